This design comes from an exercise in tuning for small area on the open sky130 flow, not from production work.
Where RTL was checked, it was by simulation tests only, not by an equivalence proof against the original.
Runs are listed by start time; runs that overlapped did not see each other's results, and the first one shown may already differ from the original design.
The series may have gaps, and a smaller design here may also do less where the tests do not look.
No functional check of the RTL was part of runs 1 and 3 to 5.
The flow treats the clock pin as an ideal source, which a real chip does not have.

File: run.sh
#!/bin/bash
# synth_recipe.tcl (not shown) runs the flow's synth.tcl, then flattens the netlist and writes it again
# the make line also repeats each setting of config.mk as NAME=value (left out here)
make -C /OpenROAD-flow-scripts/flow DESIGN_CONFIG=/design/flow/config.mk WORK_HOME=/design/flow/orfs CLKGATE_MAP_FILE= SYNTH_SCRIPT=/design/flow/synth_recipe.tcl finish
File: config.mk
export PLATFORM = sky130hd
export DESIGN_NAME = board_top
export DESIGN_NICKNAME = board_top
export VERILOG_FILES = /design/flow/design.v
export SDC_FILE = /design/flow/constraint.sdc
export NUM_CORES = 4
export LEC_CHECK = 0
export CAP_MARGIN = 20
export CORE_MARGIN = 2
export CORE_UTILIZATION = 40
export SLEW_MARGIN = 20
File: constraint.sdc
create_clock -name core_clock -period 6.0 [get_ports {clock_in}]
set_input_delay 1.2000 -clock core_clock [delete_from_list [all_inputs] [get_ports {clock_in}]]
set_output_delay 1.2000 -clock core_clock [all_outputs]
set_load 0.01 [all_outputs]
File: design.v
package board_pkg;
    localparam int BOARD_CELLS = 81;
    localparam int BOARD_BITS = 162;
    localparam int FRAME_BITS = 164;
    localparam int BIT_CYCLES = 8;
    localparam int DEBOUNCE_CYCLES = 16;
    typedef logic [1:0] cell_t;
    typedef logic [BOARD_BITS-1:0] board_t;
    typedef logic [6:0] cell_index_t;
    typedef logic [15:0] wb_data_t;
    typedef logic [7:0] wb_addr_t;
    localparam cell_t CELL_EMPTY = 2'd0;
    localparam cell_t CELL_X = 2'd1;
    localparam cell_t CELL_O = 2'd2;
    localparam wb_addr_t ADR_CLEAR = 8'hFE;
    localparam wb_addr_t ADR_STATUS = 8'hFF;
    typedef struct packed {
        logic     cyc;
        logic     stb;
        logic     we;
        wb_addr_t adr;
        wb_data_t dat_w;
    } wb_req_t;
    typedef struct packed {
        logic     ack;
        wb_data_t dat_r;
    } wb_rsp_t;
    typedef enum logic [2:0] {
        ST_IDLE,
        ST_CHECK,
        ST_PLACE,
        ST_LOAD,
        ST_CLEAR,
        ST_ACK
    } game_state_t;
endpackage
`timescale 1ns/1ps
module debounce (
    input  logic clock_in,
    input  logic reset_in,
    input  logic noisy,
    output logic clean,
    output logic rise
);
    logic sample;
    logic [$clog2(board_pkg::DEBOUNCE_CYCLES+1)-1:0] stable_cnt;
    logic clean_prev;
    always_ff @(posedge clock_in) begin
        if (reset_in) begin
            sample <= 1'b0;
            stable_cnt <= '0;
            clean <= 1'b0;
            clean_prev <= 1'b0;
        end else begin
            clean_prev <= clean;
            if (noisy != sample) begin
                sample <= noisy;
                stable_cnt <= '0;
            end else if (stable_cnt == board_pkg::DEBOUNCE_CYCLES) begin
                clean <= sample;
            end else begin
                stable_cnt <= stable_cnt + 1'b1;
            end
        end
    end
    assign rise = clean && !clean_prev;
endmodule
`timescale 1ns/1ps
module bit_timer (
    input  logic       clock_in,
    input  logic       reset_in,
    input  logic       start,
    output logic       active,
    output logic       mid,
    output logic       bit_end,
    output logic [7:0] bit_index
);
    logic [$clog2(board_pkg::BIT_CYCLES)-1:0] cycle_cnt;
    assign mid = active && (cycle_cnt == board_pkg::BIT_CYCLES / 2 - 1);
    assign bit_end = active && (cycle_cnt == board_pkg::BIT_CYCLES - 1);
    always_ff @(posedge clock_in) begin
        if (reset_in) begin
            active <= 1'b0;
            cycle_cnt <= '0;
            bit_index <= '0;
        end else if (start) begin
            active <= 1'b1;
            cycle_cnt <= '0;
            bit_index <= '0;
        end else if (active) begin
            cycle_cnt <= cycle_cnt + 1'b1;
            if (bit_end) begin
                cycle_cnt <= '0;
                if (bit_index == 8'(board_pkg::FRAME_BITS - 1)) begin
                    active <= 1'b0;
                end else begin
                    bit_index <= bit_index + 8'd1;
                end
            end
        end
    end
endmodule
`timescale 1ns/1ps
module board_link_tx (
    input  logic              clock_in,
    input  logic              reset_in,
    input  logic              send,
    input  board_pkg::board_t board,
    output logic              line,
    output logic              busy
);
    logic       timer_start;
    logic       timer_active;
    logic [7:0] bit_index;
    board_pkg::board_t tx_data;
    assign timer_start = send && !timer_active;
    assign busy = timer_active;
    bit_timer tx_timer (
        .clock_in  (clock_in),
        .reset_in  (reset_in),
        .start     (timer_start),
        .active    (timer_active),
        .mid       (),
        .bit_end   (),
        .bit_index (bit_index)
    );
    always_ff @(posedge clock_in) begin
        if (timer_start) begin
            tx_data <= board;
        end
    end
    always_comb begin
        if (!timer_active) begin
            line = 1'b1;
        end else if (bit_index == 8'd0) begin
            line = 1'b0;
        end else if (bit_index == 8'(board_pkg::FRAME_BITS - 1)) begin
            line = 1'b1;
        end else begin
            line = tx_data[bit_index - 8'd1];
        end
    end
endmodule
`timescale 1ns/1ps
module board_link_rx (
    input  logic              clock_in,
    input  logic              reset_in,
    input  logic              line,
    output logic              rx_valid,
    output board_pkg::board_t rx_board
);
    logic sync1;
    logic sync2;
    logic line_prev;
    logic receiving;
    logic start_edge;
    logic       timer_mid;
    logic [7:0] bit_index;
    board_pkg::board_t rx_shift;
    assign start_edge = !receiving && line_prev && !sync2;
    bit_timer rx_timer (
        .clock_in  (clock_in),
        .reset_in  (reset_in),
        .start     (start_edge),
        .active    (),
        .mid       (timer_mid),
        .bit_end   (),
        .bit_index (bit_index)
    );
    always_ff @(posedge clock_in) begin
        if (reset_in) begin
            sync1 <= 1'b1;
            sync2 <= 1'b1;
            line_prev <= 1'b1;
            receiving <= 1'b0;
            rx_valid <= 1'b0;
        end else begin
            sync1 <= line;
            sync2 <= sync1;
            line_prev <= sync2;
            rx_valid <= 1'b0;
            if (start_edge) begin
                receiving <= 1'b1;
            end else if (receiving && timer_mid) begin
                if (bit_index == 8'd0 && sync2) begin
                    receiving <= 1'b0;
                end
                if (bit_index == 8'(board_pkg::FRAME_BITS - 1)) begin
                    receiving <= 1'b0;
                    rx_valid <= sync2;
                end
            end
        end
    end
    always_ff @(posedge clock_in) begin
        if (receiving && timer_mid) begin
            if (bit_index != 8'd0 && bit_index != 8'(board_pkg::FRAME_BITS - 1)) begin
                rx_shift <= {sync2, rx_shift[board_pkg::BOARD_BITS-1:1]};
            end
            if (bit_index == 8'(board_pkg::FRAME_BITS - 1) && sync2) begin
                rx_board <= rx_shift;
            end
        end
    end
endmodule
`timescale 1ns/1ps
module game_fsm (
    input  logic                 clock_in,
    input  logic                 reset_in,
    input  board_pkg::wb_req_t   wb_req,
    output board_pkg::wb_rsp_t   wb_rsp,
    input  logic                 follow,
    input  logic                 rx_valid,
    input  board_pkg::board_t    rx_board,
    output board_pkg::board_t    board
);
    board_pkg::game_state_t state;
    logic       player;
    logic [7:0] illegal_cnt;
    logic       rx_pend;
    board_pkg::wb_addr_t req_adr;
    logic                req_we;
    board_pkg::wb_data_t rdata;
    board_pkg::cell_index_t req_idx;
    board_pkg::cell_t       req_cell;
    logic                   req_in_board;
    logic                   bus_start;
    assign bus_start = wb_req.cyc && wb_req.stb;
    assign req_idx = board_pkg::cell_index_t'(req_adr[6:0]);
    assign req_in_board = req_adr < board_pkg::wb_addr_t'(board_pkg::BOARD_CELLS);
    assign req_cell = board[2*req_idx +: 2];
    always_comb begin
        wb_rsp.ack = (state == board_pkg::ST_ACK);
        wb_rsp.dat_r = rdata;
    end
    always_ff @(posedge clock_in) begin
        if (reset_in) begin
            state <= board_pkg::ST_IDLE;
            player <= 1'b0;
            illegal_cnt <= '0;
            rx_pend <= 1'b0;
            board <= '0;
        end else begin
            case (state)
                board_pkg::ST_IDLE: begin
                    if (rx_pend) begin
                        if (follow) begin
                            state <= board_pkg::ST_LOAD;
                        end else begin
                            rx_pend <= 1'b0;
                        end
                    end else if (bus_start) begin
                        if (wb_req.we && wb_req.adr == board_pkg::ADR_CLEAR) begin
                            state <= board_pkg::ST_CLEAR;
                        end else begin
                            state <= board_pkg::ST_CHECK;
                        end
                    end
                end
                board_pkg::ST_CHECK: begin
                    if (req_we && req_in_board && req_cell == board_pkg::CELL_EMPTY) begin
                        state <= board_pkg::ST_PLACE;
                    end else begin
                        if (req_we && illegal_cnt != 8'hFF) begin
                            illegal_cnt <= illegal_cnt + 8'd1;
                        end
                        state <= board_pkg::ST_ACK;
                    end
                end
                board_pkg::ST_PLACE: begin
                    board[2*req_idx +: 2] <= player ? board_pkg::CELL_O : board_pkg::CELL_X;
                    player <= !player;
                    state <= board_pkg::ST_ACK;
                end
                board_pkg::ST_LOAD: begin
                    board <= rx_board;
                    rx_pend <= 1'b0;
                    state <= board_pkg::ST_IDLE;
                end
                board_pkg::ST_CLEAR: begin
                    board <= '0;
                    player <= 1'b0;
                    state <= board_pkg::ST_ACK;
                end
                default: begin
                    state <= board_pkg::ST_IDLE;
                end
            endcase
            if (rx_valid) begin
                rx_pend <= 1'b1;
            end
        end
    end
    always_ff @(posedge clock_in) begin
        if (state == board_pkg::ST_IDLE && bus_start) begin
            req_adr <= wb_req.adr;
            req_we <= wb_req.we;
            rdata <= '0;
        end else if (state == board_pkg::ST_CHECK && !req_we) begin
            if (req_in_board) begin
                rdata <= board_pkg::wb_data_t'(req_cell);
            end else if (req_adr == board_pkg::ADR_STATUS) begin
                rdata <= {illegal_cnt, 7'd0, player};
            end
        end
    end
endmodule
`timescale 1ns/1ps
module board_top (
    input  logic               clock_in,
    input  logic               reset_in,
    input  board_pkg::wb_req_t wb_req,
    output board_pkg::wb_rsp_t wb_rsp,
    input  logic               button,
    input  logic               follow,
    input  logic               link_rx,
    output logic               link_tx
);
    logic btn_rise;
    board_pkg::board_t board;
    logic              rx_valid;
    board_pkg::board_t rx_board;
    debounce btn_db (
        .clock_in (clock_in),
        .reset_in (reset_in),
        .noisy    (button),
        .clean    (),
        .rise     (btn_rise)
    );
    game_fsm game (
        .clock_in (clock_in),
        .reset_in (reset_in),
        .wb_req   (wb_req),
        .wb_rsp   (wb_rsp),
        .follow   (follow),
        .rx_valid (rx_valid),
        .rx_board (rx_board),
        .board    (board)
    );
    board_link_tx link_out (
        .clock_in (clock_in),
        .reset_in (reset_in),
        .send     (btn_rise),
        .board    (board),
        .line     (link_tx),
        .busy     ()
    );
    board_link_rx link_in (
        .clock_in (clock_in),
        .reset_in (reset_in),
        .line     (link_rx),
        .rx_valid (rx_valid),
        .rx_board (rx_board)
    );
endmodule
==> flow_metrics.py, run 1 <==
metrics = {
    "detailed_routing": {
        "post_drt_wl_per_cell_um": 24.5,
        "met3_length_um": 5970,
        "ant_nets": 0,
        "firstDrtPassIters": 5,
        "drcViolationCount": 0,
        "routed-wl-met2_um": 36500,
        "finalWirelength_um": 78300,
        "dr.max_layer_used": "met5",
        "vias_per_cell": 6.02,
        "vias": 19300,
        "wl_met1_um": 33100,
        "drt_iter0_markers": 2184,
    },
    "synth": {
        "yosys_warnings": 5,
        "synthTopCellsByCount": "495 x edfxtp_1, 239 x nor2_1, 222 x dfxtp_1, 163 x a211oi_1, 126 x clkbuf_1",
        "async_reset_ff_share_pct": 0,
        "ys_top_cells_by_area": "edfxtp_1 49%, dfxtp_1 15%, mux4_2 5.9%",
        "ys_seq_area_share_pct": 63.7,
        "synth.most_common_cell": "edfxtp_1",
        "syn_area_um2": 30300,
        "ys_seq_elements": 717,
        "synth-edff-count": 495,
        "synth_top_area_share_pct": 49.1,
        "ys_types": 77,
        "postSynthAreaPerCell_um2": 13.7,
        "synth_ff_type": "edfxtp_1",
        "synth_cells": 2212,
        "synth_top_cell_by_area": "edfxtp_1",
    },
    "finish": {
        "syn_to_final_growth_pct": 12.0,
        "diodes": 0,
        "nets": 2219,
        "final_layout_size_suffix_gt1_share_pct": 16.4,
    },
    "clock_network": {
        "clkSinkCount": 717,
        "post_cts_buffers": 0,
        "ctsResizeCount": 0,
        "root_buffer": "clkbuf_16",
        "cts_max_level": 3,
        "cts_inserted_buffers": 76,
        "cts_tree": "done",
        "clock_latency_ns": 0.63,
        "clk_pin_slew_worst_paths_ns": 0.06,
        "cts_hold_buf": 0,
        "clock_path_buffers": 3,
    },
    "timing": {
        "finClkSkew_ns": 0.0196,
        "rsz0062_at_grt": "false",
        "slew_violations": 0,
        "fin_crit_sh_pct": 94.1,
        "worst_slew_pin_slew_ns": 1.20,
        "setup_viol": 0,
        "worst_hold_slack_ns": 0.420,
        "fin_crit_ns": 5.64,
        "relSlewSlack_pct": 19.4,
        "fmax_mhz": 177,
        "final_hold_viol_count": 0,
    },
    "setup_path": {
        "reg2reg_to": "game.board[129]",
        "worstPathArrival_ns": 4.44,
        "critPathCaptureType": "output pin",
        "crit_end": "link_tx",
        "timing.rr.start": "game.req_adr[0]",
        "path_cells": "inv_1 -> ha_2 -> buf_12 -> mux4_2 -> mux4_2 -> mux2i_1 -> mux2i_1 -> a21oi_1 -> o21ai_1 -> clkdlybuf4s50_1",
        "crit_slowest_cell": "ha_2",
        "crit_start": "link_out.tx_timer.bit_index[1]",
        "r2r_cells": 11,
        "critPathMaxStageDelay_ns": 0.89,
        "critPathKind": "flip-flop to output pin",
        "path_max_fanout": 26,
        "critPathRequiredTime_ns": 4.80,
        "reg2reg_slack_ns": 1.80,
        "critPathLaunchType": "flip-flop",
    },
    "worst_hold_path": {
        "hold_path.class": "flip-flop to flip-flop",
    },
    "floorplanning": {
        "core_area_um2": 74700,
        "start_util_pct": 40.6,
        "die_w_um": 279,
        "boundaryPins": 50,
        "rows": 100,
        "fp.dieH_um": 279,
        "die-area_um2": 78000,
    },
    "grt": {
        "antenna_found_initial": 2,
        "grt_pass1_wl_um": 118000,
        "grt_pass1_vias": 18800,
        "grt_max_degree": 165,
        "overflow": 0,
        "grt_usage_pct": 20.0,
    },
    "placed_design": {
        "io_buffers": 27,
        "dp_hpwl_um": 46600,
        "gp_congestion": 0.829,
    },
    "flow_run": {
        "drv_cap": 0,
    },
    "status": {
        "status": "timing/DRC/antenna clean",
    },
}
==> state kept, by name (all words and copies together) (netlist names), 3 cells and up <==
signal                       cells
game.board                     162
link_in.rx_board               162
link_in.rx_shift               162
link_out.tx_data               162
game.rdata                      10
game.illegal_cnt                 8
game.req_adr                     8
link_in.rx_timer.bit_index       8
link_out.tx_timer.bit_index      8
btn_db.stable_cnt                5
game.state                       3
link_in.rx_timer.cycle_cnt       3
link_out.tx_timer.cycle_cnt      3
==> cells by family after synthesis <==
kind of cell               count (synthesis)  synth area share [%]
adders and majority gates                 16                 0.661
muxes                                    200                  10.6
and+or+nand+nor                          531                  8.53
xor gates and xnor gates                  28                 0.809
DFF                                      717                  63.7
other                                      1                0.0124
AOI/OAI and AO/OA                        512                  12.5
buffers and inverters                    207                  3.13
==> layout by cell type, fill, tap and decap left out, drive strengths merged, types with 63 or more instances in the layout <==
cell type | Yosys | final
edfxtp | 495 | 495
nor2 | 239 | 239
dfxtp | 222 | 222
a211oi | 165 | 165
clkbuf | 127 | 102
a21oi | 91 | 91
mux4 | 88 | 88
nand3 | 78 | 78
a22oi | 77 | 77
mux2 | 63 | 63
==> layer usage <==
layer	vias to the layer above	track usage, %
met5	-	0
met4	2	8.46
met3	154	3.92
met2	766	31.4
met1	9764	27.1
li1	8588	-
==> area by class of cell <==
type	instances	area (µm²)
clock buffer	102	2140
clock inverter	36	347
fill	6434	40800
inverter	18	67.6
multi-input combinational	1293	10200
sequential	717	19300
tap	969	1210
timing repair buffer	65	664
==> worst max-delay path: cells and delay by family (launching register included) <==
kind | cells | cell delay, ns
multiplexers | 4 | 1.24
adder cells (fa/ha/maj) | 1 | 0.89
buffers and inverters | 3 | 0.87
flip-flops | 1 | 0.44
AO/OA/AOI/OAI | 2 | 0.34
==> worst min path at each step <==
stage	startpoint	end	slack (ns)	cells past startpoint
2_1_floorplan	link_in.sync1	link_in.sync2	0.39	1
3_3_place_gp	link_in.sync1	link_in.sync2	0.40	1
3_5_place_dp	link_in.sync1	link_in.sync2	0.40	1
4_1_cts	link_in.rx_shift[0]	link_in.rx_board[0]	0.42	0
5_1_grt	link_in.rx_shift[0]	link_in.rx_board[0]	0.44	0
6_report	link_in.rx_shift[0]	link_in.rx_board[0]	0.42	0
==> stage by stage <==
stage	cells	worst slack (ns)	cell area [µm²]	setup TNS [ns]	util, %
finish	3200	0.356	33900	0	45.4
global route	3200	0.193	33900	0	45.4
CTS	3199	0.353	33900	0	45.4
detailed placement	3061	1.03	31400	0	42.0
global placement	3061	0.987	31400	0	42.0
floorplan	2217	-0.577	30300	-93.91	-
Power of run 1 is not shown: the default activity estimate is doubtful for this run.
==> run 2, diff against run 1 <==
--- a/design.v
+++ b/design.v
@@ -40,9 +40,9 @@
     input  logic reset_in,
     input  logic noisy,
-    output logic clean,
     output logic rise
 );
     logic sample;
     logic [$clog2(board_pkg::DEBOUNCE_CYCLES+1)-1:0] stable_cnt;
+    logic clean;
     logic clean_prev;
     always_ff @(posedge clock_in) begin
@@ -68,34 +68,14 @@
 `timescale 1ns/1ps
 module bit_timer (
-    input  logic       clock_in,
-    input  logic       reset_in,
-    input  logic       start,
-    output logic       active,
-    output logic       mid,
-    output logic       bit_end,
-    output logic [7:0] bit_index
+    input  logic        clock_in,
+    input  logic        restart,
+    input  logic        run,
+    output logic [10:0] pos
 );
-    logic [$clog2(board_pkg::BIT_CYCLES)-1:0] cycle_cnt;
-    assign mid = active && (cycle_cnt == board_pkg::BIT_CYCLES / 2 - 1);
-    assign bit_end = active && (cycle_cnt == board_pkg::BIT_CYCLES - 1);
     always_ff @(posedge clock_in) begin
-        if (reset_in) begin
-            active <= 1'b0;
-            cycle_cnt <= '0;
-            bit_index <= '0;
-        end else if (start) begin
-            active <= 1'b1;
-            cycle_cnt <= '0;
-            bit_index <= '0;
-        end else if (active) begin
-            cycle_cnt <= cycle_cnt + 1'b1;
-            if (bit_end) begin
-                cycle_cnt <= '0;
-                if (bit_index == 8'(board_pkg::FRAME_BITS - 1)) begin
-                    active <= 1'b0;
-                end else begin
-                    bit_index <= bit_index + 8'd1;
-                end
-            end
+        if (restart) begin
+            pos <= '0;
+        end else if (run) begin
+            pos <= pos + 11'd1;
         end
     end
@@ -107,38 +87,37 @@
     input  logic              send,
     input  board_pkg::board_t board,
-    output logic              line,
-    output logic              busy
+    output logic              line
 );
-    logic       timer_start;
-    logic       timer_active;
-    logic [7:0] bit_index;
+    logic        active;
+    logic        start;
+    logic [10:0] pos;
+    logic        last;
     board_pkg::board_t tx_data;
-    assign timer_start = send && !timer_active;
-    assign busy = timer_active;
+    logic [board_pkg::FRAME_BITS-1:0] frame;
+    assign start = send && !active;
+    assign last = pos == 11'((board_pkg::FRAME_BITS - 1) * board_pkg::BIT_CYCLES
+                             + board_pkg::BIT_CYCLES - 1);
     bit_timer tx_timer (
-        .clock_in  (clock_in),
-        .reset_in  (reset_in),
-        .start     (timer_start),
-        .active    (timer_active),
-        .mid       (),
-        .bit_end   (),
-        .bit_index (bit_index)
+        .clock_in (clock_in),
+        .restart  (start),
+        .run      (active),
+        .pos      (pos)
     );
     always_ff @(posedge clock_in) begin
-        if (timer_start) begin
-            tx_data <= board;
+        if (reset_in) begin
+            active <= 1'b0;
+        end else if (start) begin
+            active <= 1'b1;
+        end else if (last) begin
+            active <= 1'b0;
         end
     end
-    always_comb begin
-        if (!timer_active) begin
-            line = 1'b1;
-        end else if (bit_index == 8'd0) begin
-            line = 1'b0;
-        end else if (bit_index == 8'(board_pkg::FRAME_BITS - 1)) begin
-            line = 1'b1;
-        end else begin
-            line = tx_data[bit_index - 8'd1];
+    always_ff @(posedge clock_in) begin
+        if (start) begin
+            tx_data <= board;
         end
     end
+    assign frame = {1'b1, tx_data, 1'b0};
+    assign line = !active || frame[pos[10:3]];
 endmodule
 `timescale 1ns/1ps
@@ -155,16 +134,17 @@
     logic receiving;
     logic start_edge;
-    logic       timer_mid;
-    logic [7:0] bit_index;
-    board_pkg::board_t rx_shift;
+    logic mid;
+    logic first;
+    logic stop;
+    logic [10:0] pos;
     assign start_edge = !receiving && line_prev && !sync2;
+    assign mid = receiving && pos[2:0] == 3'(board_pkg::BIT_CYCLES / 2 - 1);
+    assign first = pos[10:3] == 8'd0;
+    assign stop = pos[10:3] == 8'(board_pkg::FRAME_BITS - 1);
     bit_timer rx_timer (
-        .clock_in  (clock_in),
-        .reset_in  (reset_in),
-        .start     (start_edge),
-        .active    (),
-        .mid       (timer_mid),
-        .bit_end   (),
-        .bit_index (bit_index)
+        .clock_in (clock_in),
+        .restart  (start_edge),
+        .run      (receiving),
+        .pos      (pos)
     );
     always_ff @(posedge clock_in) begin
@@ -182,9 +162,9 @@
             if (start_edge) begin
                 receiving <= 1'b1;
-            end else if (receiving && timer_mid) begin
-                if (bit_index == 8'd0 && sync2) begin
+            end else if (mid) begin
+                if (first && sync2) begin
                     receiving <= 1'b0;
                 end
-                if (bit_index == 8'(board_pkg::FRAME_BITS - 1)) begin
+                if (stop) begin
                     receiving <= 1'b0;
                     rx_valid <= sync2;
@@ -194,11 +174,6 @@
     end
     always_ff @(posedge clock_in) begin
-        if (receiving && timer_mid) begin
-            if (bit_index != 8'd0 && bit_index != 8'(board_pkg::FRAME_BITS - 1)) begin
-                rx_shift <= {sync2, rx_shift[board_pkg::BOARD_BITS-1:1]};
-            end
-            if (bit_index == 8'(board_pkg::FRAME_BITS - 1) && sync2) begin
-                rx_board <= rx_shift;
-            end
+        if (mid && !first && !stop) begin
+            rx_board <= {sync2, rx_board[board_pkg::BOARD_BITS-1:1]};
         end
     end
@@ -219,18 +194,39 @@
     logic [7:0] illegal_cnt;
     logic       rx_pend;
-    board_pkg::wb_addr_t req_adr;
-    logic                req_we;
-    board_pkg::wb_data_t rdata;
-    board_pkg::cell_index_t req_idx;
+    logic                   bus_start;
+    board_pkg::cell_t       cells [board_pkg::BOARD_CELLS];
     board_pkg::cell_t       req_cell;
     logic                   req_in_board;
-    logic                   bus_start;
+    logic                   req_status;
     assign bus_start = wb_req.cyc && wb_req.stb;
-    assign req_idx = board_pkg::cell_index_t'(req_adr[6:0]);
-    assign req_in_board = req_adr < board_pkg::wb_addr_t'(board_pkg::BOARD_CELLS);
-    assign req_cell = board[2*req_idx +: 2];
+    assign req_in_board = wb_req.adr < board_pkg::wb_addr_t'(board_pkg::BOARD_CELLS);
+    assign req_status = !wb_req.we && wb_req.adr == board_pkg::ADR_STATUS;
+    always_comb begin
+        for (int i = 0; i < board_pkg::BOARD_CELLS; i++) begin
+            cells[i] = board[2*i +: 2];
+        end
+    end
+    assign req_cell = cells[wb_req.adr[6:0]];
+    board_pkg::cell_t rd_cell;
+    logic             rd_status;
     always_comb begin
         wb_rsp.ack = (state == board_pkg::ST_ACK);
-        wb_rsp.dat_r = rdata;
+        wb_rsp.dat_r = '0;
+        wb_rsp.dat_r[1:0] = rd_cell;
+        if (rd_status) begin
+            wb_rsp.dat_r[15:8] = illegal_cnt;
+            wb_rsp.dat_r[0] = player;
+        end
+    end
+    always_ff @(posedge clock_in) begin
+        if (state == board_pkg::ST_IDLE && bus_start) begin
+            rd_cell <= '0;
+            rd_status <= 1'b0;
+        end else if (state == board_pkg::ST_CHECK && !wb_req.we) begin
+            if (req_in_board) begin
+                rd_cell <= req_cell;
+            end
+            rd_status <= req_status;
+        end
     end
     always_ff @(posedge clock_in) begin
@@ -259,8 +255,8 @@
                 end
                 board_pkg::ST_CHECK: begin
-                    if (req_we && req_in_board && req_cell == board_pkg::CELL_EMPTY) begin
+                    if (wb_req.we && req_in_board && req_cell == board_pkg::CELL_EMPTY) begin
                         state <= board_pkg::ST_PLACE;
                     end else begin
-                        if (req_we && illegal_cnt != 8'hFF) begin
+                        if (wb_req.we && illegal_cnt != 8'hFF) begin
                             illegal_cnt <= illegal_cnt + 8'd1;
                         end
@@ -269,5 +265,5 @@
                 end
                 board_pkg::ST_PLACE: begin
-                    board[2*req_idx +: 2] <= player ? board_pkg::CELL_O : board_pkg::CELL_X;
+                    board[2*wb_req.adr[6:0] +: 2] <= player ? board_pkg::CELL_O : board_pkg::CELL_X;
                     player <= !player;
                     state <= board_pkg::ST_ACK;
@@ -292,17 +288,4 @@
         end
     end
-    always_ff @(posedge clock_in) begin
-        if (state == board_pkg::ST_IDLE && bus_start) begin
-            req_adr <= wb_req.adr;
-            req_we <= wb_req.we;
-            rdata <= '0;
-        end else if (state == board_pkg::ST_CHECK && !req_we) begin
-            if (req_in_board) begin
-                rdata <= board_pkg::wb_data_t'(req_cell);
-            end else if (req_adr == board_pkg::ADR_STATUS) begin
-                rdata <= {illegal_cnt, 7'd0, player};
-            end
-        end
-    end
 endmodule
 `timescale 1ns/1ps
@@ -325,5 +308,4 @@
         .reset_in (reset_in),
         .noisy    (button),
-        .clean    (),
         .rise     (btn_rise)
     );
@@ -343,6 +325,5 @@
         .send     (btn_rise),
         .board    (board),
-        .line     (link_tx),
-        .busy     ()
+        .line     (link_tx)
     );
     board_link_rx link_in (
==> run 2 against run 1 <==
Worst hold slack got worse by 0.012 ns. Maximum frequency rose by 7.1%. Register-to-register slack improved by 1.1 ns. Clock skew rose by 0.0023 ns. Wire length rose by 7.6%. First-iteration DRC count rose by 19%. Critical path type unchanged.
==> flow_metrics.py, run 2 <==
metrics = {
    "synth": {
        "yosys_warnings": 6,
        "synth_cells": 2318,
        "ys_seq_area_share_pct": 56.1,
        "async_reset_ff_share_pct": 0,
        "postSynthAreaPerCell_um2": 10.8,
        "syn_area_um2": 25000,
        "synthTopCellsByCount": "324 x edfxtp_1, 277 x nor2_1, 214 x dfxtp_1, 176 x a21oi_1, 151 x nor3_1",
        "ys_types": 92,
        "synth_ff_type": "edfxtp_1",
        "synth-edff-count": 324,
        "synth_top_area_share_pct": 39.0,
        "synth_top_cell_by_area": "edfxtp_1",
        "synth.most_common_cell": "edfxtp_1",
        "yosys.area_share.xor_xnor_pct": 0.807,
        "synth_simple_gate_area_share_pct": 15.2,
        "muxShareOfSynthArea_pct": 6.90,
        "synth_adder_area_share_pct": 0.601,
        "synth-compound-area-share_pct": 16.0,
        "ys_seq_elements": 538,
        "ys_top_cells_by_area": "edfxtp_1 39%, dfxtp_1 17%, mux4_2 4.4%",
        "synth_comb_area_leader": "compound AO/OA/AOI/OAI gates",
    },
    "clock_network": {
        "clock_path_buffers": 3,
        "cts_max_level": 2,
        "ctsResizeCount": 0,
        "cts_inserted_buffers": 56,
        "clk_pin_slew_worst_paths_ns": 0.07,
        "root_buffer": "clkbuf_16",
        "cts_tree": "done",
        "clkSinkCount": 538,
        "cts_hold_buf": 0,
        "clock_latency_ns": 0.63,
        "post_cts_buffers": 0,
    },
    "worst_hold_path": {
        "hold_depth": 1,
        "hold_path.class": "flip-flop to flip-flop",
        "hold_path_end": "link_in.sync2",
        "hold_path.startpoint": "link_in.sync1",
    },
    "floorplanning": {
        "fp.dieH_um": 254,
        "start_util_pct": 40.5,
        "die-area_um2": 64400,
        "rows": 91,
        "boundaryPins": 50,
        "die_w_um": 254,
        "core_area_um2": 61700,
    },
    "setup_path": {
        "critPathLaunchType": "flip-flop",
        "worstPathArrival_ns": 4.07,
        "path_max_fanout": 28,
        "reg2reg_to": "game.illegal_cnt[3]",
        "reg2reg_slack_ns": 2.85,
        "critPathKind": "flip-flop to output pin",
        "r2r_cells": 9,
        "timing.rr.start": "game.board[91]",
        "critPathRequiredTime_ns": 4.80,
        "critPathCaptureType": "output pin",
    },
    "grt": {
        "grt_pass1_vias": 18800,
        "grt_usage_pct": 26.0,
        "grt_max_degree": 163,
        "antenna_found_initial": 2,
        "overflow": 0,
        "grt_pass1_wl_um": 125000,
    },
    "timing": {
        "relSlewSlack_pct": 22.1,
        "setup_ws_ns": 0.730,
        "fmax_mhz": 190,
        "worst_hold_slack_ns": 0.408,
        "rsz0062_at_grt": "false",
        "slew_violations": 0,
        "final_hold_viol_count": 0,
        "finalSetupTns_ns": 0,
        "finClkSkew_ns": 0.0219,
        "worst_slew_pin_slew_ns": 1.17,
        "setup_viol": 0,
        "fin_crit_ns": 5.27,
        "fin_crit_sh_pct": 87.8,
    },
    "detailed_routing": {
        "drt_iter0_markers": 2590,
        "finalWirelength_um": 84300,
        "ant_nets": 0,
        "firstDrtPassIters": 7,
        "post_drt_wl_per_cell_um": 26.7,
        "vias_per_cell": 6.30,
        "drcViolationCount": 0,
        "vias": 19900,
    },
    "status": {
        "status": "timing/DRC/antenna clean",
    },
    "placed_design": {
        "pre_cts_ws_ns": 0.787,
        "gp_congestion": 0.920,
        "dp_hpwl_um": 52400,
        "io_buffers": 27,
    },
    "finish": {
        "reg.largest.list": "game.board x162, link_in.rx_board x162, link_out.tx_data x162",
        "syn_to_final_growth_pct": 11.6,
        "nets": 2315,
        "mostFrequentLayoutCells": "324 x edfxtp_1, 274 x nor2_1, 210 x dfxtp_1",
        "final_layout_size_suffix_gt1_share_pct": 11.4,
        "final_common_cell": "edfxtp_1",
        "final_util_pct": 45.2,
        "filler_cell_count": 5715,
    },
    "flow_run": {
        "drv_cap": 0,
    },
}
## run 2: cell types whose count changed in the layout (fill, tap and decap cells not counted), sizes merged, moves of 39 or more
cell    change
edfxtp    -171
nor3      +136
o21ai     +119
a21oi      +87
a211oi     -83
a221oi     +75
a22oi      -61
nand2      +57
mux2       -46
nand3      +40
mux4       -39
## run 2: worst max path at each step
stage	start	endpoint	slack (ns)
after floorplan	link_in.rx_timer.pos[0]	link_in.rx_board[0]	0.39
after global placement	wb_req[16]	game.illegal_cnt[2]	0.83
after detailed placement	wb_req[16]	game.illegal_cnt[7]	0.79
after CTS	link_out.tx_timer.pos[3]	link_tx	0.64
after global routing	link_out.tx_timer.pos[3]	link_tx	0.52
final	link_out.tx_timer.pos[3]	link_tx	0.73
## run 2: kinds of logic after synthesis
logic type | count (synthesis)
XOR/XNOR | 23
multiplexers | 108
other | 1
buffers and inverters | 240
AND/OR/NAND/NOR | 790
adder cells (fa/ha/maj) | 12
AO/OA/AOI/OAI | 606
flip-flops | 538
## run 2: worst max-delay path: stages, from the launching register on
cell	delay, ns
dfxtp_4	0.64
buf_12	0.32
mux4_2	0.56
mux4_2	0.50
mux2_2	0.37
nand2_1	0.10
o21ai_0	0.07
o21ai_0	0.22
o211ai_1	0.13
clkdlybuf4s50_1	0.51
## run 2: per-layer routing
layer / GRT usage (%) / wire length [µm]
met1: 36.7 / 36100
met2: 39.2 / 37600
met3: 5.68 / 7640
met4: 9.29 / 2910
met5: 0 / 0
## run 2: cell type report
class                           count  area [µm²]  share of cell area [%]
Tap cell                          837        1050                    3.76
Sequential cell                   538       14000                    50.3
Timing Repair Buffer               93         845                    3.03
Antenna cell                        6        15.0                  0.0539
Inverter                           37         144                   0.516
Multi-Input combinational cell   1545        9990                    35.8
Clock inverter                     27         236                   0.849
Clock buffer                       79        1570                    5.63
## run 2: stage by stage
stage,cells,area (µm²)
6_report,3162,27900
2_1_floorplan,2323,25000
3_3_place_gp,3050,26000
5_1_grt,3156,27900
4_1_cts,3156,27800
3_5_place_dp,3050,26000
Power of run 2 is not shown: the default activity estimate is doubtful for this run.
==> run 3, diff against run 2 <==
--- a/design.v
+++ b/design.v
@@ -119,5 +119,27 @@
     end
     assign frame = {1'b1, tx_data, 1'b0};
-    assign line = !active || frame[pos[10:3]];
+    logic [7:0]  bit_lo;
+    logic [20:0] bit_hi;
+    logic [20:0] grp_bit;
+    logic        bit_val;
+    always_comb begin
+        for (int k = 0; k < 8; k++) begin
+            bit_lo[k] = pos[5:3] == 3'(k);
+        end
+        for (int m = 0; m < 21; m++) begin
+            bit_hi[m] = pos[10:6] == 5'(m);
+        end
+        bit_val = 1'b0;
+        for (int m = 0; m < 21; m++) begin
+            grp_bit[m] = 1'b0;
+            for (int k = 0; k < 8; k++) begin
+                if (8*m + k < board_pkg::FRAME_BITS) begin
+                    grp_bit[m] = grp_bit[m] | (bit_lo[k] & frame[8*m+k]);
+                end
+            end
+            bit_val = bit_val | (bit_hi[m] & grp_bit[m]);
+        end
+    end
+    assign line = !active || bit_val;
 endmodule
 `timescale 1ns/1ps
@@ -195,5 +217,4 @@
     logic       rx_pend;
     logic                   bus_start;
-    board_pkg::cell_t       cells [board_pkg::BOARD_CELLS];
     board_pkg::cell_t       req_cell;
     logic                   req_in_board;
@@ -202,10 +223,29 @@
     assign req_in_board = wb_req.adr < board_pkg::wb_addr_t'(board_pkg::BOARD_CELLS);
     assign req_status = !wb_req.we && wb_req.adr == board_pkg::ADR_STATUS;
+    logic [7:0]  adr_lo;
+    logic [10:0] adr_hi;
     always_comb begin
-        for (int i = 0; i < board_pkg::BOARD_CELLS; i++) begin
-            cells[i] = board[2*i +: 2];
+        for (int k = 0; k < 8; k++) begin
+            adr_lo[k] = wb_req.adr[2:0] == 3'(k);
+        end
+        for (int m = 0; m < 11; m++) begin
+            adr_hi[m] = wb_req.adr[6:3] == 4'(m);
+        end
+    end
+    logic [1:0] grp_cell [11];
+    always_comb begin
+        for (int m = 0; m < 11; m++) begin
+            grp_cell[m] = '0;
+            for (int k = 0; k < 8; k++) begin
+                if (8*m + k < board_pkg::BOARD_CELLS) begin
+                    grp_cell[m] = grp_cell[m] | ({2{adr_lo[k]}} & board[2*(8*m+k) +: 2]);
+                end
+            end
+        end
+        req_cell = '0;
+        for (int m = 0; m < 11; m++) begin
+            req_cell = req_cell | ({2{adr_hi[m]}} & grp_cell[m]);
         end
     end
-    assign req_cell = cells[wb_req.adr[6:0]];
     board_pkg::cell_t rd_cell;
     logic             rd_status;
@@ -230,4 +270,33 @@
         end
     end
+    logic       st_place;
+    logic       st_load;
+    logic       st_clear;
+    logic       b_hold;
+    logic       b_load;
+    logic [1:0] mark;
+    logic [1:0] put_hi [11];
+    board_pkg::board_t board_next;
+    assign st_place = state == board_pkg::ST_PLACE;
+    assign st_load = state == board_pkg::ST_LOAD;
+    assign st_clear = state == board_pkg::ST_CLEAR;
+    assign b_hold = !reset_in && !st_load && !st_clear;
+    assign b_load = !reset_in && st_load;
+    assign mark = {player, !player} & {2{!reset_in && st_place}};
+    always_comb begin
+        for (int m = 0; m < 11; m++) begin
+            put_hi[m] = mark & {2{adr_hi[m]}};
+        end
+        for (int j = 0; j < board_pkg::BOARD_CELLS; j++) begin
+            for (int b = 0; b < 2; b++) begin
+                board_next[2*j+b] = (rx_board[2*j+b] & b_load)
+                                  | (board[2*j+b] & b_hold)
+                                  | (adr_lo[j % 8] & put_hi[j / 8][b]);
+            end
+        end
+    end
+    always_ff @(posedge clock_in) begin
+        board <= board_next;
+    end
     always_ff @(posedge clock_in) begin
         if (reset_in) begin
@@ -236,5 +305,4 @@
             illegal_cnt <= '0;
             rx_pend <= 1'b0;
-            board <= '0;
         end else begin
             case (state)
@@ -265,15 +333,12 @@
                 end
                 board_pkg::ST_PLACE: begin
-                    board[2*wb_req.adr[6:0] +: 2] <= player ? board_pkg::CELL_O : board_pkg::CELL_X;
                     player <= !player;
                     state <= board_pkg::ST_ACK;
                 end
                 board_pkg::ST_LOAD: begin
-                    board <= rx_board;
                     rx_pend <= 1'b0;
                     state <= board_pkg::ST_IDLE;
                 end
                 board_pkg::ST_CLEAR: begin
-                    board <= '0;
                     player <= 1'b0;
                     state <= board_pkg::ST_ACK;
--- a/config.mk
+++ b/config.mk
@@ -9,3 +9,4 @@
 export CORE_MARGIN = 2
 export CORE_UTILIZATION = 40
+export CTS_BUF_LIST = sky130_fd_sc_hd__clkbuf_4
 export SLEW_MARGIN = 20
==> run 3 against run 2 <==
Synthesized area shrank 15%. Critical endpoint unchanged. Via count shrank 27%. Clock skew grew 0.044 ns. Non-clock buffer count shrank 35. Synthesized cell count shrank 33%. Setup slack lost 0.43 ns. Still clean on timing, DRC and antenna. Flip-flop and latch count is the same. Maximum frequency shrank 7.6%. Die area shrank 15%. First-iteration DRC count shrank 18%. Critical path type unchanged. Sequential share of layout area grew 7.9 points. Register-to-register slack lost 0.17 ns.
==> flow_metrics.py, run 3 <==
metrics = {
    "status": {
        "status": "timing/DRC/antenna clean",
    },
    "clock_network": {
        "cts_inserted_buffers": 139,
        "clk_pin_slew_worst_paths_ns": 0.06,
        "clkSinkCount": 538,
        "cts_max_level": 4,
        "root_buffer": "clkbuf_4",
        "clock_path_buffers": 3,
        "cts_tree": "done",
        "clock_latency_ns": 0.87,
    },
    "floorplanning": {
        "die-area_um2": 54800,
        "start_util_pct": 40.4,
        "rows": 84,
        "core_area_um2": 52400,
        "die_w_um": 234,
        "fp.dieH_um": 234,
        "boundaryPins": 50,
    },
    "timing": {
        "final_hold_viol_count": 0,
        "fin_crit_sh_pct": 95.1,
        "relSlewSlack_pct": 25.8,
        "setup_viol": 0,
        "finalSetupTns_ns": 0,
        "fin_crit_ns": 5.70,
        "rsz0062_at_grt": "false",
        "finClkSkew_ns": 0.0660,
        "slew_violations": 0,
        "worst_slew_pin_slew_ns": 1.11,
        "fmax_mhz": 175,
    },
    "setup_path": {
        "critPathRequiredTime_ns": 4.80,
        "critPathLaunchType": "flip-flop",
        "path_cells": "buf_4 -> nor2_1 -> a221oi_1 -> o22a_1 -> mux4_2 -> o311ai_0 -> a221o_1 -> clkdlybuf4s50_1",
        "crit_slowest_cell": "nor2_1",
        "critPathMaxStageDelay_ns": 0.63,
        "critPathKind": "flip-flop to output pin",
        "critPathCaptureType": "output pin",
        "path_max_fanout": 20,
        "worstPathArrival_ns": 4.50,
    },
    "grt": {
        "grt_pass1_wl_um": 88300,
        "overflow": 0,
        "antenna_found_initial": 1,
        "grt_pass1_vias": 14100,
        "grt_usage_pct": 21.6,
        "grt_max_degree": 163,
    },
    "synth": {
        "synthTopCellsByCount": "324 x edfxtp_1, 214 x dfxtp_1, 174 x inv_1, 161 x a222oi_1, 80 x clkbuf_1",
        "syn_area_um2": 21200,
        "synth_top_area_share_pct": 45.9,
        "postSynthAreaPerCell_um2": 13.6,
        "synth.most_common_cell": "edfxtp_1",
        "ys_seq_elements": 538,
        "synth_top_cell_by_area": "edfxtp_1",
        "yosys_warnings": 7,
        "ys_types": 80,
        "synth-edff-count": 324,
        "synth_ff_type": "edfxtp_1",
        "async_reset_ff_share_pct": 0,
        "ys_top_cells_by_area": "edfxtp_1 46%, dfxtp_1 20%, a222oi_1 7.6%",
        "synth_cells": 1553,
        "ys_seq_area_share_pct": 66.2,
    },
    "detailed_routing": {
        "routed-wl-met2_um": 26400,
        "finalWirelength_um": 59000,
        "met3_length_um": 6280,
        "drt_iter0_markers": 2131,
        "dr.max_layer_used": "met4",
        "wl_met1_um": 24700,
        "vias": 14500,
        "drcViolationCount": 0,
        "firstDrtPassIters": 10,
        "vias_per_cell": 5.91,
        "ant_nets": 0,
        "post_drt_wl_per_cell_um": 24.1,
    },
    "finish": {
        "reg.largest.list": "game.board x162, link_in.rx_board x162, link_out.tx_data x162",
        "mostFrequentLayoutCells": "324 x edfxtp_1, 216 x clkbuf_4, 212 x dfxtp_1",
        "filler_cell_count": 4656,
        "final_layout_size_suffix_gt1_share_pct": 19.9,
        "syn_to_final_growth_pct": 13.7,
        "final_common_cell": "edfxtp_1",
        "nets": 1679,
    },
    "placed_design": {
        "gp_congestion": 0.892,
        "dp_hpwl_um": 35400,
        "io_buffers": 27,
    },
    "worst_hold_path": {
        "hold_path.class": "flip-flop to flip-flop",
    },
    "flow_run": {
        "drv_cap": 0,
    },
}
run 3: cell count changes in the layout (fill, tap and decap cells not counted), sizes merged, moves of 91 or more:
cell / before / now
a222oi: 1 / 161
clkbuf: 79 / 216
inv: 39 / 180
nor2: 277 / 79
nand3: 118 / 27
nor3: 154 / 13
a21oi: 178 / 33
o21ai: 131 / 22
run 3: worst max-delay path: cells and delay by family (launching register included):
family | cells | cell delay, ns
multiplexers | 1 | 0.46
AND/OR/NAND/NOR | 1 | 0.63
AO/OA/AOI/OAI | 4 | 1.16
flip-flops | 1 | 0.50
buffers and inverters | 2 | 0.87
run 3: repair_timing:
action	in CTS	in global routing
setup endpoints to repair	0	1
gates resized for setup	0	1
hold buffers	0	0
setup buffers	0	0
endpoints found under the hold margin	0	0
run 3: logic make-up after synthesis:
family                     Yosys count  share of synthesized area (%)
AOI/OAI and AO/OA                  322                           13.1
xor gates and xnor gates            15                          0.620
adders and majority gates            6                          0.354
buffers and inverters              292                           5.53
DFF                                538                           66.2
muxes                               96                           7.02
other                                1                         0.0177
and+or+nand+nor                    283                           7.17
run 3: layout make-up:
type,count,area (µm²),share of cell area (%)
diodes,2,5.00,0.0208
well taps,688,861,3.58
flip-flops and latches,538,14000,58.2
inverters,176,672,2.79
repair buffers,58,528,2.19
clock buffers,216,1620,6.74
multi-input cells,728,6070,25.2
clock inverters,40,298,1.24
run 3: stage by stage:
| stage | utilization (%) | area (µm²) | cells | hold slack (ns) | setup slack, ns |
|---|---|---|---|---|---|
| finish | 45.9 | 24100 | 2446 | 0.410 | 0.295 |
| global route | 45.9 | 24100 | 2446 | 0.434 | 0.149 |
| CTS | 45.9 | 24100 | 2444 | 0.408 | 0.139 |
| detailed placement | 42.2 | 22100 | 2188 | 0.396 | 1.08 |
| global placement | 42.2 | 22100 | 2188 | 0.394 | 1.14 |
| floorplan | - | 21200 | 1558 | 0.389 | 0.869 |
run 3: worst paths after layout:
check,startpoint,endpoint,slack [ns],depth (start not counted)
worst min register to register,link_in.sync1,link_in.sync2,0.41,1
worst max register to register,game.board[42],game.illegal_cnt[4],2.68,7
worst max-delay path,link_out.tx_timer.pos[5],link_tx,0.30,8
worst min-delay path,link_in.sync1,link_in.sync2,0.41,1
run 3: per-layer routing:
layer / GRT usage, % / up-vias
li1: - / 6352
met1: 30.3 / 7163
met2: 32.0 / 841
met3: 5.89 / 98
met4: 8.21 / 0
met5: 0 / -
Power of run 3 is not shown: the default activity estimate is doubtful for this run.
==> run 4, diff against run 3 <==
--- a/config.mk
+++ b/config.mk
@@ -9,4 +9,6 @@
 export CORE_MARGIN = 2
 export CORE_UTILIZATION = 40
-export CTS_BUF_LIST = sky130_fd_sc_hd__clkbuf_4
+export CTS_BUF_LIST = sky130_fd_sc_hd__clkbuf_16
+export CTS_CLUSTER_DIAMETER = 70
+export CTS_CLUSTER_SIZE = 20
 export SLEW_MARGIN = 20
==> run 4 against run 3 <==
Via count shrank 5.5%. Flip-flop and latch count is the same. First-iteration DRC count grew 2.2%. Still clean. Largest cell class unchanged. Global-route usage shrank 0.70 points.
==> flow_metrics.py, run 4 <==
metrics = {
    "status": {
        "status": "timing/DRC/antenna clean",
    },
    "clock_network": {
        "clk_pin_slew_worst_paths_ns": 0.08,
        "clock_path_buffers": 3,
        "clock_latency_ns": 0.57,
        "cts_tree": "done",
        "cts_max_level": 2,
        "cts_inserted_buffers": 34,
        "post_cts_buffers": 0,
        "clkSinkCount": 538,
        "root_buffer": "clkbuf_16",
        "ctsResizeCount": 0,
        "cts_hold_buf": 0,
    },
    "setup_path": {
        "critPathTopFamily": "compound AO/OA/AOI/OAI gates",
        "crit_slowest_cell": "dfxtp_2",
        "path_cells": "clkinv_1 -> a221oi_1 -> o22a_1 -> mux4_2 -> o311ai_0 -> a221o_1 -> clkdlybuf4s50_1",
        "critical_path_buf_inv_count": 2,
        "reg2reg_slack_ns": 2.74,
        "path_max_fanout": 28,
        "critPathCaptureType": "output pin",
        "critPathMaxStageDelay_ns": 0.93,
        "critPathRequiredTime_ns": 4.80,
        "critPathKind": "flip-flop to output pin",
        "critPathLaunchType": "flip-flop",
        "worstPathArrival_ns": 4.33,
    },
    "finish": {
        "mostFrequentLayoutCells": "324 x edfxtp_1, 212 x dfxtp_1, 191 x inv_1",
        "final_common_cell": "edfxtp_1",
        "nets": 1574,
        "reg.largest.list": "game.board x162, link_in.rx_board x162, link_out.tx_data x162",
        "diodes": 0,
        "filler_cell_count": 4661,
        "syn_to_final_growth_pct": 9.52,
        "fin_cells": 2249,
        "final_layout_size_suffix_gt1_share_pct": 10.2,
    },
    "grt": {
        "grt_pass1_vias": 13100,
        "met3_usage_pct": 4.07,
        "top_usage_layer": "met2",
        "grt_max_degree": 163,
        "grt_usage_pct": 20.9,
        "grt_use_met1_pct": 30.4,
        "grt_use_met2_pct": 31.5,
        "overflow": 0,
        "antenna_found_initial": 0,
        "grt_pass1_wl_um": 85600,
    },
    "floorplanning": {
        "start_util_pct": 40.4,
        "core_area_um2": 52400,
        "boundaryPins": 50,
        "rows": 84,
        "die-area_um2": 54800,
        "fp.dieH_um": 234,
        "die_w_um": 234,
    },
    "synth": {
        "ys_seq_area_share_pct": 66.2,
        "synth_adder_area_share_pct": 0.354,
        "synth-edff-count": 324,
        "synth_top_area_share_pct": 45.9,
        "muxShareOfSynthArea_pct": 7.02,
        "synth_top_cell_by_area": "edfxtp_1",
        "synth_comb_area_leader": "compound AO/OA/AOI/OAI gates",
        "synth_ff_type": "edfxtp_1",
        "ys_types": 80,
        "syn_area_um2": 21200,
        "synth_simple_gate_area_share_pct": 7.17,
        "synthTopCellsByCount": "324 x edfxtp_1, 214 x dfxtp_1, 174 x inv_1, 161 x a222oi_1, 80 x clkbuf_1",
        "yosys.area_share.xor_xnor_pct": 0.620,
        "ys_top_cells_by_area": "edfxtp_1 46%, dfxtp_1 20%, a222oi_1 7.6%",
        "async_reset_ff_share_pct": 0,
        "postSynthAreaPerCell_um2": 13.6,
        "synth.most_common_cell": "edfxtp_1",
        "ys_seq_elements": 538,
        "yosys_warnings": 7,
        "synth-compound-area-share_pct": 13.1,
        "synth_cells": 1553,
    },
    "detailed_routing": {
        "ant_nets": 0,
        "drt_iter0_markers": 2177,
        "post_drt_wl_per_cell_um": 25.4,
        "finalWirelength_um": 57200,
        "vias": 13700,
        "firstDrtPassIters": 8,
        "drcViolationCount": 0,
        "vias_per_cell": 6.08,
    },
    "timing": {
        "fin_crit_sh_pct": 92.2,
        "final_hold_viol_count": 0,
        "relSlewSlack_pct": 26.9,
        "finClkSkew_ns": 0.0349,
        "fmax_mhz": 181,
        "slew_violations": 0,
        "finalSetupTns_ns": 0,
        "worst_slew_pin_slew_ns": 1.09,
        "rsz0062_at_grt": "false",
        "fin_crit_ns": 5.53,
        "setup_viol": 0,
    },
    "placed_design": {
        "io_buffers": 27,
        "gp_congestion": 0.892,
        "dp_hpwl_um": 35400,
        "place_inst": 2188,
    },
    "flow_run": {
        "drv_cap": 0,
    },
    "worst_hold_path": {
        "hold_path.class": "flip-flop to flip-flop",
    },
}
-- run 4: cell counts after synthesis --
Identical to the previous run, type by type.
-- run 4: logic make-up (layout without fill, tap and decap cells) --
logic type | count (synthesis) | count (layout)
buf+inv | 292 | 295
mux | 96 | 96
flops | 538 | 538
other cells | 1 | 6
simple gates | 283 | 283
compound gates | 322 | 322
fa+ha+maj | 6 | 6
xor+xnor | 15 | 15
-- run 4: through the flow --
step	cell area (µm²)	hold slack, ns	setup WS (ns)	utilization (%)
floorplan	21200	0.389	0.869	-
global placement	22100	0.394	1.14	42.2
detailed placement	22100	0.396	1.08	42.2
CTS	23200	0.415	0.458	44.2
global route	23200	0.441	0.307	44.2
finish	23200	0.414	0.468	44.2
-- run 4: worst register-to-register path: cells and delay by family (launching register included) --
kind | cells | cell delay [ns]
muxes | 2 | 0.89
DFF | 1 | 0.34
AOI/OAI and AO/OA | 2 | 0.51
and+or+nand+nor | 3 | 1.41
-- run 4: final timing paths --
check	startpoint	endpoint	depth (start not counted)
min reg2reg	link_in.sync1	link_in.sync2	1
min	link_in.sync1	link_in.sync2	1
max reg2reg	game.board[42]	game.illegal_cnt[4]	7
max	link_out.tx_timer.pos[4]	link_tx	7
-- run 4: layout make-up --
cell class / instances / area [µm²] / share of cell area [%]
clock buffers: 35 / 876 / 3.78
clock inverters: 26 / 176 / 0.760
inverters: 176 / 668 / 2.88
multi-input cells: 728 / 6070 / 26.2
flip-flops and latches: 538 / 14000 / 60.4
well taps: 688 / 861 / 3.71
repair buffers: 58 / 528 / 2.28
-- run 4: routing by layer --
layer	share of wire, %	wire, µm
met1	43	24400
met2	45	25700
met3	9.6	5510
met4	2.7	1550
met5	0	0
Power of run 4 is not shown: the default activity estimate is doubtful for this run.
==> run 5, diff against run 4 <==
==> config.mk (replaced) <==
export PLATFORM = sky130hd
export DESIGN_NAME = board_top
export DESIGN_NICKNAME = board_top
export VERILOG_FILES = /design/flow/design.v
export SDC_FILE = /design/flow/constraint.sdc
export NUM_CORES = 4
export LEC_CHECK = 0
export CAP_MARGIN = 5
export CORE_MARGIN = 2
export CORE_UTILIZATION = 40
export CTS_BUF_LIST = sky130_fd_sc_hd__clkbuf_8
export CTS_CLUSTER_DIAMETER = 70
export CTS_CLUSTER_SIZE = 12
export SLEW_MARGIN = 5
==> run 5 against run 4 <==
Still clean on timing, DRC and antenna. Clock skew increased by 0.036 ns. Register-to-register slack worse by 0.02 ns. Final cell count is 1.2% higher. Clock-buffer cell count grew 17. Critical path depth unchanged. Global-route usage grew 0.19 points. Wire length grew 1.2%. Utilization shrank 0.35 points. Synthesized cell count stayed put. Worst hold slack lost 0.0030 ns. Highest routed layer unchanged. Die area unchanged.
==> flow_metrics.py, run 5 <==
metrics = {
    "grt": {
        "antenna_found_initial": 0,
        "grt_pass1_vias": 13400,
        "grt_pass1_wl_um": 86500,
        "overflow": 0,
        "grt_max_degree": 163,
        "grt_usage_pct": 21.1,
    },
    "clock_network": {
        "ctsResizeCount": 0,
        "cts_max_level": 2,
        "clock_latency_ns": 0.68,
        "clkSinkCount": 538,
        "cts_hold_buf": 0,
        "cts_tree": "done",
        "root_buffer": "clkbuf_8",
        "clock_path_buffers": 3,
        "post_cts_buffers": 0,
        "clk_pin_slew_worst_paths_ns": 0.09,
        "cts_inserted_buffers": 51,
    },
    "finish": {
        "final_layout_size_suffix_gt1_share_pct": 10.9,
        "syn_to_final_growth_pct": 8.65,
        "reg.largest.list": "game.board x162, link_in.rx_board x162, link_out.tx_data x162",
        "fin_cells": 2277,
        "nets": 1591,
        "filler_cell_count": 4699,
        "final_util_pct": 43.9,
        "final_common_cell": "edfxtp_1",
        "mostFrequentLayoutCells": "324 x edfxtp_1, 212 x dfxtp_1, 206 x inv_1",
    },
    "synth": {
        "ys_types": 80,
        "ys_top_cells_by_area": "edfxtp_1 46%, dfxtp_1 20%, a222oi_1 7.6%",
        "synth_cells": 1553,
        "synth_top_cell_by_area": "edfxtp_1",
        "ys_seq_area_share_pct": 66.2,
        "ys_seq_elements": 538,
        "syn_area_um2": 21200,
        "synth-edff-count": 324,
        "yosys_warnings": 7,
        "synth_top_area_share_pct": 45.9,
        "synth.most_common_cell": "edfxtp_1",
        "postSynthAreaPerCell_um2": 13.6,
        "async_reset_ff_share_pct": 0,
        "synthTopCellsByCount": "324 x edfxtp_1, 214 x dfxtp_1, 174 x inv_1, 161 x a222oi_1, 80 x clkbuf_1",
        "synth_ff_type": "edfxtp_1",
    },
    "detailed_routing": {
        "drcViolationCount": 0,
        "post_drt_wl_per_cell_um": 25.4,
        "vias": 13900,
        "finalWirelength_um": 57800,
        "firstDrtPassIters": 9,
        "drt_iter0_markers": 2169,
        "vias_per_cell": 6.09,
        "ant_nets": 0,
    },
    "floorplanning": {
        "die-area_um2": 54800,
        "start_util_pct": 40.4,
        "fp.dieH_um": 234,
        "rows": 84,
        "core_area_um2": 52400,
        "boundaryPins": 50,
        "die_w_um": 234,
    },
    "placed_design": {
        "io_buffers": 27,
        "place_inst": 2188,
        "pre_cts_ws_ns": 1.08,
        "dp_hpwl_um": 35400,
        "gp_congestion": 0.892,
    },
    "setup_path": {
        "critPathCaptureType": "output pin",
        "critPathKind": "flip-flop to output pin",
        "reg2reg_slack_ns": 2.72,
        "crit_start": "link_out.tx_timer.pos[4]",
        "worstPathArrival_ns": 4.45,
        "critPathLaunchType": "flip-flop",
        "r2r_cells": 7,
        "path_max_fanout": 28,
        "timing.rr.start": "game.board[42]",
        "critPathRequiredTime_ns": 4.80,
        "crit_end": "link_tx",
        "reg2reg_to": "game.state[0]",
    },
    "timing": {
        "setup_ws_ns": 0.352,
        "rsz0062_at_grt": "false",
        "relSlewSlack_pct": 24.0,
        "finClkSkew_ns": 0.0708,
        "fmax_mhz": 177,
        "final_hold_viol_count": 0,
        "slew_violations": 0,
        "setup_viol": 0,
        "finalSetupTns_ns": 0,
        "fin_crit_ns": 5.65,
        "fin_crit_sh_pct": 94.1,
        "worst_slew_pin_slew_ns": 1.14,
    },
    "worst_hold_path": {
        "hold_path.class": "flip-flop to flip-flop",
        "hold_depth": 1,
    },
    "flow_run": {
        "drv_cap": 0,
    },
    "status": {
        "status": "timing/DRC/antenna clean",
    },
}
run 5: metal layers:
| layer | vias to the layer above | track usage, % | wire (µm) |
|---|---|---|---|
| met3 | 108 | 5.34 | 5530 |
| met4 | 0 | 6.39 | 1660 |
| met5 | - | 0 | 0 |
| li1 | 6043 | - | - |
| met2 | 722 | 31.9 | 26000 |
| met1 | 6995 | 30.0 | 24700 |
run 5: area by class of cell:
type                            instances  area (µm²)  area share (%)
Sequential cell                       538       14000            60.9
Inverter                              176         666            2.89
Timing Repair Buffer                   58         528            2.29
Tap cell                              688         861            3.74
Multi-Input combinational cell        728        6070            26.4
Clock buffer                           52         716            3.11
Antenna cell                            1        2.50          0.0109
Clock inverter                         36         153           0.663
run 5: worst max-delay path, cell delays in order, from the launching register on:
cell             delay [ns]
dfxtp_2                0.93
clkinv_1               0.72
a221oi_1               0.61
o22a_1                 0.24
mux4_2                 0.23
o311ai_0               0.12
a221o_1                0.41
clkdlybuf4s50_1        0.51
run 5: worst min-delay path by stage:
stage / start / to / slack [ns]
final: link_in.sync1 / link_in.sync2 / 0.41
after global routing: link_in.rx_board[142] / link_in.rx_board[141] / 0.44
after CTS: link_in.sync1 / link_in.sync2 / 0.41
after detailed placement: link_in.sync1 / link_in.sync2 / 0.40
after global placement: link_in.sync1 / link_in.sync2 / 0.39
after floorplan: link_in.sync1 / link_in.sync2 / 0.39
run 5: kinds of logic (layout without fill, tap and decap cells):
group                      Yosys count  count (layout)  share of synthesized area [%]
muxes                               96              96                           7.02
other                                1               7                         0.0177
xor gates and xnor gates            15              15                          0.620
adders and majority gates            6               6                          0.354
AOI/OAI and AO/OA                  322             322                           13.1
buffers and inverters              292             322                           5.53
and+or+nand+nor                    283             283                           7.17
DFF                                538             538                           66.2
run 5: through the flow:
step | hold slack [ns] | cell area [µm²]
detailed placement | 0.396 | 22100
floorplan | 0.389 | 21200
CTS | 0.414 | 23000
finish | 0.411 | 23000
global placement | 0.394 | 22100
global route | 0.438 | 23000
Power of run 5 is not shown: the default activity estimate is doubtful for this run.
==> run 6, diff against run 5 <==
--- a/design.v
+++ b/design.v
@@ -81,4 +81,37 @@
     end
 endmodule
+module aoi222 (
+    input  logic a1, a2, b1, b2, c1, c2,
+    output logic y
+);
+    assign y = !((a1 && a2) || (b1 && b2) || (c1 && c2));
+endmodule
+module aoi22 (
+    input  logic a1, a2, b1, b2,
+    output logic y
+);
+    assign y = !((a1 && a2) || (b1 && b2));
+endmodule
+module sel_onehot #(
+    parameter int N = 8
+) (
+    input  logic [N-1:0] sel,
+    input  logic [N-1:0] d,
+    output logic         y
+);
+    localparam int NG = (N + 2) / 3;
+    logic [NG-1:0] g;
+    for (genvar i = 0; i < NG; i++) begin : grp
+        if (3*i + 2 < N) begin : three
+            aoi222 u (.a1(sel[3*i]), .a2(d[3*i]), .b1(sel[3*i+1]), .b2(d[3*i+1]),
+                      .c1(sel[3*i+2]), .c2(d[3*i+2]), .y(g[i]));
+        end else if (3*i + 1 < N) begin : two
+            aoi22 u (.a1(sel[3*i]), .a2(d[3*i]), .b1(sel[3*i+1]), .b2(d[3*i+1]), .y(g[i]));
+        end else begin : one
+            assign g[i] = !(sel[3*i] && d[3*i]);
+        end
+    end
+    assign y = !(&g);
+endmodule
 `timescale 1ns/1ps
 module board_link_tx (
@@ -130,15 +163,15 @@
             bit_hi[m] = pos[10:6] == 5'(m);
         end
-        bit_val = 1'b0;
-        for (int m = 0; m < 21; m++) begin
-            grp_bit[m] = 1'b0;
-            for (int k = 0; k < 8; k++) begin
-                if (8*m + k < board_pkg::FRAME_BITS) begin
-                    grp_bit[m] = grp_bit[m] | (bit_lo[k] & frame[8*m+k]);
-                end
-            end
-            bit_val = bit_val | (bit_hi[m] & grp_bit[m]);
-        end
     end
+    for (genvar m = 0; m < 20; m++) begin : grp
+        sel_onehot #(.N(8)) u_sel (.sel(bit_lo), .d(frame[8*m +: 8]), .y(grp_bit[m]));
+    end
+    sel_onehot #(.N(4)) u_sel_last (.sel(bit_lo[3:0]), .d(frame[163:160]), .y(grp_bit[20]));
+    logic [6:0] top_g;
+    for (genvar i = 0; i < 7; i++) begin : top
+        aoi222 u (.a1(bit_hi[3*i]), .a2(grp_bit[3*i]), .b1(bit_hi[3*i+1]), .b2(grp_bit[3*i+1]),
+                  .c1(bit_hi[3*i+2]), .c2(grp_bit[3*i+2]), .y(top_g[i]));
+    end
+    assign bit_val = !(&top_g);
     assign line = !active || bit_val;
 endmodule
@@ -233,18 +266,32 @@
         end
     end
-    logic [1:0] grp_cell [11];
+    logic [15:0] grp_bits [11];
+    logic [1:0]  grp_cell [11];
     always_comb begin
         for (int m = 0; m < 11; m++) begin
-            grp_cell[m] = '0;
+            grp_bits[m] = '0;
             for (int k = 0; k < 8; k++) begin
                 if (8*m + k < board_pkg::BOARD_CELLS) begin
-                    grp_cell[m] = grp_cell[m] | ({2{adr_lo[k]}} & board[2*(8*m+k) +: 2]);
+                    grp_bits[m][2*k +: 2] = board[2*(8*m+k) +: 2];
                 end
             end
         end
-        req_cell = '0;
-        for (int m = 0; m < 11; m++) begin
-            req_cell = req_cell | ({2{adr_hi[m]}} & grp_cell[m]);
+    end
+    for (genvar m = 0; m < 10; m++) begin : rd_grp
+        for (genvar b = 0; b < 2; b++) begin : rd_bit
+            logic [7:0] d;
+            for (genvar k = 0; k < 8; k++) begin : rd_cell
+                assign d[k] = grp_bits[m][2*k+b];
+            end
+            sel_onehot #(.N(8)) u_sel (.sel(adr_lo), .d(d), .y(grp_cell[m][b]));
+        end
+    end
+    assign grp_cell[10] = {2{adr_lo[0]}} & board[161:160];
+    for (genvar b = 0; b < 2; b++) begin : rd_top
+        logic [10:0] d;
+        for (genvar m = 0; m < 11; m++) begin : rd_cell
+            assign d[m] = grp_cell[m][b];
         end
+        sel_onehot #(.N(11)) u_sel (.sel(adr_hi), .d(d), .y(req_cell[b]));
     end
     board_pkg::cell_t rd_cell;
--- a/config.mk
+++ b/config.mk
@@ -13,2 +13,4 @@
 export CTS_CLUSTER_SIZE = 12
 export SLEW_MARGIN = 5
+export SYNTH_HIERARCHICAL = 1
+export SYNTH_MINIMUM_KEEP_SIZE = 0
==> run 6 against run 5 <==
First-iteration DRC count decreased by 9.6%. Design area is 3.6% lower. Final cell count shrank 2.8%. Global-route usage decreased by 0.56 points.
==> flow_metrics.py, run 6 <==
metrics = {
    "status": {
        "status": "timing/DRC/antenna clean",
    },
    "synth": {
        "syn_area_um2": 20200,
        "synth_comb_area_leader": "compound AO/OA/AOI/OAI gates",
        "postSynthAreaPerCell_um2": 13.9,
        "synth-edff-count": 324,
        "async_reset_ff_share_pct": 0,
        "synth_ff_type": "edfxtp_1",
        "synth_top_area_share_pct": 48.3,
        "synth_simple_gate_area_share_pct": 7.46,
        "synthTopCellsByCount": "324 x edfxtp_1, 214 x dfxtp_1, 152 x a22oi_1, 134 x o21ai_0, 94 x a222oi_1",
        "synth.most_common_cell": "edfxtp_1",
        "synth_adder_area_share_pct": 0.310,
        "yosys.area_share.xor_xnor_pct": 0.782,
        "ys_top_cells_by_area": "edfxtp_1 48%, dfxtp_1 21%, a22oi_1 5.7%",
        "synth-compound-area-share_pct": 19.2,
        "synth_cells": 1450,
        "synth_top_cell_by_area": "edfxtp_1",
        "ys_seq_elements": 538,
        "muxShareOfSynthArea_pct": 0.416,
        "yosys_warnings": 17,
        "ys_seq_area_share_pct": 69.5,
        "ys_types": 65,
    },
    "detailed_routing": {
        "vias_per_cell": 6.05,
        "drcViolationCount": 0,
        "drt_iter0_markers": 1961,
        "ant_nets": 0,
        "vias": 13400,
        "finalWirelength_um": 54500,
        "post_drt_wl_per_cell_um": 24.6,
        "firstDrtPassIters": 9,
    },
    "timing": {
        "rsz0062_at_grt": "false",
        "relSlewSlack_pct": 25.2,
        "slew_violations": 0,
        "fmax_mhz": 191,
        "fin_crit_ns": 5.22,
        "finalSetupTns_ns": 0,
        "setup_viol": 0,
        "final_hold_viol_count": 0,
        "worst_slew_pin_slew_ns": 1.12,
        "fin_crit_sh_pct": 87.0,
        "finClkSkew_ns": 0.0337,
    },
    "grt": {
        "grt_usage_pct": 20.6,
        "grt_pass1_wl_um": 81900,
        "antenna_found_initial": 1,
        "grt_max_degree": 163,
        "overflow": 0,
        "grt_pass1_vias": 12900,
    },
    "finish": {
        "final_layout_size_suffix_gt1_share_pct": 11.2,
        "syn_to_final_growth_pct": 10.1,
        "nets": 1535,
        "reg.largest.list": "game.board x162, link_in.rx_board x162, link_out.tx_data x162",
        "mostFrequentLayoutCells": "324 x edfxtp_1, 214 x dfxtp_1, 152 x a22oi_1",
        "final_common_cell": "edfxtp_1",
    },
    "setup_path": {
        "critPathRequiredTime_ns": 4.80,
        "worstPathArrival_ns": 4.02,
        "path_cells": "and3b_2 -> a222oi_1 -> nand3_1 -> a222oi_1 -> nand4_1 -> or2_2 -> clkdlybuf4s50_1",
        "crit_start": "link_out.tx_timer.pos[5]",
        "critPathLaunchType": "flip-flop",
        "path_max_fanout": 22,
        "crit_slowest_cell": "dfxtp_1",
        "critical_path_buf_inv_count": 1,
        "critPathMaxStageDelay_ns": 0.59,
        "cp_common_cell": "a222oi_1",
        "critPathTopFamily": "simple AND/OR/NAND/NOR gates",
        "timing.rr.start": "game.board[0]",
        "critPathCaptureType": "output pin",
        "critPathKind": "flip-flop to output pin",
    },
    "floorplanning": {
        "start_util_pct": 40.3,
        "rows": 82,
        "core_area_um2": 50000,
        "die-area_um2": 52200,
        "die_w_um": 228,
        "fp.dieH_um": 228,
        "boundaryPins": 50,
    },
    "clock_network": {
        "post_cts_buffers": 0,
        "cts_inserted_buffers": 50,
        "clock_path_buffers": 3,
        "clock_latency_ns": 0.66,
        "root_buffer": "clkbuf_8",
        "ctsResizeCount": 0,
        "cts_max_level": 2,
        "clkSinkCount": 538,
        "clk_pin_slew_worst_paths_ns": 0.09,
        "cts_tree": "done",
        "cts_hold_buf": 0,
    },
    "placed_design": {
        "dp_hpwl_um": 31500,
        "io_buffers": 27,
        "gp_congestion": 0.821,
    },
    "flow_run": {
        "drv_cap": 0,
    },
    "worst_hold_path": {
        "hold_path.startpoint": "link_in.sync1",
        "hold_path.class": "flip-flop to flip-flop",
    },
}
-- run 6: cell families after synthesis --
kind of cell,Yosys count
buf+inv,97
mux,8
fa+ha+maj,5
compound gates,510
xor+xnor,18
simple gates,271
other cells,3
flops,538
-- run 6: layer usage --
layer	GRT usage, %	up-vias	routed length [µm]
li1	-	5967	-
met1	28.6	6705	22800
met2	31.3	609	24500
met3	5.13	110	5560
met4	7.11	0	1700
met5	0	-	0
-- run 6: stage by stage --
| step | hold WS [ns] | utilization (%) | cells | instance area (µm²) | setup WS, ns |
|---|---|---|---|---|---|
| final | 0.406 | 44.4 | 2213 | 22200 | 0.777 |
| after global routing | 0.420 | 44.4 | 2213 | 22200 | 0.616 |
| after CTS | 0.413 | 44.4 | 2212 | 22200 | 0.753 |
| after detailed placement | 0.403 | 42.7 | 2118 | 21300 | 0.590 |
| after global placement | 0.392 | 42.7 | 2118 | 21300 | 0.684 |
| after floorplan | 0.389 | - | 1455 | 20200 | 0.347 |
-- run 6: path summary, 6_finish.rpt --
path	to	slack, ns	cells past startpoint
max reg2reg	game.illegal_cnt[1]	2.95	8
min	link_in.sync2	0.41	1
min reg2reg	link_in.sync2	0.41	1
max	link_tx	0.78	7
-- run 6: per-module statistics from Yosys, one instance, submodules excluded, excerpt --
module         cell area (µm²)  cells inside
bit_timer                  513            55
debounce                   348            35
board_link_tx             5170           214
aoi22                     12.5             1
aoi222                    10.0             1
board_link_rx             5080           184
game_fsm                  6840           728
-- run 6: final cells by class --
type,instances,area (µm²)
fillers,4514,27800
well taps,672,841
flip-flops and latches,538,14000
inverters,22,82.6
clock inverters,44,178
clock buffers,50,688
multi-input cells,820,5780
repair buffers,66,601
diodes,1,2.50
-- run 6: worst register-to-register path, cell delays in order, from the launching register on --
cell and delay [ns]:
dfxtp_1 0.34, a222oi_1 0.36, nand3_1 0.20, a222oi_1 0.64
nand4_1 0.33, nor3b_2 0.63, a21oi_1 0.23, mux2i_1 0.18
nor2_1 0.05
Power of run 6 is not shown: the default activity estimate is doubtful for this run.
==> run 7, diff against run 6 <==
==> flow/run.sh (new file) <==
#!/bin/bash
# The standard layout, with two changes to how it is built:
# - the clock tree uses clkbuf_8 leaf buffers over clusters of up to 16
#   registers and no dummy loads;
# - the port buffers are the smallest buffer (every port still gets one).
set -e
export CTS_ARGS="-sink_clustering_enable -repair_clock_nets -buf_list sky130_fd_sc_hd__clkbuf_8 -sink_clustering_size 16 -sink_clustering_max_diameter 60 -dont_use_dummy_load"
export BUFFER_PORTS_ARGS="-buffer_cell sky130_fd_sc_hd__buf_1"
bash standard.sh > standard.log 2>&1
==> standard.sh (new file) <==
#!/bin/bash
# synth_recipe.tcl (not shown) runs the flow's synth.tcl, then flattens the netlist and writes it again
# the make line also repeats each setting of config.mk as NAME=value (left out here)
make -C /OpenROAD-flow-scripts/flow DESIGN_CONFIG=/design/flow/config.mk WORK_HOME=/design/flow/orfs CLKGATE_MAP_FILE= SYNTH_SCRIPT=/design/flow/synth_recipe.tcl "${@:-finish}"
removed: run.sh
==> run 7 against run 6 <==
Synthesized cell count unchanged. Critical endpoint unchanged. Die area unchanged. Critical path depth unchanged. Maximum frequency increased by 6.5%. Flip-flop and latch count unchanged. Clock-buffer cell count decreased by 7. Via count increased by 0.99%. Worst hold slack improved by 0.013 ns. Still clean.
==> flow_metrics.py, run 7 <==
metrics = {
    "status": {
        "status": "timing/DRC/antenna clean",
    },
    "clock_network": {
        "cts_hold_buf": 0,
        "clkSinkCount": 538,
        "cts_max_level": 2,
        "cts_tree": "done",
        "cts_inserted_buffers": 43,
        "ctsResizeCount": 0,
        "post_cts_buffers": 0,
        "clock_path_buffers": 3,
        "clk_pin_slew_worst_paths_ns": 0.09,
        "clock_latency_ns": 0.65,
        "root_buffer": "clkbuf_8",
    },
    "finish": {
        "nets": 1526,
        "multi_input_area_um2": 5780,
        "reg.largest.list": "game.board x162, link_in.rx_board x162, link_out.tx_data x162",
        "final_common_cell": "edfxtp_1",
        "syn_to_final_growth_pct": 7.82,
        "register_area_um2": 14000,
        "final_util_pct": 43.5,
        "final_layout_size_suffix_gt1_share_pct": 10.8,
        "mostFrequentLayoutCells": "324 x edfxtp_1, 214 x dfxtp_1, 152 x a22oi_1",
        "filler_cell_count": 4572,
    },
    "floorplanning": {
        "die-area_um2": 52200,
        "die_w_um": 228,
        "rows": 82,
        "core_area_um2": 50000,
        "start_util_pct": 40.3,
        "boundaryPins": 50,
        "fp.dieH_um": 228,
    },
    "detailed_routing": {
        "firstDrtPassIters": 8,
        "vias": 13500,
        "met3_length_um": 4400,
        "dr.max_layer_used": "met5",
        "drt_iter0_markers": 1810,
        "wl_met1_um": 23100,
        "finalWirelength_um": 53800,
        "post_drt_wl_per_cell_um": 24.9,
        "vias_per_cell": 6.26,
        "ant_nets": 0,
        "routed-wl-met2_um": 24800,
        "drcViolationCount": 0,
    },
    "grt": {
        "grt_pass1_vias": 12800,
        "overflow": 0,
        "grt_usage_pct": 20.2,
        "grt_max_degree": 163,
        "grt_pass1_wl_um": 81000,
        "antenna_found_initial": 2,
    },
    "setup_path": {
        "timing.rr.start": "btn_db.clean",
        "r2r_cells": 3,
        "path_max_fanout": 22,
        "worstPathArrival_ns": 3.71,
        "critPathRequiredTime_ns": 4.80,
        "crit_start": "link_out.tx_timer.pos[5]",
        "critPathCaptureType": "output pin",
        "critPathKind": "flip-flop to output pin",
        "critPathLaunchType": "flip-flop",
    },
    "synth": {
        "syn_area_um2": 20200,
        "synth.most_common_cell": "edfxtp_1",
        "ys_seq_elements": 538,
        "synth_top_area_share_pct": 48.3,
        "ys_types": 65,
        "synth-edff-count": 324,
        "synth_top_cell_by_area": "edfxtp_1",
        "ys_top_cells_by_area": "edfxtp_1 48%, dfxtp_1 21%, a22oi_1 5.7%",
        "ys_seq_area_share_pct": 69.5,
        "synth_ff_type": "edfxtp_1",
        "postSynthAreaPerCell_um2": 13.9,
        "synth_cells": 1450,
        "yosys_warnings": 17,
        "async_reset_ff_share_pct": 0,
        "synthTopCellsByCount": "324 x edfxtp_1, 214 x dfxtp_1, 152 x a22oi_1, 134 x o21ai_0, 94 x a222oi_1",
    },
    "flow_run": {
        "drv_cap": 0,
    },
    "timing": {
        "finalSetupTns_ns": 0,
        "relSlewSlack_pct": 16.0,
        "final_hold_viol_count": 0,
        "worst_slew_pin_slew_ns": 1.25,
        "rsz0062_at_grt": "false",
        "fin_crit_ns": 4.91,
        "finClkSkew_ns": 0.0433,
        "slew_violations": 0,
        "fin_crit_sh_pct": 81.8,
        "fmax_mhz": 204,
        "setup_viol": 0,
    },
    "placed_design": {
        "gp_congestion": 0.792,
        "dp_hpwl_um": 31000,
        "io_buffers": 27,
    },
    "worst_hold_path": {
        "hold_path.startpoint": "link_in.sync1",
        "hold_path.class": "flip-flop to flip-flop",
        "hold_depth": 1,
    },
}
==> run 7: layer usage <==
| layer | up-vias | track usage [%] |
|---|---|---|
| met2 | 651 | 32.2 |
| met1 | 6867 | 28.3 |
| li1 | 5918 | - |
| met4 | 2 | 7.07 |
| met5 | - | 0 |
| met3 | 86 | 3.04 |
==> run 7: cell type report <==
type,count,share of cell area [%]
Sequential cell,538,64.5
Multi-Input combinational cell,820,26.6
Tap cell,672,3.87
Clock buffer,43,2.72
Timing Repair Buffer,64,1.92
Inverter,22,0.380
Antenna cell,1,0.0115
==> run 7: cell families (layout without fill, tap and decap cells) <==
| kind of cell | count (synthesis) | after routing | share of synthesized area (%) |
|---|---|---|---|
| flops | 538 | 538 | 69.5 |
| fa+ha+maj | 5 | 5 | 0.310 |
| compound gates | 510 | 510 | 19.2 |
| buf+inv | 97 | 129 | 2.22 |
| other cells | 3 | 9 | 0.0559 |
| simple gates | 271 | 271 | 7.46 |
| mux | 8 | 8 | 0.416 |
| xor+xnor | 18 | 18 | 0.782 |
==> run 7: path summary, 6_finish.rpt <==
path | endpoint | slack (ns)
setup / recovery | link_tx | 1.09
hold reg to reg | link_in.sync2 | 0.42
setup reg to reg | link_out.tx_data[144] | 3.01
hold / removal | link_in.sync2 | 0.42
==> run 7: stage by stage <==
stage	hold WS (ns)	area (µm²)	instances	setup slack (ns)
floorplan	0.389	20200	1455	0.347
global placement	0.395	21100	2116	0.963
detailed placement	0.397	21100	2116	0.911
CTS	0.419	21700	2159	1.06
global route	0.426	21700	2160	1.00
finish	0.418	21700	2160	1.09
==> run 7: critical path, cell delays in order (launching register included) <==
cell      delay [ns]
dfxtp_1         0.58
and3b_2         0.57
a222oi_1        0.45
nand3_1         0.22
a222oi_1        0.49
nand4_1         0.22
or2_2           0.39
buf_1           0.16
==> run 7: Yosys stat by module, one instance, submodules excluded, excerpt <==
module | area (µm²) | copies in the design | flip-flops and latches
aoi22 | 12.5 | 42 | 0
aoi222 | 10.0 | 94 | 0
bit_timer | 513 | 2 | 11
board_link_rx | 5080 | 1 | 167
debounce | 348 | 1 | 8
game_fsm | 6840 | 1 | 178
Power of run 7 is not shown: the default activity estimate is doubtful for this run.
==> run 8, diff against run 7 <==
--- a/design.v
+++ b/design.v
@@ -67,18 +67,4 @@
 endmodule
 `timescale 1ns/1ps
-module bit_timer (
-    input  logic        clock_in,
-    input  logic        restart,
-    input  logic        run,
-    output logic [10:0] pos
-);
-    always_ff @(posedge clock_in) begin
-        if (restart) begin
-            pos <= '0;
-        end else if (run) begin
-            pos <= pos + 11'd1;
-        end
-    end
-endmodule
 module aoi222 (
     input  logic a1, a2, b1, b2, c1, c2,
@@ -124,17 +110,30 @@
     logic        active;
     logic        start;
-    logic [10:0] pos;
+    logic [2:0] cyc;
+    logic [2:0] lo;
+    logic [4:0] hi;
+    localparam logic [104:0] HI_STATES = {
+        5'd27, 5'd29, 5'd30, 5'd15, 5'd23, 5'd11, 5'd21, 5'd10, 5'd5, 5'd2,
+        5'd17, 5'd8, 5'd4, 5'd18, 5'd25, 5'd28, 5'd14, 5'd7, 5'd3, 5'd1, 5'd0};
     logic        last;
     board_pkg::board_t tx_data;
     logic [board_pkg::FRAME_BITS-1:0] frame;
     assign start = send && !active;
-    assign last = pos == 11'((board_pkg::FRAME_BITS - 1) * board_pkg::BIT_CYCLES
-                             + board_pkg::BIT_CYCLES - 1);
-    bit_timer tx_timer (
-        .clock_in (clock_in),
-        .restart  (start),
-        .run      (active),
-        .pos      (pos)
-    );
+    assign last = hi == HI_STATES[100 +: 5] && lo == 3'd3 && cyc == 3'(board_pkg::BIT_CYCLES - 1);
+    always_ff @(posedge clock_in) begin
+        if (start) begin
+            cyc <= '0;
+            lo <= '0;
+            hi <= '0;
+        end else if (active) begin
+            cyc <= cyc + 3'd1;
+            if (cyc == 3'(board_pkg::BIT_CYCLES - 1)) begin
+                lo <= lo + 3'd1;
+                if (lo == 3'd7) begin
+                    hi <= {hi[3:0], !(hi[4] ^ hi[2])};
+                end
+            end
+        end
+    end
     always_ff @(posedge clock_in) begin
         if (reset_in) begin
@@ -154,24 +153,23 @@
     logic [7:0]  bit_lo;
     logic [20:0] bit_hi;
-    logic [20:0] grp_bit;
     logic        bit_val;
     always_comb begin
         for (int k = 0; k < 8; k++) begin
-            bit_lo[k] = pos[5:3] == 3'(k);
+            bit_lo[k] = lo == 3'(k);
         end
         for (int m = 0; m < 21; m++) begin
-            bit_hi[m] = pos[10:6] == 5'(m);
+            bit_hi[m] = hi == HI_STATES[5*m +: 5];
         end
     end
-    for (genvar m = 0; m < 20; m++) begin : grp
-        sel_onehot #(.N(8)) u_sel (.sel(bit_lo), .d(frame[8*m +: 8]), .y(grp_bit[m]));
-    end
-    sel_onehot #(.N(4)) u_sel_last (.sel(bit_lo[3:0]), .d(frame[163:160]), .y(grp_bit[20]));
-    logic [6:0] top_g;
-    for (genvar i = 0; i < 7; i++) begin : top
-        aoi222 u (.a1(bit_hi[3*i]), .a2(grp_bit[3*i]), .b1(bit_hi[3*i+1]), .b2(grp_bit[3*i+1]),
-                  .c1(bit_hi[3*i+2]), .c2(grp_bit[3*i+2]), .y(top_g[i]));
+    logic [7:0] lo_bit;
+    for (genvar k = 0; k < 8; k++) begin : col
+        localparam int NM = (k < 4) ? 21 : 20;
+        logic [NM-1:0] d;
+        for (genvar m = 0; m < NM; m++) begin : row
+            assign d[m] = frame[8*m+k];
+        end
+        sel_onehot #(.N(NM)) u_sel (.sel(bit_hi[NM-1:0]), .d(d), .y(lo_bit[k]));
     end
-    assign bit_val = !(&top_g);
+    sel_onehot #(.N(8)) u_sel_lo (.sel(bit_lo), .d(lo_bit), .y(bit_val));
     assign line = !active || bit_val;
 endmodule
@@ -192,15 +190,21 @@
     logic first;
     logic stop;
-    logic [10:0] pos;
+    logic [2:0] cyc;
+    logic [7:0] idx;
     assign start_edge = !receiving && line_prev && !sync2;
-    assign mid = receiving && pos[2:0] == 3'(board_pkg::BIT_CYCLES / 2 - 1);
-    assign first = pos[10:3] == 8'd0;
-    assign stop = pos[10:3] == 8'(board_pkg::FRAME_BITS - 1);
-    bit_timer rx_timer (
-        .clock_in (clock_in),
-        .restart  (start_edge),
-        .run      (receiving),
-        .pos      (pos)
-    );
+    assign mid = receiving && cyc == 3'(board_pkg::BIT_CYCLES / 2 - 1);
+    assign first = idx == 8'd0;
+    assign stop = idx == 8'd221;
+    always_ff @(posedge clock_in) begin
+        if (start_edge) begin
+            cyc <= '0;
+            idx <= '0;
+        end else if (receiving) begin
+            cyc <= cyc + 3'd1;
+            if (cyc == 3'(board_pkg::BIT_CYCLES - 1)) begin
+                idx <= {idx[6:0], !(idx[7] ^ idx[5] ^ idx[4] ^ idx[3])};
+            end
+        end
+    end
     always_ff @(posedge clock_in) begin
         if (reset_in) begin
@@ -266,32 +270,17 @@
         end
     end
-    logic [15:0] grp_bits [11];
-    logic [1:0]  grp_cell [11];
-    always_comb begin
-        for (int m = 0; m < 11; m++) begin
-            grp_bits[m] = '0;
-            for (int k = 0; k < 8; k++) begin
-                if (8*m + k < board_pkg::BOARD_CELLS) begin
-                    grp_bits[m][2*k +: 2] = board[2*(8*m+k) +: 2];
-                end
-            end
-        end
-    end
-    for (genvar m = 0; m < 10; m++) begin : rd_grp
+    logic [7:0] lo_cell [2];
+    for (genvar k = 0; k < 8; k++) begin : rd_col
+        localparam int NM = (k == 0) ? 11 : 10;
         for (genvar b = 0; b < 2; b++) begin : rd_bit
-            logic [7:0] d;
-            for (genvar k = 0; k < 8; k++) begin : rd_cell
-                assign d[k] = grp_bits[m][2*k+b];
+            logic [NM-1:0] d;
+            for (genvar m = 0; m < NM; m++) begin : rd_row
+                assign d[m] = board[2*(8*m+k)+b];
             end
-            sel_onehot #(.N(8)) u_sel (.sel(adr_lo), .d(d), .y(grp_cell[m][b]));
+            sel_onehot #(.N(NM)) u_sel (.sel(adr_hi[NM-1:0]), .d(d), .y(lo_cell[b][k]));
         end
     end
-    assign grp_cell[10] = {2{adr_lo[0]}} & board[161:160];
     for (genvar b = 0; b < 2; b++) begin : rd_top
-        logic [10:0] d;
-        for (genvar m = 0; m < 11; m++) begin : rd_cell
-            assign d[m] = grp_cell[m][b];
-        end
-        sel_onehot #(.N(11)) u_sel (.sel(adr_hi), .d(d), .y(req_cell[b]));
+        sel_onehot #(.N(8)) u_sel (.sel(adr_lo), .d(lo_cell[b]), .y(req_cell[b]));
     end
     board_pkg::cell_t rd_cell;
==> run 8 against run 7 <==
First-iteration DRC count up 39%. Worst hold slack better by 0.0031 ns. Setup slack worse by 0.0080 ns. Register-to-register slack worse by 0.18 ns. Synthesized cell count down 0.97%. Die area down 1.3%. Via count down 2.0%. Maximum frequency down 0.16%. Final cell count down 1.6%. Critical path type unchanged. Critical endpoint unchanged. Highest routed layer is now met4.
==> flow_metrics.py, run 8 <==
metrics = {
    "placed_design": {
        "pre_cts_ws_ns": 1.15,
        "io_buffers": 27,
        "dp_hpwl_um": 36500,
        "gp_congestion": 0.893,
        "place_inst": 2078,
    },
    "floorplanning": {
        "rows": 81,
        "fp.dieH_um": 227,
        "start_util_pct": 40.6,
        "die_w_um": 227,
        "core_area_um2": 49100,
        "boundaryPins": 50,
        "die-area_um2": 51500,
    },
    "synth": {
        "async_reset_ff_share_pct": 0,
        "yosys_warnings": 13,
        "ys_seq_area_share_pct": 70.4,
        "synth.most_common_cell": "edfxtp_1",
        "synth_top_area_share_pct": 48.9,
        "synth_top_cell_by_area": "edfxtp_1",
        "syn_area_um2": 19900,
        "synth_cells": 1436,
        "ys_types": 65,
        "ys_top_cells_by_area": "edfxtp_1 49%, dfxtp_1 22%, a22oi_1 5.7%",
        "ys_seq_elements": 538,
        "synth-edff-count": 324,
        "postSynthAreaPerCell_um2": 13.9,
        "synth_ff_type": "edfxtp_1",
        "synthTopCellsByCount": "324 x edfxtp_1, 214 x dfxtp_1, 152 x a22oi_1, 137 x o21ai_0, 106 x a222oi_1",
    },
    "clock_network": {
        "clock_path_buffers": 3,
        "clk_pin_slew_worst_paths_ns": 0.09,
        "cts_inserted_buffers": 42,
        "cts_max_level": 2,
        "cts_tree": "done",
        "ctsResizeCount": 0,
        "root_buffer": "clkbuf_8",
        "post_cts_buffers": 0,
        "cts_hold_buf": 0,
        "clock_latency_ns": 0.63,
        "clkSinkCount": 538,
    },
    "timing": {
        "relSlewSlack_pct": 22.1,
        "slew_violations": 0,
        "setup_viol": 0,
        "fin_crit_ns": 4.91,
        "finClkSkew_ns": 0.0555,
        "finalSetupTns_ns": 0,
        "fmax_mhz": 204,
        "final_hold_viol_count": 0,
        "setup_ws_ns": 1.09,
        "worst_hold_slack_ns": 0.422,
        "fin_crit_sh_pct": 81.9,
        "worst_slew_pin_slew_ns": 1.16,
        "rsz0062_at_grt": "false",
    },
    "worst_hold_path": {
        "hold_path.startpoint": "link_in.sync1",
        "hold_depth": 1,
        "hold_path_end": "link_in.sync2",
        "hold_path.class": "flip-flop to flip-flop",
    },
    "setup_path": {
        "r2r_cells": 8,
        "path_max_fanout": 11,
        "timing.rr.start": "game.board[1]",
        "reg2reg_to": "game.illegal_cnt[1]",
        "critPathCaptureType": "output pin",
        "reg2reg_slack_ns": 2.83,
        "critPathTopFamily": "simple AND/OR/NAND/NOR gates",
        "critPathMaxStageDelay_ns": 0.62,
        "critPathLaunchType": "flip-flop",
        "path_cells": "inv_2 -> nand3_1 -> nor2_1 -> a222oi_1 -> and4_1 -> nand4_1 -> a222oi_1 -> nand3_1 -> nand2b_1 -> buf_1",
        "critPathRequiredTime_ns": 4.80,
        "crit_slowest_cell": "dfxtp_1",
        "critPathKind": "flip-flop to output pin",
        "critical_path_buf_inv_count": 2,
        "worstPathArrival_ns": 3.71,
    },
    "detailed_routing": {
        "vias_per_cell": 6.24,
        "vias": 13300,
        "firstDrtPassIters": 9,
        "post_drt_wl_per_cell_um": 26.3,
        "drcViolationCount": 0,
        "ant_nets": 0,
        "finalWirelength_um": 55900,
        "drt_iter0_markers": 2523,
    },
    "status": {
        "status": "timing/DRC/antenna clean",
    },
    "grt": {
        "antenna_found_initial": 3,
        "grt_pass1_vias": 12400,
        "grt_usage_pct": 21.5,
        "grt_max_degree": 163,
        "grt_pass1_wl_um": 81400,
        "overflow": 0,
    },
    "finish": {
        "reg.largest.list": "game.board x162, link_in.rx_board x162, link_out.tx_data x162",
        "nets": 1504,
        "mostFrequentLayoutCells": "324 x edfxtp_1, 214 x dfxtp_1, 152 x a22oi_1",
        "final_layout_size_suffix_gt1_share_pct": 7.83,
        "final_common_cell": "edfxtp_1",
        "filler_cell_count": 4502,
        "fin_cells": 2125,
        "syn_to_final_growth_pct": 7.39,
    },
    "flow_run": {
        "drv_cap": 0,
    },
}
[run 8: cell types whose count changed in the layout (fill, tap and decap cells not counted), sizes merged, moves of 9 or more]
cell and delta:
a22oi -33, nand2 +24, nand3 -23, nor2 -15, nand4 +14, a222oi +12, buf -12, ha +9
[run 8: layout make-up]
class                           instances  area [µm²]  share of cell area, %
Sequential cell                       538       14000                   65.6
Multi-Input combinational cell        802        5520                   25.8
Tap cell                              664         831                   3.89
Clock buffer                           42         578                   2.71
Timing Repair Buffer                   52         327                   1.53
Inverter                               22        85.1                  0.398
Antenna cell                            5        12.5                 0.0586
[run 8: how the worst max path moves through the flow]
stage / start / endpoint / slack (ns) / cells after the start
global route: link_out.hi[2] / link_tx / 1.03 / 10
CTS: link_out.hi[2] / link_tx / 1.15 / 10
floorplan: link_in.cyc[0] / link_in.rx_board[0] / 0.64 / 4
global placement: wb_req[22] / game.illegal_cnt[1] / 1.24 / 12
finish: link_out.hi[2] / link_tx / 1.09 / 10
detailed placement: wb_req[22] / game.illegal_cnt[1] / 1.15 / 12
[run 8: cell families (layout without fill, tap and decap cells)]
group | Yosys count | count (layout) | synth area share [%]
flops | 538 | 538 | 70.4
compound gates | 488 | 488 | 17.9
simple gates | 270 | 270 | 7.38
buf+inv | 101 | 116 | 2.33
xor+xnor | 15 | 15 | 0.660
fa+ha+maj | 14 | 14 | 0.881
mux | 7 | 7 | 0.365
other cells | 3 | 13 | 0.0566
[run 8: metal layers]
metal	vias up	track usage [%]	share of wire [%]
met5	-	0	0
met3	82	4.07	10
li1	5794	-	-
met4	0	6.51	2.6
met1	6716	30.4	42
met2	666	33.5	45
[run 8: per-stage QoR]
step / util (%) / cell area, µm²
after global routing: 43.5 / 21300
after global placement: 42.3 / 20800
after floorplan: - / 19900
final: 43.5 / 21400
after CTS: 43.5 / 21300
after detailed placement: 42.3 / 20800
[run 8: modules after synthesis (local to each module, per instance), a selection]
module | cells inside | copies in the design
board_link_rx | 237 | 1
debounce | 35 | 1
aoi222 | 1 | 106
board_link_tx | 274 | 1
aoi22 | 1 | 9
game_fsm | 726 | 1
Power of run 8 is not shown: the default activity estimate is doubtful for this run.
==> run 9, diff against run 8 <==
--- a/design.v
+++ b/design.v
@@ -73,10 +73,4 @@
     assign y = !((a1 && a2) || (b1 && b2) || (c1 && c2));
 endmodule
-module aoi22 (
-    input  logic a1, a2, b1, b2,
-    output logic y
-);
-    assign y = !((a1 && a2) || (b1 && b2));
-endmodule
 module sel_onehot #(
     parameter int N = 8
@@ -93,5 +87,5 @@
                       .c1(sel[3*i+2]), .c2(d[3*i+2]), .y(g[i]));
         end else if (3*i + 1 < N) begin : two
-            aoi22 u (.a1(sel[3*i]), .a2(d[3*i]), .b1(sel[3*i+1]), .b2(d[3*i+1]), .y(g[i]));
+            assign g[i] = !((sel[3*i] && d[3*i]) || (sel[3*i+1] && d[3*i+1]));
         end else begin : one
             assign g[i] = !(sel[3*i] && d[3*i]);
==> flow/run.sh (replaced) <==
#!/bin/bash
# The standard layout, with these changes to how it is built:
# - the clock tree uses clkbuf_8 leaf buffers over clusters of up to 16
#   registers and no dummy loads;
# - the port buffers are the smallest buffer (every port still gets one);
# - after the clock tree, cells off the critical paths are sized down.
set -e
export CTS_ARGS="-sink_clustering_enable -repair_clock_nets -buf_list sky130_fd_sc_hd__clkbuf_8 -sink_clustering_size 16 -sink_clustering_max_diameter 60 -dont_use_dummy_load"
export BUFFER_PORTS_ARGS="-buffer_cell sky130_fd_sc_hd__buf_1"
export POST_CTS_TCL="$PWD/flow/post_cts.tcl"
bash standard.sh > standard.log 2>&1
==> flow/post_cts.tcl (new file) <==
# Setup slack is large here: size down cells off the critical paths
repair_timing -recover_power 100
--- a/config.mk
+++ b/config.mk
@@ -8,8 +8,6 @@
 export CAP_MARGIN = 5
 export CORE_MARGIN = 2
-export CORE_UTILIZATION = 40
-export CTS_BUF_LIST = sky130_fd_sc_hd__clkbuf_8
-export CTS_CLUSTER_DIAMETER = 70
-export CTS_CLUSTER_SIZE = 12
+export CORE_UTILIZATION = 60
+export PLACE_DENSITY = 0.7
 export SLEW_MARGIN = 5
 export SYNTH_HIERARCHICAL = 1
==> run 9 against run 8 <==
Still clean on timing, DRC and antenna. Via count is 0.75% higher. Clock skew rose by 0.021 ns. Maximum frequency is 1.3% higher. Sequential share of layout area up 0.81 points. First-iteration DRC count fell by 6.7%. Clock-buffer cell count is 1 lower. Final cell count fell by 10%. Flip-flop and latch count unchanged. Highest routed layer unchanged.
==> flow_metrics.py, run 9 <==
metrics = {
    "status": {
        "status": "timing/DRC/antenna clean",
    },
    "detailed_routing": {
        "finalWirelength_um": 54300,
        "drt_iter0_markers": 2354,
        "firstDrtPassIters": 9,
        "ant_nets": 0,
        "drcViolationCount": 0,
        "vias_per_cell": 7.02,
        "post_drt_wl_per_cell_um": 28.5,
        "vias": 13400,
    },
    "setup_path": {
        "worstPathArrival_ns": 3.65,
        "critPathRequiredTime_ns": 4.80,
        "cp_common_cell": "a222oi_1",
        "critPathLaunchType": "flip-flop",
        "critPathKind": "flip-flop to output pin",
        "critPathCaptureType": "output pin",
        "path_max_fanout": 8,
        "critPathMaxStageDelay_ns": 0.63,
        "crit_slowest_cell": "a222oi_1",
        "path_cells": "or2_1 -> nor2_1 -> a222oi_1 -> and4_1 -> nand4_1 -> a222oi_1 -> nand3_1 -> nand2b_1 -> buf_1",
    },
    "timing": {
        "relSlewSlack_pct": 19.4,
        "final_hold_viol_count": 0,
        "fmax_mhz": 206,
        "setup_ws_ns": 1.15,
        "fin_crit_sh_pct": 80.8,
        "finClkSkew_ns": 0.0761,
        "slew_violations": 0,
        "worst_slew_pin_slew_ns": 1.21,
        "fin_crit_ns": 4.85,
        "finalSetupTns_ns": 0,
        "rsz0062_at_grt": "false",
        "setup_viol": 0,
    },
    "clock_network": {
        "clkSinkCount": 538,
        "clk_pin_slew_worst_paths_ns": 0.10,
        "clock_latency_ns": 0.60,
        "cts_tree": "done",
    },
    "finish": {
        "syn_to_final_growth_pct": 6.21,
        "final_common_cell": "edfxtp_1",
        "reg.largest.list": "game.board x162, link_in.rx_board x162, link_out.tx_data x162",
        "nets": 1507,
        "register_area_um2": 14000,
        "multi_input_area_um2": 5470,
        "final_layout_size_suffix_gt1_share_pct": 7.33,
        "fin_cells": 1903,
        "mostFrequentLayoutCells": "324 x edfxtp_1, 214 x dfxtp_1, 162 x o21ai_0",
        "filler_cell_count": 2468,
        "finalInstanceArea_um2": 21100,
    },
    "synth": {
        "async_reset_ff_share_pct": 0,
        "synth-edff-count": 324,
        "postSynthAreaPerCell_um2": 13.8,
        "synth.most_common_cell": "edfxtp_1",
        "synth_cells": 1436,
        "yosys_warnings": 13,
        "synth_top_area_share_pct": 49.0,
        "synthTopCellsByCount": "324 x edfxtp_1, 214 x dfxtp_1, 157 x a22oi_1, 137 x o21ai_0, 106 x a222oi_1",
        "syn_area_um2": 19900,
        "ys_seq_elements": 538,
        "ys_types": 65,
        "ys_top_cells_by_area": "edfxtp_1 49%, dfxtp_1 22%, a22oi_1 5.9%",
        "synth_top_cell_by_area": "edfxtp_1",
        "synth_ff_type": "edfxtp_1",
        "ys_seq_area_share_pct": 70.5,
    },
    "grt": {
        "grt_max_degree": 163,
        "grt_pass1_vias": 12100,
        "antenna_found_initial": 0,
        "overflow": 0,
        "grt_usage_pct": 31.4,
        "grt_pass1_wl_um": 78600,
    },
    "worst_hold_path": {
        "hold_path.class": "flip-flop to flip-flop",
    },
    "floorplanning": {
        "core_area_um2": 32500,
        "boundaryPins": 50,
        "fp.dieH_um": 186,
        "start_util_pct": 61.1,
        "die-area_um2": 34600,
        "die_w_um": 186,
        "rows": 66,
    },
    "placed_design": {
        "place_inst": 1857,
        "dp_hpwl_um": 35300,
        "pre_cts_ws_ns": 1.23,
        "gp_congestion": 0.960,
        "placed_area_um2": 20500,
        "io_buffers": 27,
    },
    "flow_run": {
        "drv_cap": 0,
    },
}
run 9: changes by cell type after synthesis:
cell,previous run,this run
a22oi_1,152,157
a22oi_2,9,4
run 9: kinds of logic after synthesis:
kind of cell,after synthesis,synth area share [%]
adder cells (fa/ha/maj),14,0.882
AO/OA/AOI/OAI,488,17.8
buffers and inverters,101,2.34
AND/OR/NAND/NOR,270,7.39
flip-flops,538,70.5
XOR/XNOR,15,0.661
multiplexers,7,0.365
other,3,0.0567
run 9: area by class of cell:
class	count	area share, %
diodes	2	0.0237
clock buffers	41	2.67
inverters	22	0.403
multi-input cells	802	25.9
flip-flops and latches	538	66.4
well taps	442	2.62
repair buffers	56	1.92
run 9: path summary, 6_finish.rpt:
check	cells past startpoint	start	end	slack, ns
worst max-delay path	9	link_out.hi[4]	link_tx	1.15
worst min-delay path	1	link_in.sync1	link_in.sync2	0.42
worst max register to register	8	game.board[1]	game.illegal_cnt[1]	2.52
worst min register to register	1	link_in.sync1	link_in.sync2	0.42
run 9: modules after synthesis (local to each module, per instance), a selection:
| module | flops+latches | cells | copies in the design | cell area, µm² |
|---|---|---|---|---|
| game_fsm | 178 | 726 | 1 | 6820 |
| board_link_tx | 174 | 274 | 1 | 5720 |
| board_link_rx | 178 | 237 | 1 | 5540 |
| debounce | 8 | 35 | 1 | 348 |
| aoi222 | 0 | 1 | 106 | 10.0 |
run 9: stage by stage:
stage	utilization (%)	hold slack (ns)
after floorplan	-	0.389
after global placement	63.0	0.392
after detailed placement	63.0	0.395
after global routing	64.8	0.444
final	64.9	0.418
run 9: per-layer routing:
metal	up-vias	global-route usage [%]	share of wire, %
met4	0	9.04	2.9
met1	6678	46.9	41
met5	-	0	0
met2	777	47.6	45
li1	5809	-	-
met3	93	5.46	11
run 9: worst max-delay path, delay by kind of cell, from the launching register on:
| kind | cells | cell delay [ns] |
|---|---|---|
| flops | 1 | 0.45 |
| buf+inv | 1 | 0.18 |
| simple gates | 6 | 1.50 |
| compound gates | 2 | 0.98 |
Power of run 9 is not shown: the default activity estimate is doubtful for this run.
==> run 10, diff against run 9 <==
--- a/design.v
+++ b/design.v
@@ -43,5 +43,6 @@
 );
     logic sample;
-    logic [$clog2(board_pkg::DEBOUNCE_CYCLES+1)-1:0] stable_cnt;
+    logic [4:0] stable_cnt;
+    localparam logic [4:0] STABLE_DONE = 5'd23;
     logic clean;
     logic clean_prev;
@@ -57,8 +58,8 @@
                 sample <= noisy;
                 stable_cnt <= '0;
-            end else if (stable_cnt == board_pkg::DEBOUNCE_CYCLES) begin
+            end else if (stable_cnt == STABLE_DONE) begin
                 clean <= sample;
             end else begin
-                stable_cnt <= stable_cnt + 1'b1;
+                stable_cnt <= {stable_cnt[3:0], !(stable_cnt[4] ^ stable_cnt[2])};
             end
         end
==> flow/run.sh (replaced) <==
#!/bin/bash
# The standard layout, with two changes to how it is built:
# - the clock tree uses clkbuf_8 leaf buffers over clusters of up to 16
#   registers and no dummy loads;
# - the port buffers are the smallest buffer (every port still gets one).
set -e
export CTS_ARGS="-sink_clustering_enable -repair_clock_nets -buf_list sky130_fd_sc_hd__clkbuf_8 -sink_clustering_size 16 -sink_clustering_max_diameter 60 -dont_use_dummy_load"
export BUFFER_PORTS_ARGS="-buffer_cell sky130_fd_sc_hd__buf_1"
bash standard.sh > standard.log 2>&1
--- a/config.mk
+++ b/config.mk
@@ -8,6 +8,5 @@
 export CAP_MARGIN = 5
 export CORE_MARGIN = 2
-export CORE_UTILIZATION = 60
-export PLACE_DENSITY = 0.7
+export CORE_UTILIZATION = 40
 export SLEW_MARGIN = 5
 export SYNTH_HIERARCHICAL = 1
removed: flow/post_cts.tcl
==> run 10 against run 9 <==
Non-clock buffer count down 3. Clock skew down 0.00054 ns. Synthesized cell count down 0.56%. Critical path depth unchanged. Utilization down 21 points.
==> flow_metrics.py, run 10 <==
metrics = {
    "placed_design": {
        "dp_hpwl_um": 35600,
        "io_buffers": 27,
        "gp_congestion": 0.945,
    },
    "clock_network": {
        "ctsResizeCount": 0,
        "cts_inserted_buffers": 43,
        "cts_max_level": 2,
        "post_cts_buffers": 0,
        "clkSinkCount": 538,
        "clock_latency_ns": 0.65,
        "cts_tree": "done",
        "cts_hold_buf": 0,
        "root_buffer": "clkbuf_8",
        "clk_pin_slew_worst_paths_ns": 0.09,
        "clock_path_buffers": 3,
    },
    "grt": {
        "grt_usage_pct": 21.5,
        "overflow": 0,
        "grt_pass1_vias": 12200,
        "grt_max_degree": 163,
        "grt_pass1_wl_um": 80500,
        "antenna_found_initial": 4,
    },
    "timing": {
        "fin_crit_sh_pct": 83.4,
        "fmax_mhz": 200,
        "finalSetupTns_ns": 0,
        "worst_slew_pin_slew_ns": 1.18,
        "rsz0062_at_grt": "false",
        "final_hold_viol_count": 0,
        "relSlewSlack_pct": 20.9,
        "finClkSkew_ns": 0.0756,
        "slew_violations": 0,
        "setup_viol": 0,
        "fin_crit_ns": 5.01,
    },
    "setup_path": {
        "critPathLaunchType": "flip-flop",
        "path_cells": "or2_1 -> nor2_1 -> a222oi_1 -> and4_1 -> nand4_1 -> a222oi_1 -> nand3_1 -> nand2b_1 -> buf_1",
        "critPathMaxStageDelay_ns": 0.84,
        "critPathKind": "flip-flop to output pin",
        "cp_common_cell": "a222oi_1",
        "critical_path_buf_inv_count": 1,
        "path_max_fanout": 8,
        "critPathRequiredTime_ns": 4.80,
        "worstPathArrival_ns": 3.81,
        "critPathCaptureType": "output pin",
        "critPathTopFamily": "simple AND/OR/NAND/NOR gates",
        "crit_slowest_cell": "a222oi_1",
    },
    "synth": {
        "synth_cells": 1428,
        "postSynthAreaPerCell_um2": 13.9,
        "ys_seq_elements": 538,
        "ys_top_cells_by_area": "edfxtp_1 49%, dfxtp_1 22%, a22oi_1 6.0%",
        "synth_top_area_share_pct": 49.1,
        "yosys_warnings": 13,
        "synth_top_cell_by_area": "edfxtp_1",
        "synth_ff_type": "edfxtp_1",
        "syn_area_um2": 19800,
        "muxShareOfSynthArea_pct": 0.316,
        "ys_types": 67,
        "yosys.area_share.xor_xnor_pct": 0.531,
        "synth_adder_area_share_pct": 0.758,
        "async_reset_ff_share_pct": 0,
        "synth.most_common_cell": "edfxtp_1",
        "synth-edff-count": 324,
        "synth_comb_area_leader": "compound AO/OA/AOI/OAI gates",
        "ys_seq_area_share_pct": 70.8,
        "synth-compound-area-share_pct": 18.0,
        "synth_simple_gate_area_share_pct": 7.32,
        "synthTopCellsByCount": "324 x edfxtp_1, 214 x dfxtp_1, 157 x a22oi_1, 137 x o21ai_0, 106 x a222oi_1",
    },
    "floorplanning": {
        "die_w_um": 226,
        "fp.dieH_um": 226,
        "die-area_um2": 51300,
        "boundaryPins": 50,
        "core_area_um2": 48800,
        "start_util_pct": 40.5,
        "rows": 81,
    },
    "finish": {
        "syn_to_final_growth_pct": 7.42,
        "mostFrequentLayoutCells": "324 x edfxtp_1, 214 x dfxtp_1, 157 x a22oi_1",
        "nets": 1497,
        "register_area_um2": 14000,
        "reg.largest.list": "game.board x162, link_in.rx_board x162, link_out.tx_data x162",
        "final_common_cell": "edfxtp_1",
        "final_layout_size_suffix_gt1_share_pct": 7.65,
        "diodes": 0,
        "filler_cell_count": 4470,
        "multi_input_area_um2": 5430,
    },
    "status": {
        "status": "timing/DRC/antenna clean",
    },
    "detailed_routing": {
        "finalWirelength_um": 55500,
        "firstDrtPassIters": 7,
        "drcViolationCount": 0,
        "vias": 13200,
        "vias_per_cell": 6.24,
        "drt_iter0_markers": 2118,
        "ant_nets": 0,
        "post_drt_wl_per_cell_um": 26.3,
    },
    "flow_run": {
        "drv_cap": 0,
    },
    "worst_hold_path": {
        "hold_path.class": "flip-flop to flip-flop",
    },
}
## run 10: cell types whose count changed after synthesis, moves of 2 or more
cell,previous run,this run
nand2_1,61,63
nand2b_1,11,9
ha_1,14,12
nand3_1,38,36
and2_1,12,14
inv_1,19,17
xnor2_1,11,8
## run 10: cells by family (layout without fill, tap and decap cells)
logic type / after synthesis / after routing
flip-flops: 538 / 538
AO/OA/AOI/OAI: 491 / 491
AND/OR/NAND/NOR: 268 / 268
buffers and inverters: 98 / 116
adder cells (fa/ha/maj): 12 / 12
XOR/XNOR: 12 / 12
multiplexers: 6 / 6
other: 3 / 8
## run 10: area by class of cell
type                            count  share of cell area, %
Sequential cell                   538                   65.9
Multi-Input combinational cell    797                   25.5
Tap cell                          664                   3.91
Clock buffer                       43                   2.78
Timing Repair Buffer               53                   1.52
Inverter                           20                  0.365
## run 10: modules after synthesis (local to each module, per instance), a selection
module / times used / cell area [µm²] / flops+latches / cells
board_link_rx: 1 / 5540 / 178 / 237
game_fsm: 1 / 6820 / 178 / 726
aoi222: 106 / 10.0 / 0 / 1
debounce: 1 / 279 / 8 / 27
board_link_tx: 1 / 5720 / 174 / 274
## run 10: worst paths after layout
path                  startpoint             endpoint  slack, ns  depth (start not counted)
hold / removal     link_in.sync1        link_in.sync2       0.41                          1
setup / recovery  link_out.hi[4]              link_tx       0.99                          9
setup reg to reg  game.board[90]  game.illegal_cnt[0]       2.72                          8
hold reg to reg    link_in.sync1        link_in.sync2       0.41                          1
## run 10: routing by layer
layer / part of all wire, % / vias to the layer above / track usage [%]
li1: - / 5797 / -
met1: 42 / 6586 / 30.3
met2: 44 / 688 / 31.5
met3: 11 / 113 / 5.66
met4: 3.6 / 6 / 8.57
met5: 0.067 / - / 0
## run 10: stage by stage
step,util [%],setup WS [ns],instances,instance area (µm²),hold slack (ns)
detailed placement,42.3,1.18,2072,20700,0.399
CTS,43.5,1.00,2115,21300,0.419
global placement,42.3,1.24,2072,20700,0.391
floorplan,-,0.640,1433,19800,0.389
global route,43.5,0.742,2115,21300,0.430
finish,43.5,0.995,2115,21300,0.413
## run 10: worst register-to-register path, cell delays in order (launching register included)
cell and delay [ns]:
dfxtp_1 0.36, a222oi_1 0.79, nand4_1 0.22, a222oi_1 0.38, nand3_1 0.25, nor3b_2 0.64, a21oi_1 0.24, xnor2_1 0.19
nor2_1 0.05
Power of run 10 is not shown: the default activity estimate is doubtful for this run.
==> run 11, diff against run 10 <==
--- a/design.v
+++ b/design.v
@@ -27,10 +27,10 @@
     } wb_rsp_t;
     typedef enum logic [2:0] {
-        ST_IDLE,
-        ST_CHECK,
-        ST_PLACE,
-        ST_LOAD,
-        ST_CLEAR,
-        ST_ACK
+        ST_IDLE = 3'd0,
+        ST_CHECK = 3'd1,
+        ST_PLACE = 3'd2,
+        ST_LOAD = 3'd4,
+        ST_CLEAR = 3'd5,
+        ST_ACK = 3'd6
     } game_state_t;
 endpackage
==> run 11 against run 10 <==
Die area decreased by 0.54%. Synthesized cell count decreased by 0.98%. Maximum frequency decreased by 0.21%. Design area decreased by 0.59%. Utilization decreased by 0.17 points. Flip-flop and latch count unchanged. Register-to-register slack improved by 0.17 ns. First-iteration DRC count increased by 10%. Via count decreased by 1.2%. Worst hold slack improved by 0.0023 ns. Final cell count decreased by 0.71%. Largest cell class unchanged.
==> flow_metrics.py, run 11 <==
metrics = {
    "status": {
        "status": "timing/DRC/antenna clean",
    },
    "synth": {
        "ys_types": 64,
        "syn_area_um2": 19700,
        "ys_seq_area_share_pct": 71.2,
        "async_reset_ff_share_pct": 0,
        "ys_seq_elements": 538,
        "synth_cells": 1414,
        "synth.most_common_cell": "edfxtp_1",
        "synth_ff_type": "edfxtp_1",
        "synthTopCellsByCount": "324 x edfxtp_1, 214 x dfxtp_1, 168 x o21ai_0, 167 x a22oi_1, 106 x a222oi_1",
        "ys_top_cells_by_area": "edfxtp_1 49%, dfxtp_1 22%, a22oi_1 6.4%",
        "postSynthAreaPerCell_um2": 13.9,
        "synth-edff-count": 324,
        "yosys_warnings": 13,
        "synth_top_cell_by_area": "edfxtp_1",
        "synth_top_area_share_pct": 49.4,
    },
    "floorplanning": {
        "die-area_um2": 51000,
        "rows": 81,
        "start_util_pct": 40.4,
        "core_area_um2": 48700,
        "die_w_um": 226,
        "fp.dieH_um": 226,
        "boundaryPins": 50,
    },
    "setup_path": {
        "r2r_cells": 8,
        "reg2reg_to": "game.illegal_cnt[7]",
        "critPathKind": "flip-flop to output pin",
        "cp_common_cell": "a222oi_1",
        "crit_slowest_cell": "a222oi_1",
        "critPathCaptureType": "output pin",
        "critPathLaunchType": "flip-flop",
        "critPathRequiredTime_ns": 4.80,
        "worstPathArrival_ns": 3.82,
        "timing.rr.start": "game.board[1]",
        "path_cells": "or2_1 -> nor2_1 -> a222oi_1 -> and4_1 -> nand4_1 -> a222oi_1 -> nand3_1 -> nand2b_1 -> buf_1",
        "reg2reg_slack_ns": 2.89,
        "path_max_fanout": 8,
        "critPathMaxStageDelay_ns": 0.80,
    },
    "clock_network": {
        "clk_pin_slew_worst_paths_ns": 0.10,
        "cts_hold_buf": 0,
        "cts_max_level": 2,
        "clock_path_buffers": 3,
        "root_buffer": "clkbuf_8",
        "cts_tree": "done",
        "cts_inserted_buffers": 42,
        "post_cts_buffers": 0,
        "clkSinkCount": 538,
        "ctsResizeCount": 0,
        "clock_latency_ns": 0.64,
    },
    "finish": {
        "mostFrequentLayoutCells": "324 x edfxtp_1, 214 x dfxtp_1, 168 x o21ai_0",
        "nets": 1482,
        "fin_cells": 2100,
        "final_layout_size_suffix_gt1_share_pct": 7.17,
        "filler_cell_count": 4427,
        "final_common_cell": "edfxtp_1",
        "syn_to_final_growth_pct": 7.38,
        "reg.largest.list": "game.board x162, link_in.rx_board x162, link_out.tx_data x162",
        "diodes": 0,
    },
    "worst_hold_path": {
        "hold_path.class": "flip-flop to flip-flop",
        "hold_depth": 1,
        "hold_path.startpoint": "link_in.sync1",
        "hold_path_end": "link_in.sync2",
    },
    "timing": {
        "final_hold_viol_count": 0,
        "finalSetupTns_ns": 0,
        "fin_crit_ns": 5.02,
        "worst_slew_pin_slew_ns": 1.25,
        "setup_viol": 0,
        "rsz0062_at_grt": "false",
        "slew_violations": 0,
        "relSlewSlack_pct": 16.2,
        "fmax_mhz": 199,
        "fin_crit_sh_pct": 83.6,
        "finClkSkew_ns": 0.0638,
    },
    "placed_design": {
        "place_inst": 2058,
        "dp_hpwl_um": 35600,
        "io_buffers": 27,
        "gp_congestion": 0.953,
    },
    "detailed_routing": {
        "drcViolationCount": 0,
        "ant_nets": 0,
        "vias": 13000,
        "firstDrtPassIters": 10,
        "post_drt_wl_per_cell_um": 26.0,
        "vias_per_cell": 6.21,
        "finalWirelength_um": 54500,
        "drt_iter0_markers": 2330,
    },
    "grt": {
        "antenna_found_initial": 0,
        "grt_pass1_vias": 12100,
        "grt_pass1_wl_um": 79800,
        "grt_usage_pct": 21.3,
        "overflow": 0,
        "grt_max_degree": 163,
    },
    "flow_run": {
        "drv_cap": 0,
    },
}
[run 11: metal layers]
metal	GRT usage, %	vias up	routed length (µm)
met5	0	-	0
met4	8.27	0	2000
met3	3.99	103	4680
met2	31.9	656	24300
met1	30.6	6550	23600
li1	-	5728	-
[run 11: worst max-delay path by stage]
| stage | slack, ns | startpoint | endpoint | depth (start not counted) |
|---|---|---|---|---|
| 6_report | 0.98 | link_out.hi[4] | link_tx | 9 |
| 5_1_grt | 0.84 | link_out.hi[4] | link_tx | 9 |
| 4_1_cts | 1.13 | link_out.hi[1] | link_tx | 10 |
| 3_5_place_dp | 1.28 | wb_req[19] | game.illegal_cnt[4] | 12 |
| 3_3_place_gp | 1.33 | wb_req[22] | game.illegal_cnt[5] | 11 |
| 2_1_floorplan | 0.64 | link_in.cyc[0] | link_in.rx_board[0] | 4 |
[run 11: kinds of logic after synthesis]
kind of cell    after synthesis  synth area share, %
compound gates              489                 17.8
xor+xnor                     14                0.623
fa+ha+maj                    12                0.763
buf+inv                      93                 2.16
flops                       538                 71.2
mux                           6                0.318
other cells                   3               0.0572
simple gates                259                 7.07
[run 11: critical path, delay by kind of cell (launching register included)]
family / cells / cell delay, ns
and+or+nand+nor: 6 / 1.46
AOI/OAI and AO/OA: 2 / 1.16
DFF: 1 / 0.43
buffers and inverters: 1 / 0.18
[run 11: layout make-up]
| cell class | instances | area (µm²) | share of cell area [%] |
|---|---|---|---|
| tap | 664 | 831 | 3.93 |
| inverter | 19 | 73.8 | 0.349 |
| timing repair buffer | 49 | 305 | 1.44 |
| multi-input combinational | 788 | 5340 | 25.3 |
| sequential | 538 | 14000 | 66.3 |
| clock buffer | 42 | 578 | 2.73 |
[run 11: modules after synthesis, one instance, submodules excluded, a selection]
| module | cells | cell area (µm²) | flip-flops and latches | times used |
|---|---|---|---|---|
| game_fsm | 712 | 6710 | 178 | 1 |
| board_link_tx | 274 | 5720 | 174 | 1 |
| board_link_rx | 237 | 5540 | 178 | 1 |
| debounce | 27 | 279 | 8 | 1 |
| aoi222 | 1 | 10.0 | 0 | 106 |
[run 11: per-stage QoR]
| stage | hold slack [ns] | worst slack [ns] | utilization, % | area, µm² |
|---|---|---|---|---|
| floorplan | 0.389 | 0.640 | - | 19700 |
| global placement | 0.394 | 1.33 | 42.2 | 20600 |
| detailed placement | 0.392 | 1.28 | 42.2 | 20600 |
| CTS | 0.416 | 1.13 | 43.4 | 21100 |
| global route | 0.441 | 0.842 | 43.4 | 21100 |
| finish | 0.416 | 0.984 | 43.4 | 21100 |
Power of run 11 is not shown: the default activity estimate is doubtful for this run.
==> run 12, diff against run 11 <==
==> flow/run.sh (replaced) <==
#!/bin/bash
# The standard layout, with these changes to how it is built:
# - after floorplan, combinational cells are sized down to their smallest
#   drive (placement repair then fixes any slew or capacitance limit);
# - the clock tree uses clkbuf_8 leaf buffers over clusters of up to 16
#   registers and no dummy loads;
# - the port buffers are the smallest buffer (every port still gets one).
set -e
export POST_FLOORPLAN_TCL="$PWD/flow/downsize.tcl"
export CTS_ARGS="-sink_clustering_enable -repair_clock_nets -buf_list sky130_fd_sc_hd__clkbuf_8 -sink_clustering_size 16 -sink_clustering_max_diameter 60 -dont_use_dummy_load"
export BUFFER_PORTS_ARGS="-buffer_cell sky130_fd_sc_hd__buf_1"
bash standard.sh > standard.log 2>&1
==> flow/downsize.tcl (new file) <==
# Size combinational cells down to their smallest drive; placement repair
# then fixes any slew or capacitance limit this breaks
set n 0
foreach inst [get_cells *] {
  set m [get_property $inst ref_name]
  if {![regexp {^(sky130_fd_sc_hd__[a-z0-9]+)_([0-9]+)$} $m -> base sz]} { continue }
  if {[regexp {df|dl|buf|clk|tap|fill|decap|conb|diode|ha_|fa_|sdf|edf} $base]} { continue }
  foreach s {0 1} {
    if {$s >= $sz} { break }
    set lc [get_lib_cells -quiet */${base}_$s]
    if {[llength $lc] > 0} {
      replace_cell $inst $lc
      incr n
      break
    }
  }
}
puts "downsized $n cells"
==> run 12 against run 11 <==
Highest routed layer unchanged. Synthesized cell count unchanged. Sequential share of layout area increased by 0.071 points. Synthesized area unchanged. Clock skew decreased by 0.0068 ns. Still clean. Setup slack improved by 0.11 ns. Flip-flop and latch count unchanged. Worst hold slack got worse by 0.029 ns. Global-route usage decreased by 0.052 points. First-iteration DRC count decreased by 11%. Die area unchanged.
==> flow_metrics.py, run 12 <==
metrics = {
    "synth": {
        "async_reset_ff_share_pct": 0,
        "synth_top_area_share_pct": 49.4,
        "synth_ff_type": "edfxtp_1",
        "synthTopCellsByCount": "324 x edfxtp_1, 214 x dfxtp_1, 168 x o21ai_0, 167 x a22oi_1, 106 x a222oi_1",
        "synth.most_common_cell": "edfxtp_1",
        "ys_top_cells_by_area": "edfxtp_1 49%, dfxtp_1 22%, a22oi_1 6.4%",
        "syn_area_um2": 19700,
        "postSynthAreaPerCell_um2": 13.9,
        "synth_cells": 1414,
        "ys_types": 64,
        "synth-edff-count": 324,
        "ys_seq_area_share_pct": 71.2,
        "synth_top_cell_by_area": "edfxtp_1",
        "yosys_warnings": 13,
        "ys_seq_elements": 538,
    },
    "grt": {
        "overflow": 0,
        "grt_pass1_wl_um": 79700,
        "grt_usage_pct": 21.3,
        "grt_pass1_vias": 12100,
        "grt_max_degree": 163,
        "antenna_found_initial": 1,
    },
    "setup_path": {
        "critPathRequiredTime_ns": 4.80,
        "reg2reg_slack_ns": 3.13,
        "path_max_fanout": 8,
        "critPathLaunchType": "flip-flop",
        "critPathCaptureType": "output pin",
        "critPathKind": "flip-flop to output pin",
        "worstPathArrival_ns": 3.70,
    },
    "floorplanning": {
        "start_util_pct": 40.4,
        "die-area_um2": 51000,
        "boundaryPins": 50,
        "die_w_um": 226,
        "rows": 81,
        "core_area_um2": 48700,
        "fp.dieH_um": 226,
    },
    "detailed_routing": {
        "firstDrtPassIters": 7,
        "drt_iter0_markers": 2080,
        "finalWirelength_um": 54500,
        "met3_length_um": 5110,
        "dr.max_layer_used": "met4",
        "routed-wl-met2_um": 23700,
        "wl_met1_um": 23900,
        "drcViolationCount": 0,
        "post_drt_wl_per_cell_um": 25.9,
        "ant_nets": 0,
        "vias_per_cell": 6.18,
        "vias": 13000,
    },
    "timing": {
        "rsz0062_at_grt": "false",
        "fin_crit_sh_pct": 81.7,
        "fin_crit_ns": 4.90,
        "final_hold_viol_count": 0,
        "finClkSkew_ns": 0.0570,
        "worst_slew_pin_slew_ns": 1.08,
        "setup_viol": 0,
        "relSlewSlack_pct": 27.4,
        "fmax_mhz": 204,
        "slew_violations": 0,
        "finalSetupTns_ns": 0,
    },
    "clock_network": {
        "cts_inserted_buffers": 43,
        "cts_max_level": 2,
        "clock_latency_ns": 0.63,
        "cts_hold_buf": 0,
        "root_buffer": "clkbuf_8",
        "post_cts_buffers": 0,
        "cts_tree": "done",
        "ctsResizeCount": 0,
        "clkSinkCount": 538,
        "clock_path_buffers": 3,
        "clk_pin_slew_worst_paths_ns": 0.10,
    },
    "placed_design": {
        "gp_congestion": 0.899,
        "dp_hpwl_um": 35500,
        "placed_area_um2": 20500,
        "io_buffers": 27,
    },
    "finish": {
        "final_common_cell": "edfxtp_1",
        "mostFrequentLayoutCells": "324 x edfxtp_1, 214 x dfxtp_1, 171 x o21ai_0, 171 x a22oi_1, 106 x a222oi_1",
        "final_layout_size_suffix_gt1_share_pct": 5.89,
        "syn_to_final_growth_pct": 7.26,
        "finalInstanceArea_um2": 21100,
        "nets": 1489,
        "filler_cell_count": 4474,
        "final_util_pct": 43.3,
        "reg.largest.list": "game.board x162, link_in.rx_board x162, link_out.tx_data x162",
    },
    "flow_run": {
        "drv_cap": 0,
    },
    "status": {
        "status": "timing/DRC/antenna clean",
    },
    "worst_hold_path": {
        "hold_path.class": "flip-flop to flip-flop",
    },
}
[run 12: cell counts after synthesis]
Identical to the previous run, type by type.
[run 12: final timing paths]
path / from / endpoint / depth (start not counted)
setup / recovery: link_out.hi[4] / link_tx / 9
hold / removal: link_in.rx_board[117] / link_in.rx_board[116] / 0
setup reg to reg: game.board[7] / game.illegal_cnt[1] / 9
hold reg to reg: link_in.rx_board[117] / link_in.rx_board[116] / 0
[run 12: Yosys stat by module, one instance, submodules excluded, a selection]
module / times used / area [µm²] / cells inside / flops+latches
game_fsm: 1 / 6710 / 712 / 178
board_link_tx: 1 / 5720 / 274 / 174
board_link_rx: 1 / 5540 / 237 / 178
debounce: 1 / 279 / 27 / 8
aoi222: 106 / 10.0 / 1 / 0
[run 12: cell type report]
class | count | area, µm² | share of cell area (%)
sequential | 538 | 14000 | 66.4
multi-input combinational | 788 | 5260 | 24.9
tap | 664 | 831 | 3.93
clock buffer | 43 | 592 | 2.80
timing repair buffer | 55 | 350 | 1.66
inverter | 19 | 71.3 | 0.338
antenna | 1 | 2.50 | 0.0118
[run 12: kinds of logic (layout without fill, tap and decap cells)]
family,Yosys count,count (layout),synth area share (%)
simple gates,259,259,7.07
flops,538,538,71.2
mux,6,6,0.318
buf+inv,93,117,2.16
compound gates,489,489,17.8
xor+xnor,14,14,0.623
other cells,3,9,0.0572
fa+ha+maj,12,12,0.763
[run 12: per-layer routing]
metal | vias up | global-route usage (%)
met4 | 0 | 8.65
li1 | 5743 | -
met2 | 653 | 30.6
met5 | - | 0
met1 | 6546 | 31.3
met3 | 86 | 4.29
[run 12: per-stage QoR]
| step | hold WS [ns] | cells | setup slack, ns |
|---|---|---|---|
| global route | 0.404 | 2108 | 0.861 |
| finish | 0.387 | 2108 | 1.10 |
| CTS | 0.396 | 2107 | 1.07 |
| floorplan | 0.389 | 1419 | 0.640 |
| global placement | 0.396 | 2064 | 1.45 |
| detailed placement | 0.403 | 2064 | 1.40 |
[run 12: worst max-delay path, stage by stage, from the launching register on]
cell      delay (ns)
dfxtp_1         0.44
or2_0           0.41
nor2_1          0.32
a222oi_1        0.57
and4_1          0.37
nand4_1         0.13
a222oi_1        0.32
nand3_1         0.16
nand2b_1        0.19
buf_1           0.17
Power of run 12 is not shown: the default activity estimate is doubtful for this run.
==> run 13, diff against run 12 <==
--- a/config.mk
+++ b/config.mk
@@ -9,4 +9,5 @@
 export CORE_MARGIN = 2
 export CORE_UTILIZATION = 40
+export PLACE_DENSITY = 0.8
 export SLEW_MARGIN = 5
 export SYNTH_HIERARCHICAL = 1
==> run 13 against run 12 <==
Clock skew increased by 0.021 ns. Critical path depth is the same. Highest routed layer is now met5. Critical path type unchanged. Utilization is 0.13 points lower. Worst hold slack improved by 0.034 ns. Largest cell class unchanged. Sequential share of layout area grew 0.20 points. First-iteration DRC count increased by 23%. Via count grew 1.9%. Flip-flop and latch count is the same. Design area decreased by 0.30%. Clock-buffer cell count is 2 lower. Non-clock buffer count decreased by 6.
==> flow_metrics.py, run 13 <==
metrics = {
    "finish": {
        "mostFrequentLayoutCells": "324 x edfxtp_1, 214 x dfxtp_1, 171 x o21ai_0, 171 x a22oi_1, 106 x a222oi_1",
        "register_area_um2": 14000,
        "syn_to_final_growth_pct": 6.94,
        "reg.largest.list": "game.board x162, link_in.rx_board x162, link_out.tx_data x162",
        "finalInstanceArea_um2": 21100,
        "filler_cell_count": 4291,
        "multi_input_area_um2": 5270,
        "final_layout_size_suffix_gt1_share_pct": 5.23,
        "nets": 1481,
        "final_util_pct": 43.2,
        "final_common_cell": "edfxtp_1",
        "diodes": 0,
    },
    "detailed_routing": {
        "vias_per_cell": 6.32,
        "ant_nets": 0,
        "post_drt_wl_per_cell_um": 24.2,
        "drcViolationCount": 0,
        "firstDrtPassIters": 13,
        "vias": 13300,
        "drt_iter0_markers": 2556,
        "finalWirelength_um": 50900,
    },
    "worst_hold_path": {
        "hold_path.startpoint": "link_in.rx_board[25]",
        "hold_depth": 0,
        "hold_path.class": "flip-flop to flip-flop",
        "hold_path_end": "link_in.rx_board[24]",
    },
    "synth": {
        "synth_top_area_share_pct": 49.4,
        "ys_seq_elements": 538,
        "synth_ff_type": "edfxtp_1",
        "ys_seq_area_share_pct": 71.2,
        "syn_area_um2": 19700,
        "ys_types": 64,
        "postSynthAreaPerCell_um2": 13.9,
        "synth_cells": 1414,
        "ys_top_cells_by_area": "edfxtp_1 49%, dfxtp_1 22%, a22oi_1 6.4%",
        "synth.most_common_cell": "edfxtp_1",
        "synthTopCellsByCount": "324 x edfxtp_1, 214 x dfxtp_1, 168 x o21ai_0, 167 x a22oi_1, 106 x a222oi_1",
        "synth_top_cell_by_area": "edfxtp_1",
        "async_reset_ff_share_pct": 0,
        "yosys_warnings": 13,
        "synth-edff-count": 324,
    },
    "grt": {
        "antenna_found_initial": 1,
        "grt_usage_pct": 19.6,
        "grt_pass1_vias": 12500,
        "overflow": 0,
        "grt_max_degree": 163,
        "grt_pass1_wl_um": 75800,
    },
    "flow_run": {
        "drv_cap": 0,
    },
    "floorplanning": {
        "boundaryPins": 50,
        "core_area_um2": 48700,
        "start_util_pct": 40.4,
        "rows": 81,
        "fp.dieH_um": 226,
        "die-area_um2": 51000,
        "die_w_um": 226,
    },
    "placed_design": {
        "dp_hpwl_um": 32900,
        "io_buffers": 27,
        "placed_area_um2": 20500,
        "gp_congestion": 0.980,
    },
    "setup_path": {
        "critPathMaxStageDelay_ns": 0.68,
        "timing.rr.start": "game.board[59]",
        "reg2reg_slack_ns": 2.62,
        "critPathCaptureType": "output pin",
        "crit_slowest_cell": "a222oi_1",
        "reg2reg_to": "game.illegal_cnt[6]",
        "r2r_cells": 8,
        "critical_path_buf_inv_count": 1,
        "critPathLaunchType": "flip-flop",
        "critPathKind": "flip-flop to output pin",
        "path_max_fanout": 8,
        "cp_common_cell": "a222oi_1",
        "path_cells": "or2_0 -> nor2_1 -> a222oi_1 -> and4_1 -> nand4_1 -> a222oi_1 -> nand3_1 -> nand2b_1 -> buf_1",
        "critPathTopFamily": "simple AND/OR/NAND/NOR gates",
        "critPathRequiredTime_ns": 4.80,
        "worstPathArrival_ns": 3.75,
    },
    "timing": {
        "relSlewSlack_pct": 14.2,
        "worst_slew_pin_slew_ns": 1.28,
        "finalSetupTns_ns": 0,
        "final_hold_viol_count": 0,
        "fin_crit_ns": 4.95,
        "setup_viol": 0,
        "slew_violations": 0,
        "finClkSkew_ns": 0.0779,
        "fin_crit_sh_pct": 82.4,
        "fmax_mhz": 202,
        "rsz0062_at_grt": "false",
    },
    "clock_network": {
        "clk_pin_slew_worst_paths_ns": 0.10,
        "clock_path_buffers": 3,
        "root_buffer": "clkbuf_8",
        "cts_hold_buf": 0,
        "post_cts_buffers": 0,
        "clkSinkCount": 538,
        "ctsResizeCount": 0,
        "clock_latency_ns": 0.60,
        "cts_max_level": 2,
        "cts_tree": "done",
        "cts_inserted_buffers": 41,
    },
    "status": {
        "status": "timing/DRC/antenna clean",
    },
}
-- run 13: cell counts after synthesis --
No cell type changed its count.
-- run 13: per-module statistics from Yosys (local to each module, per instance), excerpt --
module / area, µm² / cells / copies in the design / flip-flops and latches
board_link_tx: 5720 / 274 / 1 / 174
aoi222: 10.0 / 1 / 106 / 0
game_fsm: 6710 / 712 / 1 / 178
debounce: 279 / 27 / 1 / 8
board_link_rx: 5540 / 237 / 1 / 178
-- run 13: worst reg2reg max path, stage by stage (launching register included) --
cell and delay [ns]:
dfxtp_1 0.35, a222oi_1 0.81, nand4_1 0.19, a222oi_1 0.32, nand3_1 0.20, nor3b_1 0.80, a2111oi_0 0.29, xnor2_1 0.20
nor2_1 0.05
-- run 13: how the worst max path moves through the flow --
stage / startpoint / endpoint / slack, ns / cells after the start
global placement: wb_req[22] / game.illegal_cnt[6] / 1.21 / 11
floorplan: link_in.cyc[0] / link_in.rx_board[0] / 0.64 / 4
finish: link_out.hi[4] / link_tx / 1.05 / 9
detailed placement: wb_req[22] / game.illegal_cnt[6] / 1.06 / 12
global route: link_out.hi[4] / link_tx / 0.90 / 9
CTS: link_out.hi[4] / link_tx / 1.10 / 9
-- run 13: per-layer routing --
layer,vias up,GRT usage (%),share of wire (%)
met5,-,0,0.022
met4,2,8.65,4.5
met3,135,3.60,12
met2,878,30.6,46
met1,6538,26.9,38
li1,5718,-,-
-- run 13: logic make-up (layout without fill, tap and decap cells) --
kind of cell | after synthesis | in the layout | share of synthesized area [%]
compound gates | 489 | 489 | 17.8
mux | 6 | 6 | 0.318
flops | 538 | 538 | 71.2
buf+inv | 93 | 109 | 2.16
simple gates | 259 | 259 | 7.07
fa+ha+maj | 12 | 12 | 0.763
xor+xnor | 14 | 14 | 0.623
other cells | 3 | 8 | 0.0572
-- run 13: through the flow --
step	std cells	setup WS [ns]	hold slack, ns
after floorplan	1419	0.640	0.389
after global placement	2058	1.21	0.397
after detailed placement	2058	1.06	0.415
after CTS	2099	1.10	0.424
after global routing	2099	0.901	0.437
final	2099	1.05	0.421
-- run 13: final cells by class --
cell class	count	area share (%)
multi-input cells	788	25.0
well taps	664	3.95
clock buffers	41	2.68
repair buffers	49	1.44
inverters	19	0.339
flip-flops and latches	538	66.6
Power of run 13 is not shown: the default activity estimate is doubtful for this run.

afterwards: timing with drivers on the ports:
No port has a modelled driver above. Below, the same layouts with a new extraction and two added sets of constraints.
Step 1 sets driving cells, clkbuf_16 on the clock port and buf_2 on the other inputs (assumed; they add their load-dependent delay and slew).
Step 2 times the ports against the registers' clock, not the clock port: input delays grow and output delays shrink by t, the midpoint of the rising clock arrivals with the driver on.
Slacks: no drivers / after step 1 / after step 2; pairs: no drivers / after step 1.
run	shift t [ns]	slack for setup (ns)	worst setup path at the end	worst register clock-pin slew, ns
run 1	0.679	0.356 / 0.293 / 0.973	register to output	0.06 / 0.06
run 2	0.678	0.730 / 0.672 / 0.604	input to register	0.07 / 0.07
run 3	0.885	0.295 / 0.243 / 1.111	input to register	0.07 / 0.07
run 4	0.611	0.468 / 0.413 / 1.024	register to output	0.09 / 0.09
run 5	0.700	0.352 / 0.300 / 0.999	register to output	0.09 / 0.09
run 6	0.703	0.777 / 0.721 / 0.505	input to register	0.09 / 0.09
run 7	0.684	1.094 / 1.038 / 0.674	input to register	0.11 / 0.11
run 8	0.657	1.086 / 1.032 / 0.990	input to register	0.10 / 0.10
run 9	0.609	1.150 / 1.101 / 0.518	input to register	0.10 / 0.10
run 10	0.669	0.995 / 0.943 / 0.848	input to register	0.11 / 0.11
run 11	0.657	0.984 / 0.932 / 1.069	input to register	0.10 / 0.10
run 12	0.657	1.097 / 1.048 / 1.338	input to register	0.10 / 0.10
run 13	0.607	1.055 / 1.005 / 0.817	input to register	0.11 / 0.11
After both steps setup and hold are still met in every run listed. For run 9, which loses most, drivers alone change the setup slack by -0.049 ns; drivers and shift together by -0.632 ns.
